Context: an optimization exercise on an open-source flow, tuned for a short achievable clock period and few clock cycles. The choices shown serve that exercise and are no tape-out recipe. The RTL was checked by simulation tests, not by an equivalence proof against the original design. Order is by start time. A run may have started before the one above it ended, and the first run may already hold edits. Some runs may be left out. An edit can pass the tests and still lose a function that they never use. Power figures rest on the tool's default switching activity, not on a simulated workload.

--- flow/design.v ---
`default_nettype none
package isaPkg;
    typedef logic [32-1:0]      word_t;     
    typedef logic [5-1:0] regIdx_t;   
    typedef enum logic [6:0] {
        opLoad  = 7'b0000011,   
        opImm   = 7'b0010011,   
        opStore = 7'b0100011,   
        opReg   = 7'b0110011    
    } opcode_t;
    typedef enum logic [3:0] {
        aluAdd  = 4'b0000,
        aluSll  = 4'b0001,
        aluSlt  = 4'b0010,   
        aluSltu = 4'b0011,   
        aluXor  = 4'b0100,
        aluSrl  = 4'b0101,
        aluOr   = 4'b0110,
        aluAnd  = 4'b0111,
        aluSub  = 4'b1000,
        aluSra  = 4'b1101
    } aluOp_t;
endpackage
`default_nettype wire
`default_nettype none
package pipePkg;
    typedef enum logic [1:0] {
        fwdNone = 2'b00,   
        fwdWb   = 2'b01,   
        fwdMem  = 2'b10    
    } fwdSel_t;
endpackage
`default_nettype wire
`default_nettype none
module alu (
    input  isaPkg::word_t  a,
    input  isaPkg::word_t  b,
    input  logic [4:0]     shamt,
    input  isaPkg::aluOp_t op,
    output isaPkg::word_t  result
);
    logic ltSigned;
    logic ltUnsigned;
    assign ltSigned   = $signed(a) < $signed(b);
    assign ltUnsigned = a < b;
    always_comb begin
        case (op)
            isaPkg::aluAdd:  result = a + b;
            isaPkg::aluSub:  result = a - b;
            isaPkg::aluSlt:  result = isaPkg::word_t'(ltSigned);
            isaPkg::aluSltu: result = isaPkg::word_t'(ltUnsigned);
            isaPkg::aluSll:  result = a << shamt;
            isaPkg::aluSrl:  result = a >> shamt;
            isaPkg::aluSra:  result = $unsigned($signed(a) >>> shamt);   
            isaPkg::aluXor:  result = a ^ b;
            isaPkg::aluOr:   result = a | b;
            isaPkg::aluAnd:  result = a & b;
            default: result = '0;
        endcase
    end
endmodule
`default_nettype wire
`default_nettype none
module executeStage (
    input  logic             clk,
    input  logic             rst_n,
    input  isaPkg::regIdx_t  exRd,
    input  logic             exRegWrite,
    input  logic             exMemRead,
    input  logic             exMemWrite,
    input  logic             exUseImm,
    input  isaPkg::aluOp_t   exAluOp,
    input  isaPkg::word_t    exImm,
    input  logic [4:0]       exShamt,
    input  isaPkg::word_t    exRs1Data,
    input  isaPkg::word_t    exRs2Data,
    input  pipePkg::fwdSel_t fwdA,
    input  pipePkg::fwdSel_t fwdB,
    input  isaPkg::word_t    wbData,
    output isaPkg::word_t    memAluResult,
    output isaPkg::word_t    memStoreData,
    output isaPkg::regIdx_t  memRd,
    output logic             memRegWrite,
    output logic             memMemRead,
    output logic             memMemWrite
);
    isaPkg::word_t      opA;
    isaPkg::word_t      rs2Fwd;      
    isaPkg::word_t      opB;
    logic [4:0] shamt;
    isaPkg::word_t      aluResult;
    function automatic isaPkg::word_t pickOperand(input pipePkg::fwdSel_t sel, input isaPkg::word_t regVal,
                                          input isaPkg::word_t memVal, input isaPkg::word_t wbVal);
        case (sel)
            pipePkg::fwdMem:  pickOperand = memVal;
            pipePkg::fwdWb:   pickOperand = wbVal;
            default: pickOperand = regVal;
        endcase
    endfunction
    assign opA    = pickOperand(fwdA, exRs1Data, memAluResult, wbData);
    assign rs2Fwd = pickOperand(fwdB, exRs2Data, memAluResult, wbData);
    assign opB    = exUseImm ? exImm : rs2Fwd;
    assign shamt = exUseImm ? exShamt : opB[4:0];
    alu aluInst (
        .a(opA),
        .b(opB),
        .shamt(shamt),
        .op(exAluOp),
        .result(aluResult)
    );
    always_ff @(posedge clk or negedge rst_n) begin
        if (!rst_n) begin
            memRegWrite <= 1'b0;
            memMemRead  <= 1'b0;
            memMemWrite <= 1'b0;
        end else begin
            memRegWrite <= exRegWrite;
            memMemRead  <= exMemRead;
            memMemWrite <= exMemWrite;
        end
    end
    always_ff @(posedge clk) begin
        memAluResult <= aluResult;   
        memStoreData <= rs2Fwd;
        memRd        <= exRd;
    end
endmodule
`default_nettype wire
`default_nettype none
module regFile (
    input  logic            clk,
    input  logic            rst_n,
    input  isaPkg::regIdx_t rs1,
    input  isaPkg::regIdx_t rs2,
    output isaPkg::word_t   rs1Data,
    output isaPkg::word_t   rs2Data,
    input  logic            wrEn,
    input  isaPkg::regIdx_t wrIdx,
    input  isaPkg::word_t   wrData
);
    isaPkg::word_t regs [32];
    always_ff @(posedge clk or negedge rst_n) begin
        if (!rst_n) begin
            for (int i = 0; i < 32; i++) begin
                regs[i] <= '0;
            end
        end else if (wrEn && wrIdx != '0) begin   
            regs[wrIdx] <= wrData;
        end
    end
    assign rs1Data = (rs1 == '0) ? '0 : (wrEn && wrIdx == rs1) ? wrData : regs[rs1];
    assign rs2Data = (rs2 == '0) ? '0 : (wrEn && wrIdx == rs2) ? wrData : regs[rs2];
endmodule
`default_nettype wire
`default_nettype none
module decodeStage (
    input  logic            clk,
    input  logic            rst_n,
    input  isaPkg::word_t   insn,
    input  isaPkg::word_t   insnPc,
    input  logic            stall,
    input  logic            wbRegWrite,
    input  isaPkg::regIdx_t wbRd,
    input  isaPkg::word_t   wbData,
    output isaPkg::regIdx_t rs1Id,
    output isaPkg::regIdx_t rs2Id,
    output isaPkg::regIdx_t exRs1,
    output isaPkg::regIdx_t exRs2,
    output isaPkg::regIdx_t exRd,
    output logic            exRegWrite,
    output logic            exMemRead,
    output logic            exMemWrite,
    output logic            exUseImm,
    output isaPkg::aluOp_t  exAluOp,
    output isaPkg::word_t   exImm,
    output logic [4:0]      exShamt,
    output isaPkg::word_t   exRs1Data,
    output isaPkg::word_t   exRs2Data
);
    logic [2:0] funct3;
    logic [6:0] funct7;
    isaPkg::word_t      immI, immS;
    isaPkg::word_t      rs1Data, rs2Data;
    logic       regWrite, memRead, memWrite, useImm;
    isaPkg::aluOp_t     aluOp;
    isaPkg::word_t      imm;
    logic       isWord;   
    function automatic isaPkg::aluOp_t aluFor(input logic [2:0] f3, input logic alt);
        case (f3)
            3'b000:  aluFor = alt ? isaPkg::aluSub : isaPkg::aluAdd;
            3'b001:  aluFor = isaPkg::aluSll;
            3'b010:  aluFor = isaPkg::aluSlt;
            3'b011:  aluFor = isaPkg::aluSltu;
            3'b100:  aluFor = isaPkg::aluXor;
            3'b101:  aluFor = alt ? isaPkg::aluSra : isaPkg::aluSrl;
            3'b110:  aluFor = isaPkg::aluOr;
            default: aluFor = isaPkg::aluAnd;
        endcase
    endfunction
    assign rs1Id  = insn[19:15];
    assign rs2Id  = insn[24:20];
    assign funct3 = insn[14:12];
    assign funct7 = insn[31:25];
    assign isWord = (funct3 == 3'b010);
    assign immI = {{(32-12){insn[31]}}, insn[31:20]};
    assign immS = {{(32-12){insn[31]}}, insn[31:25], insn[11:7]};
    always_comb begin
        regWrite = 1'b0;
        memRead  = 1'b0;
        memWrite = 1'b0;
        useImm   = 1'b0;
        aluOp    = isaPkg::aluAdd;   
        imm      = immI;
        case (insn[6:0])
            isaPkg::opImm: begin
                regWrite = 1'b1;
                useImm   = 1'b1;
                aluOp    = aluFor(funct3, funct7[5] && funct3 == 3'b101);   
            end
            isaPkg::opReg: begin
                regWrite = 1'b1;
                aluOp    = aluFor(funct3, funct7[5]);
            end
            isaPkg::opLoad: begin
                regWrite = isWord;
                memRead  = isWord;
                useImm   = 1'b1;
            end
            isaPkg::opStore: begin
                memWrite = isWord;
                useImm   = 1'b1;
                imm      = immS;
            end
            default: ;   
        endcase
    end
    regFile regFileInst (
        .clk(clk), .rst_n(rst_n),
        .rs1(rs1Id), .rs2(rs2Id), .rs1Data(rs1Data), .rs2Data(rs2Data),
        .wrEn(wbRegWrite), .wrIdx(wbRd), .wrData(wbData)
    );
    always_ff @(posedge clk or negedge rst_n) begin
        if (!rst_n) begin
            exRegWrite <= 1'b0;
            exMemRead  <= 1'b0;
            exMemWrite <= 1'b0;
        end else begin
            exRegWrite <= regWrite && !stall;
            exMemRead  <= memRead && !stall;
            exMemWrite <= memWrite && !stall;
        end
    end
    always_ff @(posedge clk) begin
        exRs1     <= rs1Id;
        exRs2     <= rs2Id;
        exRd      <= insn[11:7];
        exUseImm  <= useImm;
        exAluOp   <= aluOp;
        exImm     <= imm;
        exShamt   <= insn[24:20];   
        exRs1Data <= rs1Data;
        exRs2Data <= rs2Data;
    end
endmodule
`default_nettype wire
`default_nettype none
module hazardUnit (
    input  isaPkg::regIdx_t  rs1Id,
    input  isaPkg::regIdx_t  rs2Id,
    input  isaPkg::regIdx_t  exRd,
    input  logic             exMemRead,
    input  isaPkg::regIdx_t  exRs1,
    input  isaPkg::regIdx_t  exRs2,
    input  isaPkg::regIdx_t  memRd,
    input  logic             memRegWrite,
    input  isaPkg::regIdx_t  wbRd,
    input  logic             wbRegWrite,
    output logic             stall,
    output pipePkg::fwdSel_t fwdA,
    output pipePkg::fwdSel_t fwdB
);
    function automatic pipePkg::fwdSel_t pickSource(input isaPkg::regIdx_t rs, input isaPkg::regIdx_t mRd,
                                           input logic mWr, input isaPkg::regIdx_t wRd,
                                           input logic wWr);
        if (mWr && mRd != '0 && mRd == rs) pickSource = pipePkg::fwdMem;
        else if (wWr && wRd != '0 && wRd == rs) pickSource = pipePkg::fwdWb;
        else pickSource = pipePkg::fwdNone;
    endfunction
    assign fwdA = pickSource(exRs1, memRd, memRegWrite, wbRd, wbRegWrite);
    assign fwdB = pickSource(exRs2, memRd, memRegWrite, wbRd, wbRegWrite);
    assign stall = exMemRead && exRd != '0 && (exRd == rs1Id || exRd == rs2Id);
endmodule
`default_nettype wire
`default_nettype none
module memStage (
    input  logic            clk,
    input  logic            rst_n,
    input  isaPkg::word_t   memAluResult,
    input  isaPkg::word_t   memStoreData,
    input  isaPkg::regIdx_t memRd,
    input  logic            memRegWrite,
    input  logic            memMemRead,
    input  logic            memMemWrite,
    output isaPkg::word_t   dmemAddr,
    output isaPkg::word_t   dmemWData,
    output logic            dmemWen,
    input  isaPkg::word_t   dmemRData,
    output isaPkg::word_t   wbData,
    output isaPkg::regIdx_t wbRd,
    output logic            wbRegWrite
);
    isaPkg::word_t wbNext;
    assign dmemAddr  = memAluResult;   
    assign dmemWData = memStoreData;
    assign dmemWen   = memMemWrite;    
    assign wbNext = memMemRead ? dmemRData : memAluResult;
    always_ff @(posedge clk or negedge rst_n) begin
        if (!rst_n) begin
            wbRegWrite <= 1'b0;
        end else begin
            wbRegWrite <= memRegWrite;
        end
    end
    always_ff @(posedge clk) begin
        wbData <= wbNext;   
        wbRd   <= memRd;
    end
endmodule
`default_nettype wire
`default_nettype none
module cpuCore (
    input  logic          clk,
    input  logic          rst_n,
    output isaPkg::word_t imemAddr,
    input  isaPkg::word_t imemInsn,
    output isaPkg::word_t dmemAddr,
    output isaPkg::word_t dmemWData,
    output logic          dmemWen,
    input  isaPkg::word_t dmemRData
);
    isaPkg::word_t   pc;
    isaPkg::word_t   ifInsn;         
    isaPkg::word_t   ifPc;
    isaPkg::regIdx_t rs1Id, rs2Id;   
    isaPkg::regIdx_t exRs1, exRs2, exRd;
    logic    exRegWrite, exMemRead, exMemWrite, exUseImm;
    isaPkg::aluOp_t  exAluOp;
    isaPkg::word_t   exImm;
    logic [4:0] exShamt;
    isaPkg::word_t   exRs1Data, exRs2Data;
    isaPkg::word_t   memAluResult, memStoreData;
    isaPkg::regIdx_t memRd;
    logic    memRegWrite, memMemRead, memMemWrite;
    isaPkg::word_t   wbData;
    isaPkg::regIdx_t wbRd;
    logic    wbRegWrite;
    logic    stall;
    pipePkg::fwdSel_t fwdA, fwdB;
    always_ff @(posedge clk or negedge rst_n) begin
        if (!rst_n) begin
            pc     <= '0;
            ifInsn <= 32'h0000_0013;        
            ifPc   <= '0;
        end else if (!stall) begin     
            pc     <= pc + 4;
            ifInsn <= imemInsn;
            ifPc   <= pc;
        end
    end
    assign imemAddr = pc;   
    decodeStage decodeInst (
        .clk(clk), .rst_n(rst_n),
        .insn(ifInsn), .insnPc(ifPc), .stall(stall),
        .wbRegWrite(wbRegWrite), .wbRd(wbRd), .wbData(wbData),
        .rs1Id(rs1Id), .rs2Id(rs2Id),
        .exRs1(exRs1), .exRs2(exRs2), .exRd(exRd),
        .exRegWrite(exRegWrite), .exMemRead(exMemRead),
        .exMemWrite(exMemWrite), .exUseImm(exUseImm),
        .exAluOp(exAluOp), .exImm(exImm), .exShamt(exShamt),
        .exRs1Data(exRs1Data), .exRs2Data(exRs2Data)
    );
    hazardUnit hazardInst (
        .rs1Id(rs1Id), .rs2Id(rs2Id), .exRd(exRd), .exMemRead(exMemRead),
        .exRs1(exRs1), .exRs2(exRs2),
        .memRd(memRd), .memRegWrite(memRegWrite),
        .wbRd(wbRd), .wbRegWrite(wbRegWrite),
        .stall(stall), .fwdA(fwdA), .fwdB(fwdB)
    );
    executeStage executeInst (
        .clk(clk), .rst_n(rst_n),
        .exRd(exRd), .exRegWrite(exRegWrite), .exMemRead(exMemRead),
        .exMemWrite(exMemWrite), .exUseImm(exUseImm), .exAluOp(exAluOp),
        .exImm(exImm), .exShamt(exShamt),
        .exRs1Data(exRs1Data), .exRs2Data(exRs2Data),
        .fwdA(fwdA), .fwdB(fwdB), .wbData(wbData),
        .memAluResult(memAluResult), .memStoreData(memStoreData), .memRd(memRd),
        .memRegWrite(memRegWrite), .memMemRead(memMemRead), .memMemWrite(memMemWrite)
    );
    memStage memInst (
        .clk(clk), .rst_n(rst_n),
        .memAluResult(memAluResult), .memStoreData(memStoreData), .memRd(memRd),
        .memRegWrite(memRegWrite), .memMemRead(memMemRead), .memMemWrite(memMemWrite),
        .dmemAddr(dmemAddr), .dmemWData(dmemWData), .dmemWen(dmemWen),
        .dmemRData(dmemRData),
        .wbData(wbData), .wbRd(wbRd), .wbRegWrite(wbRegWrite)
    );
endmodule
`default_nettype wire
--- flow/run.sh ---
#!/bin/bash
# synth_recipe.tcl (not shown) runs the flow's synth.tcl, then flattens the netlist and writes it again
# the make line also repeats each setting of config.mk as NAME=value (left out here)
make -C /OpenROAD-flow-scripts/flow DESIGN_CONFIG=/design/flow/config.mk WORK_HOME=/design/flow/orfs CLKGATE_MAP_FILE= SYNTH_SCRIPT=/design/flow/synth_recipe.tcl finish
--- flow/config.mk ---
export PLATFORM = sky130hd
export DESIGN_NAME = cpuCore
export DESIGN_NICKNAME = cpuCore
export VERILOG_FILES = /design/flow/design.v
export SDC_FILE = /design/flow/constraint.sdc
export NUM_CORES = 4
export LEC_CHECK = 0
export CAP_MARGIN = 20
export CORE_MARGIN = 2
export CORE_UTILIZATION = 40
export SLEW_MARGIN = 20
--- flow/constraint.sdc ---
create_clock -name core_clock -period 6.0 [get_ports {clk}]
set_input_delay 1.2000 -clock core_clock [delete_from_list [all_inputs] [get_ports {clk}]]
set_output_delay 1.2000 -clock core_clock [all_outputs]
set_load 0.01 [all_outputs]
==> results.py, run 1 <==
metrics = {
    "run_status": {
        "status": "no timing/DRC/antenna violations",
    },
    "sta": {
        "slew_headroom": 0.113,
        "min_period_over_period": 0.951,
        "final-setup-viol-count": 0,
        "fmax_mhz": 175,
        "worst_pin_slew_ns": 1.32,
        "finalMaxSlewViolations": 0,
        "whs_ns": 0.349,
        "period_needed_ns": 5.71,
        "fin_setup_tns_ns": 0,
        "rsz0062_at_grt": "no",
        "final_hold_viol_count": 0,
        "skew_ns": 0.0292,
    },
    "synthesis": {
        "syn_area_per_cell_sq_um": 10.8,
        "synthArstFlopShare": 0.840,
        "synth_largest_area_cell": "dfrtp_1",
        "synth_edf_count": 0,
        "ys.warnings.count": 8,
        "synth_top_cells_by_count": "1087 x mux2_2, 1058 x dfrtp_1, 615 x a22oi_1",
        "synth_area_leaders": "dfrtp_1 39%, mux2_2 18%, a22oi_1 6.9%, dfxtp_1 6.0%, clkbuf_1 2.3%",
        "synth-seq-area-share": 0.456,
        "yosysTopAreaCellShare": 0.395,
        "ys_types": 99,
        "synth-main-ff-cell": "dfrtp_1",
        "syn_area_sq_um": 67100,
        "synth_cells": 6209,
        "yosys_register_bits": 1263,
        "yosysMostFrequentCell": "mux2_2",
    },
    "floorplan": {
        "pin_count": 163,
        "die_area_sq_um": 171000,
        "initial_core_util": 0.402,
        "die_width_microns": 413,
        "die_h_microns": 413,
        "core_sq_um": 167000,
        "row_count": 150,
    },
    "layout": {
        "multi_input_area_sq_um": 34600,
        "finalNetCount": 6475,
        "area_growth_pct": 15.9,
        "layout-drive-gt1-share": 0.285,
        "num-fill-cells": 15400,
        "register_area_sq_um": 30600,
    },
    "routing": {
        "drc": 0,
        "ant_nets": 0,
        "routed_wl_mm": 343,
        "dr.pass1.iters": 10,
        "drt_iter0_markers": 10800,
        "num_vias": 61800,
        "drt-vias-per-instance": 7.15,
        "detail_route.wl_per_cell_microns": 39.7,
    },
    "clock_network": {
        "clk_latency_ns": 0.83,
        "cts.clk_slew.worst_paths_ns": 0.07,
        "clock-sinks": 1263,
        "cts-buffers-inserted": 142,
        "cts_htree_levels": 4,
        "cts_hold_buf": 0,
        "tritoncts": "built",
        "cts_buffer_depth": 3,
        "cts_root_buffer": "clkbuf_16",
    },
    "grt": {
        "antenna_found_initial": 18,
        "grt_util_met2": 0.556,
        "met3_usage": 0.165,
        "track_usage": 0.391,
        "grt.busiest_layer": "met2",
        "grt_pass1_wl_mm": 472,
        "first_global_vias": 59300,
        "grt_max_degree": 144,
        "grt_overflow_total": 0,
        "grtUsageMet1": 0.474,
    },
    "power": {
        "netSwitchingPower_mw": 5.18,
        "p_seq_frac": 0.450,
        "irDropWorstVdd_v": 0.000244,
        "leakage_nw": 34.6,
        "clockPowerShare": 0.466,
        "switching_share": 0.265,
        "pwr-share-comb": 0.083,
        "power_density_nw_per_um2": 251,
        "p_int_mw": 14.3,
    },
    "hold_path": {
        "min_path_type": "flop to flop",
    },
    "setup_path": {
        "crit_arrival_ns": 6.41,
        "crit_type": "flop to flop",
        "worst_setup_path_start_kind": "flop",
        "cp-end-kind": "flop",
        "cp_max_fo": 9,
        "crit_required_ns": 6.70,
    },
    "flow_run": {
        "max_cap_violations": 0,
    },
    "place": {
        "gp_congestion": 1.05,
        "dp_hpwl_mm": 220,
        "io_buffers": 160,
    },
}
==> state kept, by name, indices dropped and copies added, names as in the netlist, 12 cells and up <==
name and cells:
memInst.wbData 32, decodeInst.exRs1Data 32, decodeInst.exRs2Data 32, decodeInst.exImm 12
ifInsn 32, pc 30, executeInst.memStoreData 32, decodeInst.regFileInst.regs 992
executeInst.memAluResult 32
==> metrics by stage <==
| step | cells | worst slack [ns] | total power, mW | cell area, sq um | utilization |
|---|---|---|---|---|---|
| 3_5_place_dp | 8363 | 0.186 | 10.5 | 72800 | 0.436 |
| 4_1_cts | 8622 | 0.148 | 19.5 | 77600 | 0.465 |
| 3_3_place_gp | 8359 | 0.217 | 10.5 | 72700 | 0.436 |
| 5_1_grt | 8626 | 0.0146 | 19.9 | 77700 | 0.466 |
| 6_report | 8637 | 0.293 | 19.5 | 77800 | 0.466 |
| 2_1_floorplan | 6210 | 0.578 | 9.58 | 67100 | - |
==> routing by layer <==
| metal | routed length (microns) | part of all wire | vias up |
|---|---|---|---|
| li1 | - | - | 23800 |
| met5 | 336 | 0.00098 | - |
| met3 | 49900 | 0.15 | 1817 |
| met4 | 32000 | 0.093 | 24 |
| met2 | 139000 | 0.40 | 5457 |
| met1 | 122000 | 0.36 | 30700 |
==> cell families after synthesis <==
| family | synth area share |
|---|---|
| fa+ha+maj | 0.0193 |
| flops | 0.456 |
| xor+xnor | 0.0124 |
| mux | 0.207 |
| compound gates | 0.178 |
| simple gates | 0.0876 |
| buf+inv | 0.0394 |
| other cells | 0.0000559 |
==> cell usage in the layout (no fill, tap or decap), drive strengths merged, types with 13 or more instances in the layout <==
cell              n
nand4           152
nor3            130
nand2b           21
o21bai           17
xnor2            70
nand3           163
mux2           1091
clkinv           29
and2             14
a31oi            34
ha              100
o221ai           13
inv             119
a22o            120
and3             25
clkbuf          212
xor2             25
mux2i           139
a21o             36
nand2           210
a21oi           260
clkdlybuf4s50   159
a222oi           66
o211ai           37
a211oi           14
o31ai            14
nor2            381
a22oi           615
dfxtp           202
a221oi          153
o22ai            17
buf             344
nor4             54
o21ai           160
dfrtp          1058
==> power by group through the flow <==
stage | Combinational [mW] | Clock (mW) | Sequential, mW
2_1_floorplan | 0.688 | 0 | 8.90
3_3_place_gp | 1.54 | 0 | 8.95
3_5_place_dp | 1.54 | 0 | 8.95
4_1_cts | 1.55 | 9.13 | 8.79
5_1_grt | 1.67 | 9.46 | 8.80
6_report | 1.63 | 9.11 | 8.80
==> final cells by class <==
| type | count | share of cell area |
|---|---|---|
| antenna | 11 | 0.000354 |
| inverter | 110 | 0.00531 |
| clock inverter | 47 | 0.00731 |
| multi-input combinational | 4287 | 0.446 |
| timing repair buffer | 503 | 0.0583 |
| sequential | 1263 | 0.394 |
| clock buffer | 212 | 0.0542 |
| tap | 2204 | 0.0355 |
==> worst max-delay path, cell delays in order (launching register included) <==
cell,delay [ns]
dfxtp_1,0.34
buf_4,0.18
or2_1,0.36
o311a_4,0.45
a21boi_2,0.26
o31a_4,0.18
a21oi_1,0.06
inv_1,0.10
ha_1,0.19
inv_1,0.08
fa_1,0.47
or2_2,0.33
a221oi_2,0.37
o211ai_1,0.32
a21oi_1,0.23
buf_4,0.15
o221a_2,0.19
a31oi_1,0.12
o21bai_1,0.33
a211o_1,0.33
nor2_1,0.07
or4_1,0.49
==> worst paths after layout <==
kind | startpoint | end | slack [ns] | cells past startpoint
setup / recovery | memInst.wbRd[4]$_DFF_P_ | executeInst.memAluResult[28]$_DFF_P_ | 0.29 | 21
hold / removal | decodeInst.exMemWrite$_DFF_PN0_ | executeInst.memMemWrite$_DFF_PN0_ | 0.35 | 0
setup reg to reg | memInst.wbRd[4]$_DFF_P_ | executeInst.memAluResult[28]$_DFF_P_ | 0.29 | 21
hold reg to reg | decodeInst.exMemWrite$_DFF_PN0_ | executeInst.memMemWrite$_DFF_PN0_ | 0.35 | 0
max in group asynchronous | rst_n | decodeInst.regFileInst.regs[12][12]$_DFFE_PN0P_ | 4.15 | 2
min in group asynchronous | rst_n | decodeInst.regFileInst.regs[22][4]$_DFFE_PN0P_ | 0.42 | 1
==> what timing repair did <==
action	4_1_cts	5_1_grt
resized for setup	0	8
setup endpoints to repair	0	6
setup buffers	0	4
endpoints found under the hold margin	0	0
Testbench counts, summed over its fixed seeds: cycles 40,789.
==> inputs of run 2 (changes only) <==
--- a/flow/config.mk
+++ b/flow/config.mk
@@ -6,6 +6,8 @@
 export NUM_CORES = 4
 export LEC_CHECK = 0
+export ABC_CLOCK_PERIOD_IN_PS = 3000
 export CAP_MARGIN = 20
 export CORE_MARGIN = 2
 export CORE_UTILIZATION = 40
+export SETUP_SLACK_MARGIN = 3
 export SLEW_MARGIN = 20
==> run 2 against run 1 <==
  * Final area up 7.6%
  * Synthesized cell count unchanged
  * Critical endpoint is now executeInst.memAluResult[16]$_DFF_P_
  * Global-route usage up 1.5 points
  * Final cell count up 3.5%
  * Worst hold slack better by 0.0032 ns
  * Register-to-register slack better by 0.60 ns
  * Power up 1.4%
  * Die area unchanged
  * Largest power group unchanged
==> results.py, run 2 <==
metrics = {
    "power": {
        "leakage_nw": 37.4,
        "irDropWorstVdd_v": 0.000287,
        "power_density_nw_per_um2": 237,
    },
    "floorplan": {
        "initial_core_util": 0.402,
        "row_count": 150,
        "core_sq_um": 167000,
        "die_area_sq_um": 171000,
        "die_width_microns": 413,
        "die_h_microns": 413,
        "pin_count": 163,
    },
    "synthesis": {
        "yosys_register_bits": 1263,
        "ys.warnings.count": 8,
        "synth_cells": 6209,
        "synth_top_cells_by_count": "1087 x mux2_2, 1058 x dfrtp_1, 615 x a22oi_1",
        "ys_types": 99,
        "yosysTopAreaCellShare": 0.395,
        "synth-seq-area-share": 0.456,
        "synthArstFlopShare": 0.840,
        "synth_area_leaders": "dfrtp_1 39%, mux2_2 18%, a22oi_1 6.9%, dfxtp_1 6.0%, clkbuf_1 2.3%",
        "synth_largest_area_cell": "dfrtp_1",
        "syn_area_per_cell_sq_um": 10.8,
        "synth_edf_count": 0,
        "syn_area_sq_um": 67100,
        "synth-main-ff-cell": "dfrtp_1",
        "yosysMostFrequentCell": "mux2_2",
    },
    "place": {
        "dpl_cell_area_sq_um": 73000,
        "gp_congestion": 1.05,
        "dp_hpwl_mm": 215,
        "io_buffers": 160,
    },
    "routing": {
        "drt_iter0_markers": 11900,
        "dr.pass1.iters": 13,
        "drt-vias-per-instance": 7.21,
        "num_vias": 64500,
        "ant_nets": 0,
        "routed_wl_mm": 360,
        "detail_route.wl_per_cell_microns": 40.2,
        "drc": 0,
    },
    "sta": {
        "slew_headroom": 0.142,
        "fmax_mhz": 196,
        "final-setup-viol-count": 0,
        "period_needed_ns": 5.11,
        "finalMaxSlewViolations": 0,
        "skew_ns": 0.0386,
        "rsz0062_at_grt": "yes",
        "worst_pin_slew_ns": 1.29,
        "final_hold_viol_count": 0,
        "min_period_over_period": 0.852,
        "fin_setup_tns_ns": 0,
    },
    "setup_path": {
        "crit_required_ns": 6.61,
        "rrSetupSlack_ns": 0.89,
        "max_stage_delay_ns": 0.56,
        "crit-reg2reg-launch": "memInst.wbRegWrite$_DFF_PN0_",
        "cp_num_cells": 28,
        "crit_slowest_cell": "or4b_4",
        "worstSetupStartpoint": "memInst.wbRegWrite$_DFF_PN0_",
        "crit_arrival_ns": 5.72,
        "crit_type": "flop to flop",
        "r2r-end": "executeInst.memAluResult[16]$_DFF_P_",
        "r2r.worst_path.cells": 28,
        "worstSetupEndpoint": "executeInst.memAluResult[16]$_DFF_P_",
        "cp_max_fo": 15,
        "worst_setup_path_start_kind": "flop",
        "cp-end-kind": "flop",
        "crit_path_frequent_cell": "buf_6",
        "crit_buf_inv": 11,
        "critPathTopFamily": "compound AO/OA/AOI/OAI gates",
    },
    "grt": {
        "grt_pass1_wl_mm": 489,
        "track_usage": 0.406,
        "grt_overflow_total": 0,
        "antenna_found_initial": 24,
        "grt_max_degree": 130,
        "first_global_vias": 61600,
    },
    "layout": {
        "largest_reg_flops": 992,
        "area_growth_pct": 24.8,
        "layout-drive-gt1-share": 0.374,
        "fin_area_sq_um": 83700,
        "most-common-layout-cells": "1081 x mux2_2, 1044 x dfrtp_1, 611 x a22oi_1",
        "finalNetCount": 6780,
        "top_register": "decodeInst.regFileInst.regs",
        "final_common_cell": "mux2_2",
    },
    "clock_network": {
        "cts.clk_slew.worst_paths_ns": 0.06,
        "cts_htree_levels": 4,
        "tritoncts": "built",
        "cts-buffers-inserted": 142,
        "clock-sinks": 1263,
        "cts_buffer_depth": 3,
        "clk_latency_ns": 0.83,
        "cts_hold_buf": 0,
        "cts_root_buffer": "clkbuf_16",
    },
    "hold_path": {
        "worst_hold_startpoint": "decodeInst.exMemWrite$_DFF_PN0_",
        "min_path_type": "flop to flop",
    },
    "flow_run": {
        "max_cap_violations": 0,
    },
    "run_status": {
        "status": "no timing/DRC/antenna violations",
    },
}
run 2: how the worst min path moves through the flow:
| stage | endpoint | depth (start not counted) |
|---|---|---|
| 2_1_floorplan | executeInst.memMemWrite$_DFF_PN0_ | 0 |
| 3_3_place_gp | executeInst.memMemWrite$_DFF_PN0_ | 0 |
| 3_5_place_dp | executeInst.memMemWrite$_DFF_PN0_ | 0 |
| 4_1_cts | executeInst.memMemWrite$_DFF_PN0_ | 0 |
| 5_1_grt | executeInst.memMemWrite$_DFF_PN0_ | 0 |
| 6_report | executeInst.memMemWrite$_DFF_PN0_ | 0 |
run 2: cells by family (layout without fill, tap and decap cells):
logic type | after synthesis | in the layout | synth area share
compound gates | 1635 | 1635 | 0.178
flops | 1263 | 1263 | 0.456
mux | 1239 | 1240 | 0.207
simple gates | 1214 | 1222 | 0.0876
buf+inv | 660 | 1170 | 0.0394
fa+ha+maj | 102 | 102 | 0.0193
xor+xnor | 95 | 95 | 0.0124
other cells | 1 | 9 | 0.0000559
run 2: cell type report:
cell class	instances	area, sq um
multi-input cells	4296	37200
clock inverters	54	569
flip-flops and latches	1263	30700
well taps	2204	2760
clock buffers	207	4240
repair buffers	799	7800
inverters	110	422
fillers	14800	83200
diodes	7	17.5
run 2: routing by layer:
metal | up-vias | share of wire | track usage
met5 | - | 0.0019 | 0.0138
met4 | 32 | 0.11 | 0.329
met3 | 2250 | 0.14 | 0.169
met2 | 5962 | 0.41 | 0.579
met1 | 31700 | 0.34 | 0.475
li1 | 24500 | - | -
run 2: repair_timing:
action | CTS | global route
resized for setup | 402 | 236
setup buffers | 203 | 108
pin swaps | 132 | 153
endpoints found under the setup margin | 332 | 162
gates cloned | 6 | 6
run 2: worst reg2reg max path, delay by kind of cell (launching register included):
kind / cells / cell delay, ns
compound gates: 9 / 1.66
xor+xnor: 1 / 0.12
fa+ha+maj: 2 / 0.47
buf+inv: 11 / 1.22
flops: 1 / 0.34
mux: 1 / 0.25
simple gates: 4 / 0.86
run 2: power by group:
group,internal [mW],switching [mW],total (mW)
clock,5.20,3.89,9.08
sequential,8.63,0.150,8.78
combinational,0.653,1.29,1.95
total,14.5,5.33,19.8
run 2: through the flow:
stage	std cells	worst slack [ns]	hold WS [ns]	utilization	total power, mW
2_1_floorplan	6210	1.08	0.331	-	9.60
3_3_place_gp	8349	0.330	0.335	0.437	10.5
3_5_place_dp	8349	0.252	0.343	0.437	10.5
4_1_cts	8819	0.973	0.356	0.489	19.6
5_1_grt	8934	0.765	0.369	0.502	20.2
6_report	8940	0.888	0.352	0.502	19.8
==> inputs of run 3 (changes only) <==
==> flow/design.v (replaced) <==
`default_nettype none
package isaPkg;
    typedef logic [32-1:0]      word_t;     
    typedef logic [5-1:0] regIdx_t;   
    typedef enum logic [6:0] {
        opLoad  = 7'b0000011,   
        opImm   = 7'b0010011,   
        opStore = 7'b0100011,   
        opReg   = 7'b0110011    
    } opcode_t;
    typedef enum logic [3:0] {
        aluAdd  = 4'b0000,
        aluSll  = 4'b0001,
        aluSlt  = 4'b0010,   
        aluSltu = 4'b0011,   
        aluXor  = 4'b0100,
        aluSrl  = 4'b0101,
        aluOr   = 4'b0110,
        aluAnd  = 4'b0111,
        aluSub  = 4'b1000,
        aluSra  = 4'b1101
    } aluOp_t;
endpackage
`default_nettype wire
`default_nettype none
package pipePkg;
    typedef enum logic [1:0] {
        fwdNone = 2'b00,   
        fwdWb   = 2'b01,   
        fwdMem  = 2'b10    
    } fwdSel_t;
endpackage
`default_nettype wire
`default_nettype none
module executeStage (
    input  logic          clk,
    input  isaPkg::word_t oldA,     
    input  isaPkg::word_t oldOpB,   
    input  logic [6:0]    dUnit,    
    input  logic          dSub,
    input  logic          dSra,
    input  logic          dCmpS,
    output isaPkg::word_t sum,      
    output isaPkg::word_t other     
);
    localparam int U_ADD = 0;
    localparam int U_XOR = 1;
    localparam int U_OR  = 2;
    localparam int U_AND = 3;
    localparam int U_SLL = 4;
    localparam int U_SR  = 5;
    localparam int U_CMP = 6;
    function automatic isaPkg::word_t pick(input logic en, input isaPkg::word_t old);
        pick = {32{en}} & old;
    endfunction
    isaPkg::word_t aA, aB;    
    logic          aSub;
    isaPkg::word_t gA, gB;    
    logic          gXor, gOr, gAnd;
    isaPkg::word_t lA;        
    logic [4:0]    lS;
    isaPkg::word_t rA;        
    logic [4:0]    rS;
    logic          rFill;
    isaPkg::word_t cA, cB;    
    logic          cSigned;
    always_ff @(posedge clk) begin
        aA      <= {32{dUnit[U_ADD]}} & (oldA ^ {32{dSub}});
        aB      <= pick(dUnit[U_ADD], oldOpB);
        aSub    <= dSub;
        gA      <= pick(dUnit[U_XOR] | dUnit[U_OR] | dUnit[U_AND], oldA);
        gB      <= pick(dUnit[U_XOR] | dUnit[U_OR] | dUnit[U_AND], oldOpB);
        gXor    <= dUnit[U_XOR];
        gOr     <= dUnit[U_OR];
        gAnd    <= dUnit[U_AND];
        lA      <= pick(dUnit[U_SLL], oldA);
        lS      <= pick(dUnit[U_SLL], oldOpB);
        rA      <= pick(dUnit[U_SR],  oldA);
        rS      <= pick(dUnit[U_SR],  oldOpB);
        rFill   <= dSra & oldA[31];
        cA      <= pick(dUnit[U_CMP], oldA);
        cB      <= pick(dUnit[U_CMP], oldOpB);
        cSigned <= dCmpS;
    end
    function automatic isaPkg::word_t ksCarries(input isaPkg::word_t a, input isaPkg::word_t b);
        logic [31:0] pp, gg, np, ng;
        pp = a ^ b;
        gg = a & b;
        for (int k = 1; k < 32; k = k * 2) begin
            ng = gg;
            np = pp;
            for (int i = k; i < 32; i++) begin
                ng[i] = gg[i] | (pp[i] & gg[i-k]);
                np[i] = pp[i] & pp[i-k];
            end
            gg = ng;
            pp = np;
        end
        ksCarries = {gg[30:0], 1'b0};
    endfunction
    function automatic logic geu(input isaPkg::word_t a, input isaPkg::word_t b);
        logic [31:0] p, c;
        logic [15:0] p1, c1;
        logic [7:0]  p2, c2;
        logic [3:0]  p3, c3;
        logic [1:0]  p4, c4;
        p = ~(a ^ b);
        c = a;
        for (int i = 0; i < 16; i++) begin p1[i] = p[2*i+1] & p[2*i];    c1[i] = p[2*i+1] ? c[2*i] : c[2*i+1]; end
        for (int i = 0; i < 8; i++)  begin p2[i] = p1[2*i+1] & p1[2*i]; c2[i] = p1[2*i+1] ? c1[2*i] : c1[2*i+1]; end
        for (int i = 0; i < 4; i++)  begin p3[i] = p2[2*i+1] & p2[2*i]; c3[i] = p2[2*i+1] ? c2[2*i] : c2[2*i+1]; end
        for (int i = 0; i < 2; i++)  begin p4[i] = p3[2*i+1] & p3[2*i]; c4[i] = p3[2*i+1] ? c3[2*i] : c3[2*i+1]; end
        geu = p4[1] ? (p4[0] | c4[0]) : c4[1];
    endfunction
    isaPkg::word_t shl, shr, logicOut;
    logic          ltu, cmpRes;
    assign sum    = aA ^ aB ^ {32{aSub}} ^ ksCarries(aA, aB);
    assign shl    = lA << lS;
    assign shr    = isaPkg::word_t'($signed({rFill, rA}) >>> rS);
    assign ltu    = !geu(cA, cB);
    assign cmpRes = cSigned ? (ltu ^ cA[31] ^ cB[31]) : ltu;
    assign logicOut = ({32{gXor}} & (gA ^ gB)) | ({32{gOr}} & (gA | gB)) | ({32{gAnd}} & (gA & gB));
    assign other    = logicOut | shl | shr | {31'd0, cmpRes};
endmodule
`default_nettype wire
`default_nettype none
module cpuCore (
    input  logic          clk,
    input  logic          rst_n,
    output isaPkg::word_t imemAddr,
    input  isaPkg::word_t imemInsn,
    output isaPkg::word_t dmemAddr,
    output isaPkg::word_t dmemWData,
    output logic          dmemWen,
    input  isaPkg::word_t dmemRData
);
    localparam int U_ADD = 0;   
    localparam int U_XOR = 1;
    localparam int U_OR  = 2;
    localparam int U_AND = 3;
    localparam int U_SLL = 4;
    localparam int U_SR  = 5;   
    localparam int U_CMP = 6;   
    localparam int NU    = 7;
    isaPkg::word_t pc, pcNext;   
    logic          stall;        
    assign imemAddr = pc;
    always_ff @(posedge clk or negedge rst_n) begin
        if (!rst_n) begin
            pc     <= '0;
            pcNext <= 4;
        end else if (!stall) begin
            pc     <= pcNext;
            pcNext <= pcNext + 4;
        end
    end
    logic [6:0]      fOpc;
    logic [2:0]      fF3;
    logic            fAlt;
    isaPkg::regIdx_t fRs1, fRs2, fRd;
    logic            fIsImm, fIsReg, fIsAlu, fIsLw, fIsSw;
    logic            fUse1, fUse2, fWr;
    isaPkg::word_t   fImm;
    logic [NU-1:0]   fUnit;
    logic            fSub, fSra, fCmpS;
    assign fOpc   = imemInsn[6:0];
    assign fF3    = imemInsn[14:12];
    assign fAlt   = imemInsn[30];
    assign fRs1   = imemInsn[19:15];
    assign fRs2   = imemInsn[24:20];
    assign fRd    = imemInsn[11:7];
    assign fIsImm = fOpc == isaPkg::opImm;
    assign fIsReg = fOpc == isaPkg::opReg;
    assign fIsAlu = fIsImm || fIsReg;
    assign fIsLw  = fOpc == isaPkg::opLoad  && fF3 == 3'b010;
    assign fIsSw  = fOpc == isaPkg::opStore && fF3 == 3'b010;
    assign fUse1  = (fIsAlu || fIsLw || fIsSw) && fRs1 != '0;
    assign fUse2  = (fIsReg || fIsSw) && fRs2 != '0;
    assign fWr    = (fIsAlu || fIsLw) && fRd != '0;
    assign fImm   = fIsSw ? {{20{imemInsn[31]}}, imemInsn[31:25], imemInsn[11:7]}
                          : {{20{imemInsn[31]}}, imemInsn[31:20]};
    assign fUnit[U_ADD] = (fIsAlu && fF3 == 3'b000) || fIsLw || fIsSw;
    assign fUnit[U_XOR] = fIsAlu && fF3 == 3'b100;
    assign fUnit[U_OR]  = fIsAlu && fF3 == 3'b110;
    assign fUnit[U_AND] = fIsAlu && fF3 == 3'b111;
    assign fUnit[U_SLL] = fIsAlu && fF3 == 3'b001;
    assign fUnit[U_SR]  = fIsAlu && fF3 == 3'b101;
    assign fUnit[U_CMP] = fIsAlu && fF3[2:1] == 2'b01;
    assign fSub  = fIsReg && fF3 == 3'b000 && fAlt;
    assign fSra  = fAlt;          
    assign fCmpS = !fF3[0];       
    isaPkg::regIdx_t dRs1, dRs2, dRd;
    logic            dWr, dLw, dSw, dBReg;
    isaPkg::word_t   dImm;
    logic [NU-1:0]   dUnit;
    logic            dSub, dSra, dCmpS;
    logic            dSelEA, dSelMA, dSelEB, dSelMB;   
    isaPkg::regIdx_t eRd;
    logic            eWr, eLw, eSw;
    logic            nSelEA, nSelMA, nSelEB, nSelMB, nStall;
    always_comb begin
        if (stall) begin
            nSelEA = 1'b0;
            nSelEB = 1'b0;
            nSelMA = dSelEA;
            nSelMB = dSelEB;
            nStall = 1'b0;
        end else begin
            nSelEA = fUse1 && dWr && dRd == fRs1;
            nSelEB = fUse2 && dWr && dRd == fRs2;
            nSelMA = fUse1 && eWr && eRd == fRs1;
            nSelMB = fUse2 && eWr && eRd == fRs2;
            nStall = nSelEA || (nSelEB && !fIsSw);
        end
    end
    always_ff @(posedge clk or negedge rst_n) begin
        if (!rst_n) begin
            dWr    <= 1'b0;
            dLw    <= 1'b0;
            dSw    <= 1'b0;
            dUnit  <= '0;
            dSub   <= 1'b0;
            dSelEA <= 1'b0;
            dSelMA <= 1'b0;
            dSelEB <= 1'b0;
            dSelMB <= 1'b0;
            stall  <= 1'b0;
        end else begin
            dSelEA <= nSelEA;
            dSelMA <= nSelMA;
            dSelEB <= nSelEB;
            dSelMB <= nSelMB;
            stall  <= nStall;
            if (!stall) begin
                dWr   <= fWr;
                dLw   <= fIsLw;
                dSw   <= fIsSw;
                dUnit <= fUnit;
                dSub  <= fSub;
            end
        end
    end
    always_ff @(posedge clk) begin
        if (!stall) begin
            dRs1  <= fRs1;
            dRs2  <= fRs2;
            dRd   <= fRd;
            dBReg <= fIsReg;
            dImm  <= fImm;
            dSra  <= fSra;
            dCmpS <= fCmpS;
        end
    end
    isaPkg::word_t   regs [1:32-1];
    isaPkg::word_t   rfA, rfB;   
    isaPkg::word_t   memVal;
    isaPkg::regIdx_t mRd;
    logic            mWr, mLw, mWen;
    isaPkg::word_t   mR, mAddr, mS;
    always_ff @(posedge clk or negedge rst_n) begin
        if (!rst_n) begin
            for (int i = 1; i < 32; i++) regs[i] <= '0;
        end else if (mWr) begin
            regs[mRd] <= memVal;
        end
    end
    logic [32-1:0] selA, selB;
    always_ff @(posedge clk) begin
        if (!stall) begin
            selA <= (32)'(1) << fRs1;
            selB <= (32)'(1) << fRs2;
            selA[0] <= 1'b0;
            selB[0] <= 1'b0;
        end
    end
    always_comb begin
        rfA = '0;
        rfB = '0;
        for (int i = 1; i < 32; i++) begin
            rfA = rfA | ({32{selA[i]}} & regs[i]);
            rfB = rfB | ({32{selB[i]}} & regs[i]);
        end
    end
    isaPkg::word_t other;
    isaPkg::word_t oldA, oldB, oldOpB;   
    assign oldA   = dSelMA ? memVal : rfA;
    assign oldB   = dSelMB ? memVal : rfB;
    assign oldOpB = dBReg ? oldB : dImm;
    isaPkg::word_t eS;        
    logic          eTakeM;    
    isaPkg::word_t sum;
    always_ff @(posedge clk or negedge rst_n) begin
        if (!rst_n) begin
            eWr <= 1'b0;
            eLw <= 1'b0;
            eSw <= 1'b0;
        end else begin
            eWr <= dWr && !stall;
            eLw <= dLw && !stall;
            eSw <= dSw && !stall;
        end
    end
    always_ff @(posedge clk) begin
        eRd     <= dRd;
        eS      <= oldB;
        eTakeM  <= dSelEB;
    end
    executeStage executeInst (
        .clk(clk), .oldA(oldA), .oldOpB(oldOpB), 
        .dUnit(dUnit), .dSub(dSub), .dSra(dSra), .dCmpS(dCmpS),
        .sum(sum), .other(other)
    );
    always_ff @(posedge clk or negedge rst_n) begin
        if (!rst_n) begin
            mWr  <= 1'b0;
            mLw  <= 1'b0;
            mWen <= 1'b0;
        end else begin
            mWr  <= eWr;
            mLw  <= eLw;
            mWen <= eSw;
        end
    end
    always_ff @(posedge clk) begin
        mRd <= eRd;
        mR    <= other;
        mAddr <= sum;
        mS    <= eTakeM ? memVal : eS;
    end
    assign dmemAddr  = mAddr;
    assign dmemWData = mS;
    assign dmemWen   = mWen;
    assign memVal    = mLw ? dmemRData : (mAddr | mR);   
endmodule
`default_nettype wire
--- a/flow/config.mk
+++ b/flow/config.mk
@@ -6,8 +6,9 @@
 export NUM_CORES = 4
 export LEC_CHECK = 0
-export ABC_CLOCK_PERIOD_IN_PS = 3000
 export CAP_MARGIN = 20
 export CORE_MARGIN = 2
 export CORE_UTILIZATION = 40
-export SETUP_SLACK_MARGIN = 3
+export CTS_CLUSTER_DIAMETER = 100
+export CTS_CLUSTER_SIZE = 20
+export SETUP_SLACK_MARGIN = 3.6
 export SLEW_MARGIN = 20
==> run 3 against run 2 <==
  * Sequential share of layout area increased by 7.2 points
  * Power increased by 2.1%
  * Critical path type unchanged
  * Register-to-register slack better by 2.5 ns
==> results.py, run 3 <==
metrics = {
    "synthesis": {
        "ys_types": 86,
        "yosysTopAreaCellShare": 0.380,
        "muxShareOfSynthArea": 0.0345,
        "synth_edf_count": 81,
        "synthXorXnorAreaFrac": 0.0204,
        "synthSimpleGateAreaFrac": 0.130,
        "synth-main-ff-cell": "dfrtp_1",
        "synthArstFlopShare": 0.686,
        "synth_comb_area_leader": "compound AO/OA/AOI/OAI gates",
        "synth_compound_area_frac": 0.223,
        "synth_largest_area_cell": "dfrtp_1",
        "synth_top_cells_by_count": "1150 x nand2_1, 1073 x dfrtp_1, 1071 x o21ai_0",
        "yosysMostFrequentCell": "nand2_1",
        "syn_area_sq_um": 70700,
        "synthAdderAreaFrac": 0.0192,
        "syn_area_per_cell_sq_um": 9.72,
        "synth_cells": 7274,
        "synth-seq-area-share": 0.531,
        "yosys_register_bits": 1566,
        "ys.warnings.count": 3,
        "synth_area_leaders": "dfrtp_1 38%, dfxtp_1 12%, o21ai_0 7.6%, nand2_1 6.1%, a22o_1 4.0%",
    },
    "floorplan": {
        "initial_core_util": 0.402,
        "core_sq_um": 176000,
        "die_area_sq_um": 180000,
        "die_width_microns": 424,
        "pin_count": 163,
        "row_count": 154,
        "die_h_microns": 424,
    },
    "setup_path": {
        "crit_path_frequent_cell": "a21oi_4",
        "crit_chain": "buf_4 > clkbuf_16 > a22o_1 > a221oi_1 > nand4_1 > nor3_4 > a21oi_4 > a21oi_4 > nor2_1",
        "crit_slowest_cell": "edfxtp_1",
        "critPathTopFamily": "compound AO/OA/AOI/OAI gates",
        "worst_setup_path_start_kind": "flop",
        "cp-end-kind": "flop",
        "crit_required_ns": 6.62,
        "crit_arrival_ns": 3.25,
        "crit_type": "flop to flop",
        "max_stage_delay_ns": 0.44,
        "crit_buf_inv": 2,
        "cp_max_fo": 9,
    },
    "layout": {
        "most-common-layout-cells": "1126 x nand2_1, 1064 x dfrtp_1, 1061 x o21ai_0",
        "finalNetCount": 7621,
        "area_growth_pct": 21.6,
        "layout.cells.non_filler": 9903,
        "multi_input_area_sq_um": 33900,
        "largest_reg_flops": 992,
        "num-fill-cells": 15900,
        "register_area_sq_um": 37700,
        "top_register": "regs",
        "final_common_cell": "nand2_1",
        "layout-drive-gt1-share": 0.193,
    },
    "sta": {
        "period_needed_ns": 2.63,
        "slew_headroom": 0.112,
        "skew_ns": 0.0623,
        "fin_setup_tns_ns": 0,
        "rsz0062_at_grt": "yes",
        "final_hold_viol_count": 0,
        "min_period_over_period": 0.438,
        "setup_ws_ns": 3.37,
        "final-setup-viol-count": 0,
        "fmax_mhz": 380,
        "worst_pin_slew_ns": 1.33,
        "finalMaxSlewViolations": 0,
    },
    "routing": {
        "detail_route.wl_per_cell_microns": 36.5,
        "drt_iter0_markers": 13400,
        "num_vias": 67700,
        "routed_wl_mm": 361,
        "drc": 0,
        "ant_nets": 0,
        "dr.pass1.iters": 12,
        "drt-vias-per-instance": 6.84,
    },
    "clock_network": {
        "clock-sinks": 1566,
        "cts_hold_buf": 0,
        "cts_buffer_depth": 3,
        "cts.clk_slew.worst_paths_ns": 0.09,
        "cts-buffers-inserted": 90,
        "clk_latency_ns": 0.79,
        "cts_root_buffer": "clkbuf_16",
        "cts_htree_levels": 3,
        "tritoncts": "built",
    },
    "place": {
        "io_buffers": 160,
        "gp_congestion": 0.990,
        "placed_cells": 9357,
        "dp_hpwl_mm": 197,
        "post-place-ws_ns": 2.48,
    },
    "grt": {
        "first_global_vias": 61000,
        "grt_overflow_total": 0,
        "grt_pass1_wl_mm": 484,
        "antenna_found_initial": 23,
        "grt_max_degree": 155,
        "track_usage": 0.379,
    },
    "flow_run": {
        "max_cap_violations": 0,
    },
    "run_status": {
        "status": "no timing/DRC/antenna violations",
    },
    "power": {
        "irDropWorstVdd_v": 0.000233,
        "power_density_nw_per_um2": 235,
        "leakage_nw": 37.1,
    },
    "hold_path": {
        "min_path_type": "flop to flop",
    },
}
[run 3: through the flow]
| stage | hold slack (ns) | util | cell area [sq um] | total power [mW] |
|---|---|---|---|---|
| floorplan | 0.323 | - | 70700 | 12.0 |
| global placement | 0.334 | 0.426 | 74900 | 13.0 |
| detailed placement | 0.339 | 0.426 | 75000 | 13.1 |
| CTS | 0.345 | 0.466 | 82100 | 19.9 |
| global route | 0.351 | 0.488 | 85900 | 20.7 |
| finish | 0.337 | 0.488 | 85900 | 20.2 |
[run 3: power breakdown]
group | leakage [nW] | internal [mW] | switching [mW]
logic | 21.4 | 0.811 | 1.42
clock network | 1.27 | 2.93 | 3.85
registers | 14.4 | 10.9 | 0.316
total | 37.1 | 14.6 | 5.59
[run 3: cell type report]
type | instances | area share
repair inverters | 1 | 0.0000582
well taps | 2340 | 0.0341
flip-flops and latches | 1566 | 0.439
clock buffers | 154 | 0.0295
inverters | 142 | 0.00633
diodes | 30 | 0.000874
multi-input cells | 4947 | 0.395
clock inverters | 12 | 0.00159
repair buffers | 711 | 0.0942
[run 3: cells by family (layout without fill, tap and decap cells)]
kind of cell               after synthesis  after routing
AOI/OAI and AO/OA                     2415           2417
and+or+nand+nor                       2054           2055
DFF                                   1566           1566
buffers and inverters                  765           1020
muxes                                  197            197
xor gates and xnor gates               165            165
adders and majority gates              111            111
other                                    1             32
[run 3: worst reg2reg max path, cell delays in order, from the launching register on]
cell and delay (ns):
edfxtp_1 0.44, buf_4 0.17, clkbuf_16 0.20, a22o_1 0.29, a221oi_1 0.24, nand4_1 0.24, nor3_4 0.35, a21oi_4 0.12
a21oi_4 0.33, nor2_1 0.08
[run 3: worst paths after layout]
check | slack [ns] | cells past startpoint | start | to
hold / removal | 0.34 | 0 | eLw$_DFF_PN0_ | mLw$_DFF_PN0_
min in group asynchronous | 0.55 | 1 | rst_n | regs[29][18]$_DFFE_PN0P_
setup / recovery | 3.37 | 9 | selB[1]$_SDFFCE_PP0N_ | executeInst.gB[15]$_DFF_P_
max in group asynchronous | 3.96 | 2 | rst_n | regs[22][6]$_DFFE_PN0P_
setup reg to reg | 3.37 | 9 | selB[1]$_SDFFCE_PP0N_ | executeInst.gB[15]$_DFF_P_
hold reg to reg | 0.34 | 0 | eLw$_DFF_PN0_ | mLw$_DFF_PN0_
[run 3: what timing repair did]
action / in CTS / in global routing
setup buffers: 173 / 140
gates cloned: 13 / 23
pin swaps: 121 / 196
hold endpoints to repair: 0 / 0
endpoints found under the setup margin: 1364 / 731
gates resized for setup: 1047 / 426
[run 3: metal layers]
layer | up-vias | part of all wire | wire length (microns) | global-route usage
li1 | 26600 | - | - | -
met3 | 2296 | 0.16 | 58400 | 0.167
met1 | 32300 | 0.34 | 124000 | 0.469
met4 | 28 | 0.10 | 36700 | 0.275
met5 | - | 0.0015 | 557 | 0.00741
met2 | 6479 | 0.39 | 142000 | 0.520
Testbench counts for the RTL of run 3, summed over its fixed seeds: cycles 42,256.
==> inputs of run 4 (changes only) <==
--- a/flow/design.v
+++ b/flow/design.v
@@ -35,6 +35,11 @@
 module executeStage (
     input  logic          clk,
-    input  isaPkg::word_t oldA,     
-    input  isaPkg::word_t oldOpB,   
+    input  isaPkg::word_t rfA,      
+    input  isaPkg::word_t rfB,      
+    input  isaPkg::word_t mAlu,     
+    input  isaPkg::word_t mLoad,    
+    input  isaPkg::word_t dImm,
+    input  logic [2:0]    srcA,     
+    input  logic [3:0]    srcB,     
     input  logic [6:0]    dUnit,    
     input  logic          dSub,
@@ -51,7 +56,24 @@
     localparam int U_SR  = 5;
     localparam int U_CMP = 6;
-    function automatic isaPkg::word_t pick(input logic en, input isaPkg::word_t old);
-        pick = {32{en}} & old;
+    function automatic isaPkg::word_t pickA(input logic en, input logic inv,
+                                            input isaPkg::word_t rf, input isaPkg::word_t alu,
+                                            input isaPkg::word_t ld, input logic [2:0] src);
+        pickA = ({32{en & src[0] & !inv}} & rf)  | ({32{en & src[0] & inv}} & ~rf)
+              | ({32{en & src[1] & !inv}} & alu) | ({32{en & src[1] & inv}} & ~alu)
+              | ({32{en & src[2] & !inv}} & ld)  | ({32{en & src[2] & inv}} & ~ld);
     endfunction
+    function automatic isaPkg::word_t pickB(input logic en,
+                                            input isaPkg::word_t rf, input isaPkg::word_t alu,
+                                            input isaPkg::word_t ld, input isaPkg::word_t imm,
+                                            input logic [3:0] src);
+        pickB = ({32{en & src[0]}} & rf) | ({32{en & src[1]}} & alu)
+              | ({32{en & src[2]}} & ld) | ({32{en & src[3]}} & imm);
+    endfunction
+    logic enAdd, enLogic, enSll, enSr, enCmp;
+    assign enAdd   = dUnit[U_ADD];
+    assign enLogic = dUnit[U_XOR] | dUnit[U_OR] | dUnit[U_AND];
+    assign enSll   = dUnit[U_SLL];
+    assign enSr    = dUnit[U_SR];
+    assign enCmp   = dUnit[U_CMP];
     isaPkg::word_t aA, aB;    
     logic          aSub;
@@ -66,19 +88,19 @@
     logic          cSigned;
     always_ff @(posedge clk) begin
-        aA      <= {32{dUnit[U_ADD]}} & (oldA ^ {32{dSub}});
-        aB      <= pick(dUnit[U_ADD], oldOpB);
+        aA      <= pickA(enAdd, dSub, rfA, mAlu, mLoad, srcA);
+        aB      <= pickB(enAdd, rfB, mAlu, mLoad, dImm, srcB);
         aSub    <= dSub;
-        gA      <= pick(dUnit[U_XOR] | dUnit[U_OR] | dUnit[U_AND], oldA);
-        gB      <= pick(dUnit[U_XOR] | dUnit[U_OR] | dUnit[U_AND], oldOpB);
+        gA      <= pickA(enLogic, 1'b0, rfA, mAlu, mLoad, srcA);
+        gB      <= pickB(enLogic, rfB, mAlu, mLoad, dImm, srcB);
         gXor    <= dUnit[U_XOR];
         gOr     <= dUnit[U_OR];
         gAnd    <= dUnit[U_AND];
-        lA      <= pick(dUnit[U_SLL], oldA);
-        lS      <= pick(dUnit[U_SLL], oldOpB);
-        rA      <= pick(dUnit[U_SR],  oldA);
-        rS      <= pick(dUnit[U_SR],  oldOpB);
-        rFill   <= dSra & oldA[31];
-        cA      <= pick(dUnit[U_CMP], oldA);
-        cB      <= pick(dUnit[U_CMP], oldOpB);
+        lA      <= pickA(enSll, 1'b0, rfA, mAlu, mLoad, srcA);
+        lS      <= 5'(pickB(enSll, rfB, mAlu, mLoad, dImm, srcB));
+        rA      <= pickA(enSr, 1'b0, rfA, mAlu, mLoad, srcA);
+        rS      <= 5'(pickB(enSr, rfB, mAlu, mLoad, dImm, srcB));
+        rFill   <= dSra & (|({mLoad[31], mAlu[31], rfA[31]} & srcA));
+        cA      <= pickA(enCmp, 1'b0, rfA, mAlu, mLoad, srcA);
+        cB      <= pickB(enCmp, rfB, mAlu, mLoad, dImm, srcB);
         cSigned <= dCmpS;
     end
@@ -283,8 +305,10 @@
     end
     isaPkg::word_t other;
-    isaPkg::word_t oldA, oldB, oldOpB;   
-    assign oldA   = dSelMA ? memVal : rfA;
-    assign oldB   = dSelMB ? memVal : rfB;
-    assign oldOpB = dBReg ? oldB : dImm;
+    isaPkg::word_t oldB;
+    logic [2:0]    srcA;
+    logic [3:0]    srcB;
+    assign srcA = {dSelMA & mLw, dSelMA & !mLw, !dSelMA};
+    assign srcB = {!dBReg, dBReg & dSelMB & mLw, dBReg & dSelMB & !mLw, dBReg & !dSelMB};
+    assign oldB   = dSelMB ? memVal : rfB;   
     isaPkg::word_t eS;        
     logic          eTakeM;    
@@ -307,5 +331,6 @@
     end
     executeStage executeInst (
-        .clk(clk), .oldA(oldA), .oldOpB(oldOpB), 
+        .clk(clk), .rfA(rfA), .rfB(rfB), .mAlu(mAddr | mR), .mLoad(dmemRData), .dImm(dImm),
+        .srcA(srcA), .srcB(srcB), 
         .dUnit(dUnit), .dSub(dSub), .dSra(dSra), .dCmpS(dCmpS),
         .sum(sum), .other(other)
==> run 4 against run 3 <==
  * Area after synthesis grew 1.9%
  * Routed wire length increased by 3.6%
  * Sequential share of layout area shrank 0.12 points
  * Via count increased by 3.6%
  * First-iteration DRC count rose by 4.8%
  * Worst hold slack gained 0.016 ns
  * Maximum frequency down 3.7%
  * Critical endpoint is now executeInst.aA[30]$_DFF_P_
  * Highest routed layer unchanged
==> results.py, run 4 <==
metrics = {
    "synthesis": {
        "synthArstFlopShare": 0.686,
        "synth_cells": 7560,
        "syn_area_sq_um": 72000,
        "synth_area_leaders": "dfrtp_1 37%, dfxtp_1 11%, o21ai_0 8.2%, nand2_1 6.8%, a22oi_1 5.3%",
        "yosys_register_bits": 1566,
        "yosysMostFrequentCell": "nand2_1",
        "synth_top_cells_by_count": "1314 x nand2_1, 1181 x o21ai_0, 1073 x dfrtp_1",
        "synth_edf_count": 81,
        "syn_area_per_cell_sq_um": 9.53,
        "yosysTopAreaCellShare": 0.373,
        "ys_types": 76,
        "synth-main-ff-cell": "dfrtp_1",
        "synth-seq-area-share": 0.521,
        "synth_largest_area_cell": "dfrtp_1",
        "ys.warnings.count": 3,
    },
    "sta": {
        "finalMaxSlewViolations": 0,
        "rsz0062_at_grt": "yes",
        "worst_pin_slew_ns": 1.26,
        "final_hold_viol_count": 0,
        "fmax_mhz": 366,
        "period_needed_ns": 2.73,
        "min_period_over_period": 0.455,
        "slew_headroom": 0.162,
        "final-setup-viol-count": 0,
        "skew_ns": 0.0517,
        "setup_ws_ns": 3.27,
        "fin_setup_tns_ns": 0,
        "whs_ns": 0.353,
    },
    "clock_network": {
        "cts_htree_levels": 3,
        "cts-buffers-inserted": 89,
        "cts_root_buffer": "clkbuf_16",
        "cts_hold_buf": 0,
        "clk_latency_ns": 0.79,
        "clock-sinks": 1566,
        "cts_buffer_depth": 3,
        "tritoncts": "built",
        "cts.clk_slew.worst_paths_ns": 0.09,
    },
    "routing": {
        "routed_wl_mm": 374,
        "drc": 0,
        "dr.pass1.iters": 15,
        "num_vias": 70200,
        "drt-vias-per-instance": 6.89,
        "detail_route.wl_per_cell_microns": 36.7,
        "drt_iter0_markers": 14000,
        "ant_nets": 0,
    },
    "flow_run": {
        "max_cap_violations": 0,
    },
    "hold_path": {
        "worst_hold_startpoint": "eWr$_DFF_PN0_",
        "min_path_type": "flop to flop",
    },
    "layout": {
        "num-fill-cells": 16300,
        "finalNetCount": 7915,
        "top_register": "regs",
        "layout-drive-gt1-share": 0.176,
        "layout.cells.non_filler": 10200,
        "area_growth_pct": 19.9,
        "final_common_cell": "nand2_1",
        "largest_reg_flops": 992,
        "most-common-layout-cells": "1263 x nand2_1, 1159 x o21ai_0, 1067 x dfrtp_1",
    },
    "setup_path": {
        "cp-end-kind": "flop",
        "worst_setup_path_start_kind": "flop",
        "worstSetupStartpoint": "selA[13]$_SDFFCE_PP0N_",
        "max_stage_delay_ns": 0.63,
        "crit_chain": "buf_6 > buf_12 > a22o_1 > a221oi_2 > nand4_1 > nor4_4 > a21oi_4 > xnor2_1 > nor2_1",
        "crit_type": "flop to flop",
        "critPathTopFamily": "simple AND/OR/NAND/NOR gates",
        "cp_max_fo": 10,
        "crit-reg2reg-launch": "selA[13]$_SDFFCE_PP0N_",
        "crit_arrival_ns": 3.37,
        "crit_required_ns": 6.64,
        "crit_buf_inv": 2,
        "crit_slowest_cell": "nor4_4",
    },
    "place": {
        "gp_congestion": 0.989,
        "dp_hpwl_mm": 205,
        "post-place-ws_ns": 2.35,
        "placed_cells": 9643,
        "io_buffers": 160,
    },
    "power": {
        "irDropWorstVdd_v": 0.000267,
        "netSwitchingPower_mw": 5.48,
        "leakage_nw": 36.7,
        "clockPowerShare": 0.333,
        "switching_share": 0.275,
        "p_int_mw": 14.5,
        "power_density_nw_per_um2": 231,
        "p_seq_frac": 0.560,
        "pwr-share-comb": 0.106,
    },
    "floorplan": {
        "initial_core_util": 0.403,
        "die_area_sq_um": 183000,
        "core_sq_um": 179000,
        "die_width_microns": 428,
        "row_count": 155,
        "die_h_microns": 428,
        "pin_count": 163,
    },
    "grt": {
        "first_global_vias": 63800,
        "grt_pass1_wl_mm": 494,
        "antenna_found_initial": 27,
        "track_usage": 0.376,
        "grt_max_degree": 168,
        "grt_overflow_total": 0,
    },
    "run_status": {
        "status": "no timing/DRC/antenna violations",
    },
}
-- run 4: final cells by class --
type                       instances  area (sq um)  share of cell area
sequential                      1566         37800               0.438
multi-input combinational       5210         34600               0.401
timing repair buffer             745          7850              0.0909
tap                             2355          2950              0.0341
clock buffer                     134          2420              0.0280
inverter                         139           538             0.00623
clock inverter                     9           113             0.00130
antenna                           26          65.1            0.000754
timing repair inverter             2          12.5            0.000145
-- run 4: worst paths after layout --
path | end | slack [ns] | cells after the start
min in group asynchronous | regs[19][28]$_DFFE_PN0P_ | 0.43 | 1
worst min-delay path | mWr$_DFF_PN0_ | 0.35 | 0
worst max register to register | executeInst.aA[30]$_DFF_P_ | 3.27 | 9
max in group asynchronous | regs[27][13]$_DFFE_PN0P_ | 3.93 | 3
worst min register to register | mWr$_DFF_PN0_ | 0.35 | 0
worst max-delay path | executeInst.aA[30]$_DFF_P_ | 3.27 | 9
-- run 4: power by group through the flow --
stage,combinational [mW],sequential [mW],clock [mW]
3_5_place_dp,1.71,11.4,0
3_3_place_gp,1.68,11.4,0
4_1_cts,1.87,11.2,6.63
6_report,2.12,11.2,6.66
5_1_grt,2.19,11.2,7.01
2_1_floorplan,0.765,11.3,0
-- run 4: kinds of logic after synthesis --
group | count (synthesis) | synth area share
muxes | 187 | 0.0318
buffers and inverters | 795 | 0.0418
xor gates and xnor gates | 166 | 0.0202
other | 1 | 0.0000521
adders and majority gates | 110 | 0.0187
and+or+nand+nor | 2203 | 0.137
DFF | 1566 | 0.521
AOI/OAI and AO/OA | 2532 | 0.229
-- run 4: stage by stage --
stage	utilization	area, sq um	power (mW)
detailed placement	0.430	76800	13.1
floorplan	-	72100	12.1
global placement	0.430	76800	13.1
global route	0.483	86300	20.4
CTS	0.464	82900	19.7
finish	0.483	86300	20.0
-- run 4: routing by layer --
layer | share of wire | up-vias | global-route usage
met4 | 0.10 | 42 | 0.269
met3 | 0.16 | 2123 | 0.166
met1 | 0.35 | 33800 | 0.465
met2 | 0.39 | 6390 | 0.518
met5 | 0.0030 | - | 0.00859
li1 | - | 27800 | -
-- run 4: what timing repair did --
| action | CTS | global route |
|---|---|---|
| cloned | 11 | 25 |
| setup buffers | 170 | 168 |
| gates resized for setup | 939 | 347 |
| endpoints found under the setup margin | 1412 | 871 |
| pin swaps | 114 | 192 |
Testbench counts for the RTL of run 4, summed over its fixed seeds: cycles 42,256.
==> inputs of run 5 (changes only) <==
--- a/flow/design.v
+++ b/flow/design.v
@@ -42,4 +42,7 @@
     input  logic [2:0]    srcA,     
     input  logic [3:0]    srcB,     
+    input  logic          takeA,    
+    input  logic          takeB,    
+    input  isaPkg::word_t mVal,     
     input  logic [6:0]    dUnit,    
     input  logic          dSub,
@@ -87,4 +90,5 @@
     isaPkg::word_t cA, cB;    
     logic          cSigned;
+    logic          gByA, gByB;
     always_ff @(posedge clk) begin
         aA      <= pickA(enAdd, dSub, rfA, mAlu, mLoad, srcA);
@@ -104,5 +108,10 @@
         cB      <= pickB(enCmp, rfB, mAlu, mLoad, dImm, srcB);
         cSigned <= dCmpS;
+        gByA    <= enLogic & takeA;
+        gByB    <= enLogic & takeB;
     end
+    isaPkg::word_t gAe, gBe;
+    assign gAe = gByA ? mVal : gA;
+    assign gBe = gByB ? mVal : gB;
     function automatic isaPkg::word_t ksCarries(input isaPkg::word_t a, input isaPkg::word_t b);
         logic [31:0] pp, gg, np, ng;
@@ -142,5 +151,5 @@
     assign ltu    = !geu(cA, cB);
     assign cmpRes = cSigned ? (ltu ^ cA[31] ^ cB[31]) : ltu;
-    assign logicOut = ({32{gXor}} & (gA ^ gB)) | ({32{gOr}} & (gA | gB)) | ({32{gAnd}} & (gA & gB));
+    assign logicOut = ({32{gXor}} & (gAe ^ gBe)) | ({32{gOr}} & (gAe | gBe)) | ({32{gAnd}} & (gAe & gBe));
     assign other    = logicOut | shl | shr | {31'd0, cmpRes};
 endmodule
@@ -233,5 +242,6 @@
             nSelMA = fUse1 && eWr && eRd == fRs1;
             nSelMB = fUse2 && eWr && eRd == fRs2;
-            nStall = nSelEA || (nSelEB && !fIsSw);
+            nStall = (nSelEA || (nSelEB && !fIsSw))
+                   && !(fUnit[U_XOR] || fUnit[U_OR] || fUnit[U_AND]);
         end
     end
@@ -288,11 +298,12 @@
     end
     logic [32-1:0] selA, selB;
+    isaPkg::regIdx_t nRs1, nRs2;
+    assign nRs1 = stall ? dRs1 : fRs1;
+    assign nRs2 = stall ? dRs2 : fRs2;
     always_ff @(posedge clk) begin
-        if (!stall) begin
-            selA <= (32)'(1) << fRs1;
-            selB <= (32)'(1) << fRs2;
-            selA[0] <= 1'b0;
-            selB[0] <= 1'b0;
-        end
+        selA    <= (32)'(1) << nRs1;
+        selB    <= (32)'(1) << nRs2;
+        selA[0] <= 1'b0;
+        selB[0] <= 1'b0;
     end
     always_comb begin
@@ -332,5 +343,6 @@
     executeStage executeInst (
         .clk(clk), .rfA(rfA), .rfB(rfB), .mAlu(mAddr | mR), .mLoad(dmemRData), .dImm(dImm),
-        .srcA(srcA), .srcB(srcB), 
+        .srcA(srcA), .srcB(srcB),
+        .takeA(dSelEA), .takeB(dSelEB & dBReg), .mVal(memVal),
         .dUnit(dUnit), .dSub(dSub), .dSra(dSra), .dCmpS(dCmpS),
         .sum(sum), .other(other)
--- a/flow/config.mk
+++ b/flow/config.mk
@@ -11,4 +11,4 @@
 export CTS_CLUSTER_DIAMETER = 100
 export CTS_CLUSTER_SIZE = 20
-export SETUP_SLACK_MARGIN = 3.6
+export SETUP_SLACK_MARGIN = 3.65
 export SLEW_MARGIN = 20
==> run 5 against run 4 <==
  * Non-clock buffer count grew 24
  * Power rose by 0.12%
  * Area after synthesis grew 0.54%
  * Clock skew decreased by 0.017 ns
  * Maximum frequency decreased by 0.39%
  * Combinational power hardly changed
  * Register-to-register slack hardly changed
  * Sequential share of layout area decreased by 0.94 points
  * Die area grew 0.54%
  * Global-route usage rose by 0.55 points
  * Critical endpoint is now mR[0]$_DFF_P_
  * Final area increased by 1.7%
  * Critical path depth unchanged
==> results.py, run 5 <==
metrics = {
    "sta": {
        "final_hold_viol_count": 0,
        "fmax_mhz": 365,
        "final-setup-viol-count": 0,
        "period_needed_ns": 2.74,
        "fin_setup_tns_ns": 0,
        "finalMaxSlewViolations": 0,
        "slew_headroom": 0.148,
        "skew_ns": 0.0345,
        "worst_pin_slew_ns": 1.28,
        "min_period_over_period": 0.457,
        "rsz0062_at_grt": "yes",
    },
    "run_status": {
        "status": "no timing/DRC/antenna violations",
    },
    "hold_path": {
        "min_path_type": "flop to flop",
        "hold_depth": 0,
    },
    "clock_network": {
        "clock-sinks": 1578,
        "cts.clk_slew.worst_paths_ns": 0.09,
        "clk_latency_ns": 0.79,
        "cts_hold_buf": 0,
        "cts_buffer_depth": 3,
        "cts_htree_levels": 3,
        "tritoncts": "built",
        "cts_root_buffer": "clkbuf_16",
        "cts-buffers-inserted": 89,
    },
    "power": {
        "irDropWorstVdd_v": 0.000208,
        "switching_share": 0.273,
        "p_int_mw": 14.5,
        "pwr-share-comb": 0.105,
        "netSwitchingPower_mw": 5.45,
        "clockPowerShare": 0.335,
        "leakage_nw": 37.8,
        "power_density_nw_per_um2": 228,
        "p_seq_frac": 0.560,
    },
    "grt": {
        "antenna_found_initial": 16,
        "track_usage": 0.382,
        "grt_max_degree": 148,
        "grt_pass1_wl_mm": 503,
        "first_global_vias": 65000,
        "grt_overflow_total": 0,
    },
    "synthesis": {
        "synth_cells": 7619,
        "synth-seq-area-share": 0.513,
        "synth_largest_area_cell": "dfrtp_1",
        "yosysMostFrequentCell": "nand2_1",
        "synth_top_cells_by_count": "1313 x nand2_1, 1077 x o21ai_0, 1073 x dfrtp_1",
        "synth-main-ff-cell": "dfrtp_1",
        "synth_area_leaders": "dfrtp_1 37%, dfxtp_1 13%, o21ai_0 7.4%, nand2_1 6.8%, a22oi_1 5.3%",
        "synthArstFlopShare": 0.681,
        "ys.warnings.count": 3,
        "ys_types": 77,
        "yosys_register_bits": 1578,
        "syn_area_sq_um": 72400,
        "yosysTopAreaCellShare": 0.371,
        "syn_area_per_cell_sq_um": 9.50,
        "synth_edf_count": 19,
    },
    "layout": {
        "postLayoutCoreUtil": 0.487,
        "top_register": "regs",
        "final_common_cell": "nand2_1",
        "largest_reg_flops": 992,
        "finalNetCount": 8000,
        "area_growth_pct": 21.2,
        "layout-drive-gt1-share": 0.194,
        "most-common-layout-cells": "1282 x nand2_1, 1068 x dfrtp_1, 1058 x o21ai_0",
    },
    "place": {
        "gp_congestion": 1.02,
        "io_buffers": 160,
        "dp_hpwl_mm": 207,
    },
    "setup_path": {
        "worst_setup_path_start_kind": "flop",
        "cp-end-kind": "flop",
        "crit_type": "flop to flop",
        "crit_required_ns": 6.66,
        "crit_arrival_ns": 3.40,
        "cp_max_fo": 8,
        "r2r.worst_path.cells": 9,
    },
    "flow_run": {
        "max_cap_violations": 0,
    },
    "floorplan": {
        "core_sq_um": 180000,
        "die_width_microns": 429,
        "die_h_microns": 429,
        "initial_core_util": 0.402,
        "die_area_sq_um": 184000,
        "pin_count": 163,
        "row_count": 156,
    },
    "routing": {
        "drt_iter0_markers": 13100,
        "dr.pass1.iters": 14,
        "detail_route.wl_per_cell_microns": 36.1,
        "num_vias": 70200,
        "ant_nets": 0,
        "drc": 0,
        "drt-vias-per-instance": 6.83,
        "routed_wl_mm": 371,
    },
}
[run 5: cell types whose count changed after synthesis, sizes merged, moves of 17 or more]
cell	previous run	this run
dfxtp	411	485
edfxtp	81	19
mux2	56	82
mux2i	103	147
o21ai	1181	1164
o31a	0	33
[run 5: cell families after synthesis]
logic type	share of synthesized area
compound gates	0.229
simple gates	0.135
flops	0.513
buf+inv	0.0408
mux	0.0443
xor+xnor	0.0198
fa+ha+maj	0.0182
other cells	0.0000518
[run 5: layout make-up]
class	instances	area [sq um]
repair buffers	769	8390
clock buffers	142	2450
multi-input cells	5268	35700
diodes	17	42.5
flip-flops and latches	1578	37600
well taps	2370	2970
inverters	130	513
clock inverters	10	126
fillers	16600	92600
repair inverters	2	12.5
[run 5: critical path, stage by stage (launching register included)]
cell and delay, ns:
dfxtp_4 0.38, buf_4 0.20, mux4_2 0.55, mux2_2 0.32
mux2i_2 0.28, and2_4 0.23, o21ai_2 0.08, or3_1 0.37
nor3_2 0.14, nor2_1 0.08
[run 5: final timing paths]
check	from	slack, ns	endpoint
worst max-delay path	executeInst.rS[0]$_DFF_P_	3.26	mR[0]$_DFF_P_
worst min-delay path	dCmpS$_DFFE_PN_	0.35	executeInst.cSigned$_DFF_P_
worst max register to register	executeInst.rS[0]$_DFF_P_	3.26	mR[0]$_DFF_P_
worst min register to register	dCmpS$_DFFE_PN_	0.35	executeInst.cSigned$_DFF_P_
max in group asynchronous	rst_n	3.99	mLw$_DFF_PN0_
min in group asynchronous	rst_n	0.55	regs[27][9]$_DFFE_PN0P_
[run 5: repair_timing]
action | 4_1_cts | 5_1_grt
hold endpoints to repair | 0 | 0
setup endpoints to repair | 1377 | 714
cloned | 16 | 12
resized for setup | 1041 | 428
pin swaps | 115 | 164
setup buffers | 199 | 161
[run 5: through the flow]
stage	power, mW	cells	setup WS (ns)	hold WS [ns]	cell area, sq um
2_1_floorplan	12.1	7620	3.14	0.323	72500
3_3_place_gp	13.1	9728	1.91	0.326	77300
3_5_place_dp	13.1	9729	2.12	0.338	77300
4_1_cts	19.8	10100	3.14	0.356	84000
5_1_grt	20.4	10300	3.22	0.369	87700
6_report	20.0	10300	3.26	0.352	87800
[run 5: power groups by stage]
stage	Clock, mW	Sequential, mW	Combinational (mW)
5_1_grt	7.06	11.2	2.16
2_1_floorplan	0	11.3	0.767
4_1_cts	6.70	11.2	1.87
6_report	6.70	11.2	2.09
3_3_place_gp	0	11.4	1.69
3_5_place_dp	0	11.4	1.71
[run 5: layer usage]
layer,track usage,share of wire
met1,0.494,0.36
met2,0.507,0.38
met3,0.177,0.17
met4,0.241,0.083
met5,0.0180,0.0023
Testbench counts for the RTL of run 5, summed over its fixed seeds: cycles 41,553.
==> inputs of run 6 (changes only) <==
--- a/flow/design.v
+++ b/flow/design.v
@@ -35,14 +35,6 @@
 module executeStage (
     input  logic          clk,
-    input  isaPkg::word_t rfA,      
-    input  isaPkg::word_t rfB,      
-    input  isaPkg::word_t mAlu,     
-    input  isaPkg::word_t mLoad,    
-    input  isaPkg::word_t dImm,
-    input  logic [2:0]    srcA,     
-    input  logic [3:0]    srcB,     
-    input  logic          takeA,    
-    input  logic          takeB,    
-    input  isaPkg::word_t mVal,     
+    input  isaPkg::word_t oldA,     
+    input  isaPkg::word_t oldOpB,   
     input  logic [6:0]    dUnit,    
     input  logic          dSub,
@@ -59,24 +51,7 @@
     localparam int U_SR  = 5;
     localparam int U_CMP = 6;
-    function automatic isaPkg::word_t pickA(input logic en, input logic inv,
-                                            input isaPkg::word_t rf, input isaPkg::word_t alu,
-                                            input isaPkg::word_t ld, input logic [2:0] src);
-        pickA = ({32{en & src[0] & !inv}} & rf)  | ({32{en & src[0] & inv}} & ~rf)
-              | ({32{en & src[1] & !inv}} & alu) | ({32{en & src[1] & inv}} & ~alu)
-              | ({32{en & src[2] & !inv}} & ld)  | ({32{en & src[2] & inv}} & ~ld);
+    function automatic isaPkg::word_t pick(input logic en, input isaPkg::word_t old);
+        pick = {32{en}} & old;
     endfunction
-    function automatic isaPkg::word_t pickB(input logic en,
-                                            input isaPkg::word_t rf, input isaPkg::word_t alu,
-                                            input isaPkg::word_t ld, input isaPkg::word_t imm,
-                                            input logic [3:0] src);
-        pickB = ({32{en & src[0]}} & rf) | ({32{en & src[1]}} & alu)
-              | ({32{en & src[2]}} & ld) | ({32{en & src[3]}} & imm);
-    endfunction
-    logic enAdd, enLogic, enSll, enSr, enCmp;
-    assign enAdd   = dUnit[U_ADD];
-    assign enLogic = dUnit[U_XOR] | dUnit[U_OR] | dUnit[U_AND];
-    assign enSll   = dUnit[U_SLL];
-    assign enSr    = dUnit[U_SR];
-    assign enCmp   = dUnit[U_CMP];
     isaPkg::word_t aA, aB;    
     logic          aSub;
@@ -90,28 +65,22 @@
     isaPkg::word_t cA, cB;    
     logic          cSigned;
-    logic          gByA, gByB;
     always_ff @(posedge clk) begin
-        aA      <= pickA(enAdd, dSub, rfA, mAlu, mLoad, srcA);
-        aB      <= pickB(enAdd, rfB, mAlu, mLoad, dImm, srcB);
+        aA      <= {32{dUnit[U_ADD]}} & (oldA ^ {32{dSub}});
+        aB      <= pick(dUnit[U_ADD], oldOpB);
         aSub    <= dSub;
-        gA      <= pickA(enLogic, 1'b0, rfA, mAlu, mLoad, srcA);
-        gB      <= pickB(enLogic, rfB, mAlu, mLoad, dImm, srcB);
+        gA      <= pick(dUnit[U_XOR] | dUnit[U_OR] | dUnit[U_AND], oldA);
+        gB      <= pick(dUnit[U_XOR] | dUnit[U_OR] | dUnit[U_AND], oldOpB);
         gXor    <= dUnit[U_XOR];
         gOr     <= dUnit[U_OR];
         gAnd    <= dUnit[U_AND];
-        lA      <= pickA(enSll, 1'b0, rfA, mAlu, mLoad, srcA);
-        lS      <= 5'(pickB(enSll, rfB, mAlu, mLoad, dImm, srcB));
-        rA      <= pickA(enSr, 1'b0, rfA, mAlu, mLoad, srcA);
-        rS      <= 5'(pickB(enSr, rfB, mAlu, mLoad, dImm, srcB));
-        rFill   <= dSra & (|({mLoad[31], mAlu[31], rfA[31]} & srcA));
-        cA      <= pickA(enCmp, 1'b0, rfA, mAlu, mLoad, srcA);
-        cB      <= pickB(enCmp, rfB, mAlu, mLoad, dImm, srcB);
+        lA      <= pick(dUnit[U_SLL], oldA);
+        lS      <= pick(dUnit[U_SLL], oldOpB);
+        rA      <= pick(dUnit[U_SR],  oldA);
+        rS      <= pick(dUnit[U_SR],  oldOpB);
+        rFill   <= dSra & oldA[31];
+        cA      <= pick(dUnit[U_CMP], oldA);
+        cB      <= pick(dUnit[U_CMP], oldOpB);
         cSigned <= dCmpS;
-        gByA    <= enLogic & takeA;
-        gByB    <= enLogic & takeB;
     end
-    isaPkg::word_t gAe, gBe;
-    assign gAe = gByA ? mVal : gA;
-    assign gBe = gByB ? mVal : gB;
     function automatic isaPkg::word_t ksCarries(input isaPkg::word_t a, input isaPkg::word_t b);
         logic [31:0] pp, gg, np, ng;
@@ -151,5 +120,5 @@
     assign ltu    = !geu(cA, cB);
     assign cmpRes = cSigned ? (ltu ^ cA[31] ^ cB[31]) : ltu;
-    assign logicOut = ({32{gXor}} & (gAe ^ gBe)) | ({32{gOr}} & (gAe | gBe)) | ({32{gAnd}} & (gAe & gBe));
+    assign logicOut = ({32{gXor}} & (gA ^ gB)) | ({32{gOr}} & (gA | gB)) | ({32{gAnd}} & (gA & gB));
     assign other    = logicOut | shl | shr | {31'd0, cmpRes};
 endmodule
@@ -221,4 +190,46 @@
     assign fSra  = fAlt;          
     assign fCmpS = !fF3[0];       
+    isaPkg::regIdx_t rRs1, rRs2, rRd;
+    logic            rUse1, rUse2, rWr, rLw, rSw, rBReg;
+    isaPkg::word_t   rImm;
+    logic [NU-1:0]   rUnit;
+    logic            rSub, rSra, rCmpS;
+    logic [32-1:0] rSelA, rSelB;   
+    always_ff @(posedge clk or negedge rst_n) begin
+        if (!rst_n) begin
+            rUse1 <= 1'b0;
+            rUse2 <= 1'b0;
+            rWr   <= 1'b0;
+            rLw   <= 1'b0;
+            rSw   <= 1'b0;
+            rUnit <= '0;
+            rSub  <= 1'b0;
+        end else if (!stall) begin
+            rUse1 <= fUse1;
+            rUse2 <= fUse2;
+            rWr   <= fWr;
+            rLw   <= fIsLw;
+            rSw   <= fIsSw;
+            rUnit <= fUnit;
+            rSub  <= fSub;
+        end
+    end
+    always_ff @(posedge clk) begin
+        if (!stall) begin
+            rRs1  <= fRs1;
+            rRs2  <= fRs2;
+            rRd   <= fRd;
+            rBReg <= fIsReg;
+            rImm  <= fImm;
+            rSra  <= fSra;
+            rCmpS <= fCmpS;
+        end
+    end
+    always_ff @(posedge clk) begin
+        rSelA    <= (32)'(1) << (stall ? rRs1 : fRs1);
+        rSelB    <= (32)'(1) << (stall ? rRs2 : fRs2);
+        rSelA[0] <= 1'b0;
+        rSelB[0] <= 1'b0;
+    end
     isaPkg::regIdx_t dRs1, dRs2, dRd;
     logic            dWr, dLw, dSw, dBReg;
@@ -238,10 +249,9 @@
             nStall = 1'b0;
         end else begin
-            nSelEA = fUse1 && dWr && dRd == fRs1;
-            nSelEB = fUse2 && dWr && dRd == fRs2;
-            nSelMA = fUse1 && eWr && eRd == fRs1;
-            nSelMB = fUse2 && eWr && eRd == fRs2;
-            nStall = (nSelEA || (nSelEB && !fIsSw))
-                   && !(fUnit[U_XOR] || fUnit[U_OR] || fUnit[U_AND]);
+            nSelEA = rUse1 && dWr && dRd == rRs1;
+            nSelEB = rUse2 && dWr && dRd == rRs2;
+            nSelMA = rUse1 && eWr && eRd == rRs1;
+            nSelMB = rUse2 && eWr && eRd == rRs2;
+            nStall = nSelEA || (nSelEB && !rSw);
         end
     end
@@ -265,9 +275,9 @@
             stall  <= nStall;
             if (!stall) begin
-                dWr   <= fWr;
-                dLw   <= fIsLw;
-                dSw   <= fIsSw;
-                dUnit <= fUnit;
-                dSub  <= fSub;
+                dWr   <= rWr;
+                dLw   <= rLw;
+                dSw   <= rSw;
+                dUnit <= rUnit;
+                dSub  <= rSub;
             end
         end
@@ -275,14 +285,15 @@
     always_ff @(posedge clk) begin
         if (!stall) begin
-            dRs1  <= fRs1;
-            dRs2  <= fRs2;
-            dRd   <= fRd;
-            dBReg <= fIsReg;
-            dImm  <= fImm;
-            dSra  <= fSra;
-            dCmpS <= fCmpS;
+            dRs1  <= rRs1;
+            dRs2  <= rRs2;
+            dRd   <= rRd;
+            dBReg <= rBReg;
+            dImm  <= rImm;
+            dSra  <= rSra;
+            dCmpS <= rCmpS;
         end
     end
     isaPkg::word_t   regs [1:32-1];
+    isaPkg::word_t   readA, readB;
     isaPkg::word_t   rfA, rfB;   
     isaPkg::word_t   memVal;
@@ -297,29 +308,26 @@
         end
     end
-    logic [32-1:0] selA, selB;
-    isaPkg::regIdx_t nRs1, nRs2;
-    assign nRs1 = stall ? dRs1 : fRs1;
-    assign nRs2 = stall ? dRs2 : fRs2;
-    always_ff @(posedge clk) begin
-        selA    <= (32)'(1) << nRs1;
-        selB    <= (32)'(1) << nRs2;
-        selA[0] <= 1'b0;
-        selB[0] <= 1'b0;
-    end
     always_comb begin
-        rfA = '0;
-        rfB = '0;
+        readA = '0;
+        readB = '0;
         for (int i = 1; i < 32; i++) begin
-            rfA = rfA | ({32{selA[i]}} & regs[i]);
-            rfB = rfB | ({32{selB[i]}} & regs[i]);
+            readA = readA | ({32{rSelA[i]}} & regs[i]);
+            readB = readB | ({32{rSelB[i]}} & regs[i]);
+        end
+    end
+    always_ff @(posedge clk) begin
+        if (stall) begin
+            if (mWr && mRd == dRs1) rfA <= memVal;
+            if (mWr && mRd == dRs2) rfB <= memVal;
+        end else begin
+            rfA <= (mWr && mRd == rRs1) ? memVal : readA;
+            rfB <= (mWr && mRd == rRs2) ? memVal : readB;
         end
     end
     isaPkg::word_t other;
-    isaPkg::word_t oldB;
-    logic [2:0]    srcA;
-    logic [3:0]    srcB;
-    assign srcA = {dSelMA & mLw, dSelMA & !mLw, !dSelMA};
-    assign srcB = {!dBReg, dBReg & dSelMB & mLw, dBReg & dSelMB & !mLw, dBReg & !dSelMB};
-    assign oldB   = dSelMB ? memVal : rfB;   
+    isaPkg::word_t oldA, oldB, oldOpB;   
+    assign oldA   = dSelMA ? memVal : rfA;
+    assign oldB   = dSelMB ? memVal : rfB;
+    assign oldOpB = dBReg ? oldB : dImm;
     isaPkg::word_t eS;        
     logic          eTakeM;    
@@ -342,7 +350,5 @@
     end
     executeStage executeInst (
-        .clk(clk), .rfA(rfA), .rfB(rfB), .mAlu(mAddr | mR), .mLoad(dmemRData), .dImm(dImm),
-        .srcA(srcA), .srcB(srcB),
-        .takeA(dSelEA), .takeB(dSelEB & dBReg), .mVal(memVal),
+        .clk(clk), .oldA(oldA), .oldOpB(oldOpB),
         .dUnit(dUnit), .dSub(dSub), .dSra(dSra), .dCmpS(dCmpS),
         .sum(sum), .other(other)
==> run 6 against run 5 <==
  * Still clean
  * Final area shrank 3.3%
  * Critical path depth shrank 8
  * Global-route usage shrank 3.8 points
  * Combinational power shrank 11%
  * Power grew 5.6%
  * Sequential share of layout area grew 5.0 points
  * Maximum frequency grew 8.9%
  * Core utilization shrank 3.0 points
  * Routed wire length shrank 8.2%
  * Final cell count shrank 3.9%
  * Critical path type is now flop to output port
  * Critical endpoint is now imemAddr[31]
  * Highest routed layer unchanged
==> results.py, run 6 <==
metrics = {
    "floorplan": {
        "pin_count": 163,
        "die_area_sq_um": 190000,
        "die_width_microns": 436,
        "core_sq_um": 186000,
        "initial_core_util": 0.403,
        "row_count": 158,
        "die_h_microns": 436,
    },
    "synthesis": {
        "synthSimpleGateAreaFrac": 0.112,
        "synthAdderAreaFrac": 0.0181,
        "yosysMostFrequentCell": "o21ai_0",
        "synthXorXnorAreaFrac": 0.0217,
        "synth_largest_area_cell": "dfrtp_1",
        "synth_cells": 7384,
        "syn_area_sq_um": 74800,
        "synth_area_leaders": "dfrtp_1 36%, dfxtp_1 13%, o21ai_0 8.2%, nand2_1 5.9%, a221oi_1 5.3%",
        "muxShareOfSynthArea": 0.0525,
        "synth_top_cells_by_count": "1226 x o21ai_0, 1179 x nand2_1, 1086 x dfrtp_1",
        "synth-main-ff-cell": "dfrtp_1",
        "synthArstFlopShare": 0.646,
        "synth_comb_area_leader": "compound AO/OA/AOI/OAI gates",
        "syn_area_per_cell_sq_um": 10.1,
        "ys_types": 74,
        "synth_compound_area_frac": 0.218,
        "ys.warnings.count": 3,
        "synth-seq-area-share": 0.538,
        "yosysTopAreaCellShare": 0.363,
        "yosys_register_bits": 1682,
        "synth_edf_count": 112,
    },
    "grt": {
        "first_global_vias": 62000,
        "grt_overflow_total": 0,
        "grt_max_degree": 165,
        "track_usage": 0.344,
        "grt_pass1_wl_mm": 471,
        "antenna_found_initial": 20,
    },
    "setup_path": {
        "crit_buf_inv": 1,
        "crit_required_ns": 4.80,
        "crit_arrival_ns": 1.32,
        "cp_max_fo": 2,
        "crit_type": "flop to output port",
        "worst_setup_path_start_kind": "flop",
        "critPathTopFamily": "flip-flops",
        "crit_slowest_cell": "dfrtp_1",
        "cp-end-kind": "output port",
        "crit_chain": "buf_6",
        "max_stage_delay_ns": 0.42,
    },
    "sta": {
        "skew_ns": 0.0509,
        "finalMaxSlewViolations": 0,
        "slew_headroom": 0.204,
        "worst_pin_slew_ns": 1.19,
        "final_hold_viol_count": 0,
        "fin_setup_tns_ns": 0,
        "whs_ns": 0.243,
        "final-setup-viol-count": 0,
        "period_needed_ns": 2.52,
        "fmax_mhz": 397,
        "min_period_over_period": 0.420,
        "rsz0062_at_grt": "yes",
    },
    "clock_network": {
        "clock-sinks": 1682,
        "cts.clk_slew.worst_paths_ns": 0.09,
        "tritoncts": "built",
        "cts-buffers-inserted": 95,
        "cts_root_buffer": "clkbuf_16",
        "cts_buffer_depth": 3,
        "cts_htree_levels": 3,
        "clk_latency_ns": 0.80,
    },
    "routing": {
        "drt_iter0_markers": 11900,
        "drc": 0,
        "routed_wl_mm": 341,
        "drt-vias-per-instance": 6.71,
        "ant_nets": 0,
        "detail_route.wl_per_cell_microns": 34.5,
        "num_vias": 66300,
        "dr.pass1.iters": 12,
    },
    "power": {
        "power_density_nw_per_um2": 249,
        "total_power_mw": 21.1,
        "leakage_nw": 35.7,
        "irDropWorstVdd_v": 0.000224,
    },
    "layout": {
        "fin_area_sq_um": 84800,
        "top_register": "regs",
        "finalNetCount": 7488,
        "final_common_cell": "o21ai_0",
        "area_growth_pct": 13.4,
        "postLayoutCoreUtil": 0.457,
        "most-common-layout-cells": "1171 x o21ai_0, 1152 x nand2_1, 1078 x dfrtp_1",
        "layout-drive-gt1-share": 0.142,
        "largest_reg_flops": 992,
    },
    "place": {
        "gp_congestion": 0.948,
        "io_buffers": 160,
        "dp_hpwl_mm": 191,
        "dpl_cell_area_sq_um": 78800,
    },
    "run_status": {
        "status": "no timing/DRC/antenna violations",
    },
    "hold_path": {
        "min_path_type": "input pin to async pin",
    },
    "flow_run": {
        "max_cap_violations": 0,
    },
}
[run 6: path summary, 6_finish.rpt]
kind | startpoint | end | slack (ns) | cells past startpoint
worst max-delay path | pc[31]$_DFFE_PN0N_ | imemAddr[31] | 3.48 | 1
worst min-delay path | rst_n | regs[14][18]$_DFFE_PN0P_ | 0.24 | 1
worst max register to register | rSelB[14]$_SDFF_PP0_ | rfB[23]$_DFFE_PP_ | 3.50 | 6
worst min register to register | eLw$_DFF_PN0_ | mLw$_DFF_PN0_ | 0.36 | 0
max in group asynchronous | rst_n | regs[3][26]$_DFFE_PN0P_ | 4.09 | 3
min in group core_clock | eLw$_DFF_PN0_ | mLw$_DFF_PN0_ | 0.36 | 0
[run 6: area by class of cell]
type | count | area, sq um
Antenna cell | 21 | 52.6
Clock buffer | 142 | 2580
Clock inverter | 10 | 134
Fill cell | 17100 | 101000
Inverter | 134 | 507
Multi-Input combinational cell | 4958 | 33300
Sequential cell | 1682 | 40600
Tap cell | 2480 | 3100
Timing Repair Buffer | 453 | 4570
Timing Repair inverter | 2 | 12.5
[run 6: what timing repair did]
item | in CTS | in global routing
hold buffers | 0 | 0
pin swaps | 28 | 26
resized for setup | 792 | 209
setup buffers | 104 | 41
cloned | 15 | 4
setup endpoints to repair | 1432 | 800
[run 6: where the power goes]
part / total (mW) / internal [mW] / switching, mW
registers: 12.2 / 11.8 / 0.414
logic: 1.85 / 0.679 / 1.17
clock network: 7.05 / 3.01 / 4.04
[run 6: cells by family after synthesis]
| logic type | count (synthesis) |
|---|---|
| compound gates | 2438 |
| simple gates | 1907 |
| xor+xnor | 185 |
| mux | 301 |
| other cells | 1 |
| buf+inv | 759 |
| fa+ha+maj | 111 |
| flops | 1682 |
[run 6: through the flow]
| step | cells | setup slack [ns] |
|---|---|---|
| floorplan | 7385 | 3.23 |
| global placement | 9543 | 2.32 |
| detailed placement | 9545 | 2.23 |
| CTS | 9816 | 3.41 |
| global route | 9864 | 3.44 |
| finish | 9882 | 3.48 |
[run 6: per-layer routing]
metal / track usage / up-vias / wire length (microns)
li1: - / 26700 / -
met5: 0.0139 / - / 535
met1: 0.414 / 32100 / 118000
met4: 0.248 / 23 / 31900
met3: 0.125 / 1955 / 45800
met2: 0.506 / 5589 / 144000
Testbench counts for the RTL of run 6, summed over its fixed seeds: cycles 42,304.
==> inputs of run 7 (changes only) <==
--- a/flow/design.v
+++ b/flow/design.v
@@ -37,4 +37,9 @@
     input  isaPkg::word_t oldA,     
     input  isaPkg::word_t oldOpB,   
+    input  logic          takeA,    
+    input  logic          takeB,    
+    input  logic          eLoad,    
+    input  isaPkg::word_t mAlu,     
+    input  isaPkg::word_t mLoad,    
     input  logic [6:0]    dUnit,    
     input  logic          dSub,
@@ -65,4 +70,5 @@
     isaPkg::word_t cA, cB;    
     logic          cSigned;
+    logic          gByAluA, gByAluB, gByLdA, gByLdB;
     always_ff @(posedge clk) begin
         aA      <= {32{dUnit[U_ADD]}} & (oldA ^ {32{dSub}});
@@ -82,5 +88,12 @@
         cB      <= pick(dUnit[U_CMP], oldOpB);
         cSigned <= dCmpS;
-    end
+        gByAluA <= (dUnit[U_XOR] | dUnit[U_OR] | dUnit[U_AND]) & takeA & !eLoad;
+        gByAluB <= (dUnit[U_XOR] | dUnit[U_OR] | dUnit[U_AND]) & takeB & !eLoad;
+        gByLdA  <= (dUnit[U_XOR] | dUnit[U_OR] | dUnit[U_AND]) & takeA & eLoad;
+        gByLdB  <= (dUnit[U_XOR] | dUnit[U_OR] | dUnit[U_AND]) & takeB & eLoad;
+    end
+    isaPkg::word_t gAe, gBe;
+    assign gAe = ({32{gByAluA}} & mAlu) | ({32{gByLdA}} & mLoad) | ({32{!(gByAluA | gByLdA)}} & gA);
+    assign gBe = ({32{gByAluB}} & mAlu) | ({32{gByLdB}} & mLoad) | ({32{!(gByAluB | gByLdB)}} & gB);
     function automatic isaPkg::word_t ksCarries(input isaPkg::word_t a, input isaPkg::word_t b);
         logic [31:0] pp, gg, np, ng;
@@ -120,5 +133,5 @@
     assign ltu    = !geu(cA, cB);
     assign cmpRes = cSigned ? (ltu ^ cA[31] ^ cB[31]) : ltu;
-    assign logicOut = ({32{gXor}} & (gA ^ gB)) | ({32{gOr}} & (gA | gB)) | ({32{gAnd}} & (gA & gB));
+    assign logicOut = ({32{gXor}} & (gAe ^ gBe)) | ({32{gOr}} & (gAe | gBe)) | ({32{gAnd}} & (gAe & gBe));
     assign other    = logicOut | shl | shr | {31'd0, cmpRes};
 endmodule
@@ -253,5 +266,6 @@
             nSelMA = rUse1 && eWr && eRd == rRs1;
             nSelMB = rUse2 && eWr && eRd == rRs2;
-            nStall = nSelEA || (nSelEB && !rSw);
+            nStall = (nSelEA || (nSelEB && !rSw))
+                   && !(rUnit[U_XOR] || rUnit[U_OR] || rUnit[U_AND]);
         end
     end
@@ -351,4 +365,5 @@
     executeStage executeInst (
         .clk(clk), .oldA(oldA), .oldOpB(oldOpB),
+        .takeA(dSelEA), .takeB(dSelEB & dBReg), .eLoad(eLw), .mAlu(mAddr | mR), .mLoad(dmemRData), 
         .dUnit(dUnit), .dSub(dSub), .dSra(dSra), .dCmpS(dCmpS),
         .sum(sum), .other(other)
--- a/flow/config.mk
+++ b/flow/config.mk
@@ -8,5 +8,5 @@
 export CAP_MARGIN = 20
 export CORE_MARGIN = 2
-export CORE_UTILIZATION = 40
+export CORE_UTILIZATION = 50
 export CTS_CLUSTER_DIAMETER = 100
 export CTS_CLUSTER_SIZE = 20
==> run 7 against run 6 <==
  * Still clean on timing, DRC and antenna
  * Via count rose by 4.2%
  * Die area down 19%
  * Power hardly changed
  * Final area increased by 2.8%
  * Core utilization rose by 12 points
  * Sequential cell count grew 4
  * Maximum frequency fell by 0.67%
  * Non-clock buffer count grew 76
  * Largest power group unchanged
==> results.py, run 7 <==
metrics = {
    "run_status": {
        "status": "no timing/DRC/antenna violations",
    },
    "synthesis": {
        "ys_types": 72,
        "synth_edf_count": 112,
        "yosysMostFrequentCell": "o21ai_0",
        "yosys_register_bits": 1686,
        "synth_largest_area_cell": "dfrtp_1",
        "synth_cells": 7486,
        "synthArstFlopShare": 0.645,
        "yosysTopAreaCellShare": 0.358,
        "ys.warnings.count": 3,
        "synth_top_cells_by_count": "1177 x o21ai_0, 1135 x nand2_1, 1086 x dfrtp_1",
        "syn_area_sq_um": 76000,
        "syn_area_per_cell_sq_um": 10.1,
        "synth-seq-area-share": 0.531,
        "synth_area_leaders": "dfrtp_1 36%, dfxtp_1 13%, o21ai_0 7.8%, nand2_1 5.6%, a221oi_1 5.2%",
        "synth-main-ff-cell": "dfrtp_1",
    },
    "grt": {
        "antenna_found_initial": 29,
        "track_usage": 0.444,
        "grt_pass1_wl_mm": 492,
        "grt_max_degree": 157,
        "grt_overflow_total": 0,
        "first_global_vias": 64000,
    },
    "routing": {
        "wl_met2_mm": 138,
        "drt-vias-per-instance": 7.22,
        "num_vias": 69100,
        "detail_route.wl_per_cell_microns": 37.4,
        "top_layer_used": "met5",
        "wl_met3_mm": 58.4,
        "ant_nets": 0,
        "wl_met1_mm": 130,
        "drc": 0,
        "routed_wl_mm": 358,
        "dr.pass1.iters": 14,
        "drt_iter0_markers": 13500,
    },
    "sta": {
        "final_hold_viol_count": 0,
        "final-setup-viol-count": 0,
        "worst_pin_slew_ns": 1.21,
        "min_period_over_period": 0.423,
        "slew_headroom": 0.192,
        "fin_setup_tns_ns": 0,
        "fmax_mhz": 394,
        "period_needed_ns": 2.54,
        "finalMaxSlewViolations": 0,
        "skew_ns": 0.0375,
        "rsz0062_at_grt": "yes",
    },
    "clock_network": {
        "cts-buffers-inserted": 94,
        "cts_buffer_depth": 3,
        "clk_latency_ns": 0.77,
        "cts_root_buffer": "clkbuf_16",
        "cts.clk_slew.worst_paths_ns": 0.09,
        "cts_htree_levels": 3,
        "cts_hold_buf": 0,
        "tritoncts": "built",
        "clock-sinks": 1686,
    },
    "setup_path": {
        "rrSetupSlack_ns": 3.46,
        "crit_arrival_ns": 3.01,
        "crit_type": "flop to flop",
        "r2r.worst_path.cells": 6,
        "worst_setup_path_start_kind": "flop",
        "crit_required_ns": 6.48,
        "cp-end-kind": "flop",
        "cp_max_fo": 26,
    },
    "place": {
        "io_buffers": 160,
        "dp_hpwl_mm": 195,
        "gp_congestion": 1.01,
    },
    "layout": {
        "most-common-layout-cells": "1111 x nand2_1, 1096 x o21ai_0, 1078 x dfrtp_1",
        "top_register": "regs",
        "layout-drive-gt1-share": 0.154,
        "num-fill-cells": 12900,
        "finalNetCount": 7645,
        "register_area_sq_um": 40700,
        "multi_input_area_sq_um": 35000,
        "area_growth_pct": 14.8,
        "final_common_cell": "nand2_1",
        "largest_reg_flops": 992,
    },
    "floorplan": {
        "core_sq_um": 151000,
        "die_width_microns": 394,
        "die_h_microns": 394,
        "pin_count": 163,
        "row_count": 143,
        "die_area_sq_um": 155000,
        "initial_core_util": 0.502,
    },
    "power": {
        "power_density_nw_per_um2": 242,
        "irDropWorstVdd_v": 0.000261,
        "leakage_nw": 37.1,
        "total_power_mw": 21.1,
    },
    "hold_path": {
        "min_path_type": "flop to flop",
        "hold_depth": 0,
    },
    "flow_run": {
        "max_cap_violations": 0,
    },
}
==> run 7: critical path, stage by stage, from the launching register on <==
cell and delay (ns):
dfxtp_2 0.47, buf_12 0.26, a22o_1 0.30, a221oi_1 0.25, nand4_1 0.36, o21ai_2 0.36, o21ai_0 0.15
==> run 7: path summary, 6_finish.rpt <==
path / end / startpoint
max: rfB[23]$_DFFE_PP_ / rSelB[6]$_SDFF_PP0_
min: mWen$_DFF_PN0_ / eSw$_DFF_PN0_
max reg2reg: rfB[23]$_DFFE_PP_ / rSelB[6]$_SDFF_PP0_
min reg2reg: mWen$_DFF_PN0_ / eSw$_DFF_PN0_
max in group asynchronous: pcNext[31]$_DFFE_PN0N_ / rst_n
min in group asynchronous: regs[8][24]$_DFFE_PN0P_ / rst_n
==> run 7: through the flow <==
stage | instances | cell area (sq um) | util | setup WS [ns] | hold WS (ns)
3_3_place_gp | 9208 | 80000 | 0.528 | 2.35 | 0.335
3_5_place_dp | 9210 | 80000 | 0.529 | 2.22 | 0.348
6_report | 9573 | 87200 | 0.576 | 3.46 | 0.362
4_1_cts | 9489 | 85300 | 0.563 | 3.43 | 0.361
5_1_grt | 9559 | 87200 | 0.576 | 3.44 | 0.370
2_1_floorplan | 7487 | 76000 | - | 3.23 | 0.323
==> run 7: layout make-up <==
class | count | share of cell area
Antenna cell | 15 | 0.000431
Clock buffer | 132 | 0.0286
Clock inverter | 9 | 0.00129
Inverter | 165 | 0.00720
Multi-Input combinational cell | 5006 | 0.401
Sequential cell | 1686 | 0.467
Tap cell | 2030 | 0.0291
Timing Repair Buffer | 529 | 0.0652
Timing Repair inverter | 1 | 0.0000574
==> run 7: per-layer routing <==
layer,vias to the layer above,global-route usage
li1,27400,-
met1,33400,0.578
met2,6334,0.591
met3,1910,0.211
met4,49,0.272
met5,-,0.00985
==> run 7: kinds of logic after synthesis <==
family,count (synthesis),synth area share
simple gates,1848,0.109
mux,295,0.0489
flops,1686,0.531
other cells,1,0.0000494
buf+inv,812,0.0409
fa+ha+maj,105,0.0171
xor+xnor,183,0.0211
compound gates,2556,0.233
==> run 7: what timing repair did <==
item,in CTS,in global routing
setup endpoints to repair,1599,839
setup buffers,121,57
gates cloned,17,7
resized for setup,881,270
pin swaps,52,57
==> run 7: power breakdown <==
group | switching, mW | internal [mW]
sequential | 0.390 | 11.8
clock | 4.01 | 2.92
combinational | 1.28 | 0.703
Testbench counts for the RTL of run 7, summed over its fixed seeds: cycles 41,601.
==> inputs of run 8 (changes only) <==
--- a/flow/design.v
+++ b/flow/design.v
@@ -159,5 +159,5 @@
     logic          stall;        
     assign imemAddr = pc;
-    always_ff @(posedge clk or negedge rst_n) begin
+    always_ff @(posedge clk) begin
         if (!rst_n) begin
             pc     <= '0;
==> run 8 against run 7 <==
  * Sequential power hardly changed
  * Routed wire length is 2.6% higher
  * Sequential cell count stayed put
  * First-iteration DRC count is 3.5% lower
  * Clock power is 1% higher
  * Sequential share of layout area is 0.75 points lower
  * Non-clock buffer count is 10 higher
  * Final area is 1.0% higher
  * Synthesized cell count is 1.6% higher
  * Critical path type is now flop to output port
  * Largest cell class unchanged
==> results.py, run 8 <==
metrics = {
    "power": {
        "irDropWorstVdd_v": 0.000226,
        "power_density_nw_per_um2": 239,
        "leakage_nw": 36.6,
    },
    "setup_path": {
        "max_stage_delay_ns": 0.38,
        "crit_arrival_ns": 1.29,
        "cp_max_fo": 1,
        "crit_slowest_cell": "dfrtp_1",
        "worst_setup_path_start_kind": "flop",
        "crit_chain": "buf_2",
        "crit_type": "flop to output port",
        "cp-end-kind": "output port",
        "crit_required_ns": 4.80,
        "crit_buf_inv": 1,
        "critPathTopFamily": "flip-flops",
    },
    "clock_network": {
        "tritoncts": "built",
        "cts.clk_slew.worst_paths_ns": 0.08,
        "clock-sinks": 1686,
        "clk_latency_ns": 0.79,
        "cts_root_buffer": "clkbuf_16",
        "cts_buffer_depth": 3,
        "cts-buffers-inserted": 95,
        "cts_htree_levels": 3,
    },
    "synthesis": {
        "synth_cells": 7607,
        "synth_top_cells_by_count": "1206 x o21ai_0, 1196 x nand2_1, 1027 x dfrtp_1",
        "synthSimpleGateAreaFrac": 0.117,
        "yosysMostFrequentCell": "o21ai_0",
        "synth_area_leaders": "dfrtp_1 34%, dfxtp_1 14%, o21ai_0 7.9%, nand2_1 5.9%, a221oi_1 5.2%",
        "synth-seq-area-share": 0.525,
        "synth-main-ff-cell": "dfrtp_1",
        "ys.warnings.count": 3,
        "syn_area_sq_um": 76200,
        "yosysTopAreaCellShare": 0.337,
        "synth_edf_count": 112,
        "synthAdderAreaFrac": 0.0172,
        "synth_compound_area_frac": 0.232,
        "synth_largest_area_cell": "dfrtp_1",
        "ys_types": 81,
        "synthXorXnorAreaFrac": 0.0215,
        "yosys_register_bits": 1686,
        "synth_comb_area_leader": "compound AO/OA/AOI/OAI gates",
        "muxShareOfSynthArea": 0.0470,
        "syn_area_per_cell_sq_um": 10.0,
        "synthArstFlopShare": 0.609,
    },
    "layout": {
        "area_growth_pct": 15.6,
        "final_common_cell": "nand2_1",
        "fin_area_sq_um": 88100,
        "register_area_sq_um": 40400,
        "largest_reg_flops": 992,
        "layout-drive-gt1-share": 0.155,
        "multi_input_area_sq_um": 35900,
        "most-common-layout-cells": "1169 x nand2_1, 1136 x o21ai_0, 1019 x dfrtp_1",
        "finalNetCount": 7774,
        "top_register": "regs",
        "num-fill-cells": 13000,
        "postLayoutCoreUtil": 0.581,
    },
    "sta": {
        "min_period_over_period": 0.415,
        "finalMaxSlewViolations": 0,
        "rsz0062_at_grt": "yes",
        "slew_headroom": 0.165,
        "fin_setup_tns_ns": 0,
        "whs_ns": 0.363,
        "worst_pin_slew_ns": 1.25,
        "final_hold_viol_count": 0,
        "final-setup-viol-count": 0,
        "period_needed_ns": 2.49,
        "skew_ns": 0.0358,
        "fmax_mhz": 402,
        "setup_ws_ns": 3.51,
    },
    "hold_path": {
        "min_path_type": "flop to flop",
    },
    "routing": {
        "num_vias": 70400,
        "detail_route.wl_per_cell_microns": 37.8,
        "drc": 0,
        "ant_nets": 0,
        "drt-vias-per-instance": 7.24,
        "dr.pass1.iters": 11,
        "routed_wl_mm": 368,
        "drt_iter0_markers": 13000,
    },
    "grt": {
        "grt_max_degree": 153,
        "track_usage": 0.455,
        "grt_overflow_total": 0,
        "antenna_found_initial": 31,
        "first_global_vias": 65600,
        "grt_pass1_wl_mm": 504,
    },
    "place": {
        "dp_hpwl_mm": 200,
        "gp_congestion": 0.971,
        "post-place-ws_ns": 2.17,
        "dpl_cell_area_sq_um": 80200,
        "io_buffers": 160,
    },
    "run_status": {
        "status": "no timing/DRC/antenna violations",
    },
    "floorplan": {
        "die_h_microns": 394,
        "initial_core_util": 0.503,
        "row_count": 143,
        "core_sq_um": 152000,
        "pin_count": 163,
        "die_width_microns": 394,
        "die_area_sq_um": 155000,
    },
    "flow_run": {
        "max_cap_violations": 0,
    },
}
-- run 8: cell count changes after synthesis, sizes merged, moves of 18 or more --
cell | before | now
mux2i | 134 | 168
and2 | 107 | 129
dfrtp | 1086 | 1027
a222oi | 82 | 64
mux2 | 111 | 80
nand2 | 1135 | 1196
inv | 165 | 127
dfxtp | 487 | 547
nor2b | 151 | 181
o21ai | 1181 | 1214
-- run 8: through the flow --
stage	cells	power [mW]
after floorplan	7608	13.0
after global placement	9330	14.0
after detailed placement	9335	14.0
after CTS	9608	20.8
after global routing	9694	21.5
final	9726	21.0
-- run 8: layout make-up --
cell class                 count  area share
sequential                  1686       0.459
multi-input combinational   5161       0.407
timing repair buffer         539      0.0677
clock buffer                 134      0.0289
tap                         2030      0.0288
inverter                     129     0.00564
clock inverter                10     0.00145
antenna                       37     0.00105
-- run 8: where the power goes --
part	switching (mW)	total (mW)	leakage (nW)	internal, mW
Clock	4.03	7.01	1.28	2.98
Sequential	0.356	12.1	15.2	11.8
Combinational	1.22	1.88	20.2	0.666
-- run 8: worst paths after layout --
check / start / end / slack, ns / cells past startpoint
min in group asynchronous: rst_n / regs[26][21]$_DFFE_PN0P_ / 0.50 / 1
max reg2reg: rSelB[4]$_SDFF_PP0_ / rfB[29]$_DFFE_PP_ / 3.51 / 6
max in group asynchronous: rst_n / regs[3][25]$_DFFE_PN0P_ / 3.96 / 2
min: dCmpS$_DFFE_PN_ / executeInst.cSigned$_DFF_P_ / 0.36 / 0
max: mWen$_DFF_PN0_ / dmemWen / 3.51 / 1
min reg2reg: dCmpS$_DFFE_PN_ / executeInst.cSigned$_DFF_P_ / 0.36 / 0
-- run 8: layer usage --
metal	GRT usage	routed length [microns]	vias to the layer above
met2	0.611	143000	6422
met5	0.0108	457	-
li1	-	-	27800
met4	0.273	30300	32
met1	0.593	135000	34100
met3	0.209	59400	2035
-- run 8: repair_timing --
action | in CTS | in global routing
gates cloned | 22 | 11
setup buffers | 107 | 66
setup endpoints to repair | 1516 | 803
pin swaps | 58 | 80
gates resized for setup | 969 | 283
hold buffers | 0 | 0
-- run 8: cells by family after synthesis --
family,after synthesis
other cells,1
compound gates,2577
simple gates,1978
xor+xnor,187
flops,1686
mux,291
fa+ha+maj,106
buf+inv,781
Testbench counts for the RTL of run 8, summed over its fixed seeds: cycles 41,601.
==> inputs of run 9 (changes only) <==
--- a/flow/design.v
+++ b/flow/design.v
@@ -330,4 +330,14 @@
         end
     end
+    logic wtA, wtB;
+    always_ff @(posedge clk or negedge rst_n) begin
+        if (!rst_n) begin
+            wtA <= 1'b0;
+            wtB <= 1'b0;
+        end else begin
+            wtA <= eWr && eRd == (stall ? rRs1 : fRs1);
+            wtB <= eWr && eRd == (stall ? rRs2 : fRs2);
+        end
+    end
     always_ff @(posedge clk) begin
         if (stall) begin
@@ -335,6 +345,6 @@
             if (mWr && mRd == dRs2) rfB <= memVal;
         end else begin
-            rfA <= (mWr && mRd == rRs1) ? memVal : readA;
-            rfB <= (mWr && mRd == rRs2) ? memVal : readB;
+            rfA <= wtA ? memVal : readA;
+            rfB <= wtB ? memVal : readB;
         end
     end
==> run 9 against run 8 <==
  * Still clean on timing, DRC and antenna
  * Maximum frequency about the same
  * Synthesized cell count grew 2.0%
  * Via count fell by 1.5%
  * Routed wire length fell by 3.0%
  * Non-clock buffer count shrank 40
  * Count of clock-buffer cells in the layout fell by 2
  * Setup slack got worse by 0.00084 ns
  * Clock skew is 0.0072 ns higher
  * Clock power about the same
  * Core utilization fell by 0.63 points
  * Sequential power about the same
  * Final area fell by 0.96%
  * Critical path type is now flop to flop
  * Critical endpoint is now rfA[25]$_DFFE_PP_
  * Largest cell class unchanged
  * Highest routed layer unchanged
==> results.py, run 9 <==
metrics = {
    "hold_path": {
        "worst_hold_startpoint": "dCmpS$_DFFE_PN_",
        "min_path_type": "flop to flop",
    },
    "layout": {
        "layout-drive-gt1-share": 0.146,
        "largest_reg_flops": 992,
        "top_register": "regs",
        "most-common-layout-cells": "1157 x nand2_1, 1060 x o21ai_0, 1022 x dfrtp_1",
        "layout.cells.non_filler": 9801,
        "finalNetCount": 7871,
        "final_common_cell": "nand2_1",
        "postLayoutCoreUtil": 0.575,
        "area_growth_pct": 14.5,
    },
    "synthesis": {
        "yosysTopAreaCellShare": 0.338,
        "synth-seq-area-share": 0.526,
        "muxShareOfSynthArea": 0.0436,
        "yosys_register_bits": 1688,
        "synth_edf_count": 112,
        "ys_types": 83,
        "synth_largest_area_cell": "dfrtp_1",
        "synth-main-ff-cell": "dfrtp_1",
        "synthXorXnorAreaFrac": 0.0203,
        "syn_area_per_cell_sq_um": 9.82,
        "ys.warnings.count": 3,
        "syn_area_sq_um": 76200,
        "synth_compound_area_frac": 0.226,
        "synthArstFlopShare": 0.610,
        "yosysMostFrequentCell": "nand2_1",
        "synthAdderAreaFrac": 0.0168,
        "synth_comb_area_leader": "compound AO/OA/AOI/OAI gates",
        "synth_cells": 7757,
        "synth_area_leaders": "dfrtp_1 34%, dfxtp_1 14%, o21ai_0 7.1%, nand2_1 5.8%, a22oi_1 4.5%",
        "synth_top_cells_by_count": "1183 x nand2_1, 1083 x o21ai_0, 1029 x dfrtp_1",
        "synthSimpleGateAreaFrac": 0.127,
    },
    "setup_path": {
        "worst_setup_path_start_kind": "flop",
        "crit_chain": "buf_6 > a22o_1 > a221oi_1 > nand4_1 > nor3_2 > a21oi_1",
        "crit_type": "flop to flop",
        "crit_arrival_ns": 2.98,
        "cp-end-kind": "flop",
        "crit_required_ns": 6.49,
        "cp_max_fo": 19,
        "max_stage_delay_ns": 0.58,
        "crit-reg2reg-launch": "rSelA[20]$_SDFF_PN0_",
        "rrSetupSlack_ns": 3.51,
        "crit_slowest_cell": "dfxtp_2",
        "worstSetupStartpoint": "rSelA[20]$_SDFF_PN0_",
    },
    "sta": {
        "slew_headroom": 0.171,
        "min_period_over_period": 0.415,
        "worst_pin_slew_ns": 1.24,
        "fin_setup_tns_ns": 0,
        "fmax_mhz": 401,
        "period_needed_ns": 2.49,
        "final_hold_viol_count": 0,
        "finalMaxSlewViolations": 0,
        "rsz0062_at_grt": "yes",
        "setup_ws_ns": 3.51,
        "skew_ns": 0.0430,
        "final-setup-viol-count": 0,
    },
    "routing": {
        "drt_iter0_markers": 12300,
        "dr.pass1.iters": 12,
        "drc": 0,
        "drt-vias-per-instance": 7.07,
        "num_vias": 69300,
        "ant_nets": 0,
        "routed_wl_mm": 357,
        "detail_route.wl_per_cell_microns": 36.4,
    },
    "clock_network": {
        "tritoncts": "built",
        "cts-buffers-inserted": 94,
        "cts_buffer_depth": 3,
        "clock-sinks": 1688,
        "cts.clk_slew.worst_paths_ns": 0.08,
        "cts_hold_buf": 0,
        "clk_latency_ns": 0.79,
        "cts_root_buffer": "clkbuf_16",
        "cts_htree_levels": 3,
    },
    "power": {
        "power_density_nw_per_um2": 241,
        "irDropWorstVdd_v": 0.000234,
        "total_power_mw": 21.0,
        "leakage_nw": 36.4,
    },
    "grt": {
        "grt_overflow_total": 0,
        "grt_max_degree": 159,
        "antenna_found_initial": 19,
        "grt_pass1_wl_mm": 493,
        "track_usage": 0.444,
        "first_global_vias": 64800,
    },
    "run_status": {
        "status": "no timing/DRC/antenna violations",
    },
    "floorplan": {
        "initial_core_util": 0.502,
        "row_count": 143,
        "die_h_microns": 394,
        "die_width_microns": 394,
        "die_area_sq_um": 156000,
        "core_sq_um": 152000,
        "pin_count": 163,
    },
    "place": {
        "gp_congestion": 0.985,
        "post-place-ws_ns": 2.31,
        "dp_hpwl_mm": 203,
        "placed_cells": 9471,
        "io_buffers": 160,
    },
    "flow_run": {
        "max_cap_violations": 0,
    },
}
## run 9: cell types whose count changed after synthesis, moves of 67 or more
cell / delta
a21oi_1: +139
a22oi_1: +451
a22o_1: -190
o21ai_0: -123
nand4_1: +67
a221oi_1: -194
nor3_1: +69
## run 9: per-stage QoR
stage | area (sq um) | hold WS, ns
2_1_floorplan | 76200 | 0.323
4_1_cts | 85600 | 0.348
6_report | 87200 | 0.347
5_1_grt | 87200 | 0.351
3_3_place_gp | 80200 | 0.331
3_5_place_dp | 80200 | 0.328
## run 9: cell families after synthesis
family | count (synthesis)
buffers and inverters | 795
muxes | 282
DFF | 1688
xor gates and xnor gates | 176
other | 1
AOI/OAI and AO/OA | 2606
adders and majority gates | 104
and+or+nand+nor | 2105
## run 9: what timing repair did
item / 4_1_cts / 5_1_grt
endpoints found under the setup margin: 1545 / 695
gates resized for setup: 929 / 251
pin swaps: 54 / 76
cloned: 13 / 4
setup buffers: 87 / 68
## run 9: critical path: cells and delay by family (launching register included)
kind	cells	cell delay, ns
and+or+nand+nor	2	0.55
AOI/OAI and AO/OA	3	0.57
DFF	1	0.58
buffers and inverters	1	0.42
## run 9: layout make-up
type | count | area [sq um]
Timing Repair Buffer | 499 | 5350
Clock inverter | 9 | 153
Clock buffer | 132 | 2500
Timing Repair inverter | 1 | 7.51
Inverter | 140 | 544
Tap cell | 2030 | 2540
Antenna cell | 17 | 42.5
Sequential cell | 1688 | 40500
Multi-Input combinational cell | 5285 | 35600
Fill cell | 13300 | 64500
## run 9: metal layers
metal / global-route usage / share of wire / vias to the layer above
li1: - / - / 28000
met1: 0.593 / 0.37 / 33700
met2: 0.599 / 0.39 / 5921
met3: 0.185 / 0.15 / 1686
met4: 0.256 / 0.077 / 30
met5: 0.0105 / 0.0016 / -
## run 9: where the power goes
group / switching, mW / internal, mW / total, mW
registers: 0.376 / 11.8 / 12.2
logic: 1.22 / 0.654 / 1.87
clock network: 4.04 / 2.95 / 6.98
## run 9: path summary, 6_finish.rpt
kind | depth (start not counted) | end
worst max-delay path | 6 | rfA[25]$_DFFE_PP_
worst min-delay path | 0 | executeInst.cSigned$_DFF_P_
worst max register to register | 6 | rfA[25]$_DFFE_PP_
worst min register to register | 0 | executeInst.cSigned$_DFF_P_
max in group asynchronous | 2 | regs[13][7]$_DFFE_PN0P_
min in group asynchronous | 1 | regs[19][23]$_DFFE_PN0P_
Testbench counts for the RTL of run 9, summed over its fixed seeds: cycles 41,601.

## re-timing with driven ports
Ports are ideal in the flow. The routed layouts listed here were re-timed in OpenROAD.
Step 1 assumes that a clkbuf_16 drives the clock port and a buf_2 every other input.
Step 2, shift: input delay + t, output delay - t, t = (earliest + latest rising clock arrival at the registers) / 2. This alone moves slack from input paths to output paths.
Three values: no drivers, after step 1, after step 2; two values: the first two.
run	t, ns	slack for setup (ns)	hold WS [ns]
run 1	0.903	0.293 / 0.293 / 0.293	0.349 / 0.349 / 0.349
run 2	0.893	0.888 / 0.888 / 0.888	0.352 / 0.352 / 0.352
run 3	0.849	3.371 / 3.341 / 2.755	0.337 / 0.337 / 0.337
run 4	0.853	3.269 / 3.269 / 2.711	0.353 / 0.353 / 0.353
run 5	0.863	3.258 / 3.258 / 2.508	0.352 / 0.352 / 0.352
run 6	0.879	3.482 / 3.376 / 2.857	0.243 / 0.203 / 0.359
run 7	0.845	3.464 / 3.394 / 2.817	0.362 / 0.362 / 0.362
run 8	0.859	3.510 / 3.418 / 2.773	0.363 / 0.363 / 0.363
run 9	0.859	3.509 / 3.435 / 2.861	0.347 / 0.347 / 0.347
After both steps every run listed still meets setup and hold. For run 5, which loses most, drivers alone change the setup slack by 0.000 ns; drivers and shift together by -0.750 ns.
